Background: an optimization exercise with open tools, aiming at small area and a short achievable clock period. Do not read the settings as production practice.
Only simulation tests tie the RTL to the original design; equivalence was not proved.
Runs are listed by start time; runs that overlapped did not see each other's results, and the first one shown may already differ from the original design.
The series may have gaps, and a smaller design here may also do less where the tests do not look.
No activity file was given, so power comes from the tool's default toggle rates.

[run.sh]
#!/bin/bash
# synth_recipe.tcl (not shown) runs the flow's synth.tcl, then flattens the netlist and writes it again
# the make line also repeats each setting of config.mk as NAME=value (left out here)
make -C /OpenROAD-flow-scripts/flow DESIGN_CONFIG=/design/flow/config.mk WORK_HOME=/design/flow/orfs CLKGATE_MAP_FILE= SYNTH_SCRIPT=/design/flow/synth_recipe.tcl finish
[config.mk]
export PLATFORM = sky130hd
export DESIGN_NAME = noc_mesh
export DESIGN_NICKNAME = noc_mesh
export VERILOG_FILES = /design/flow/design.v
export SDC_FILE = /design/flow/constraint.sdc
export NUM_CORES = 8
export LEC_CHECK = 0
export CAP_MARGIN = 20
export CORE_MARGIN = 2
export CORE_UTILIZATION = 22
export PLACE_DENSITY = 0.35
export SLEW_MARGIN = 20
[constraint.sdc]
create_clock -name core_clock -period 6.0 [get_ports {clk}]
set_input_delay 1.2000 -clock core_clock [delete_from_list [all_inputs] [get_ports {clk}]]
set_output_delay 1.2000 -clock core_clock [all_outputs]
set_load 0.01 [all_outputs]
[design.v]
`default_nettype none
module port_arbiter (
    input  wire       clk,
    input  wire       reset,
    input  wire [3:0] request,
    input  wire       advance,
    output reg  [3:0] grant
);
    reg [1:0] ptr;
    reg [1:0] grant_idx;
    reg       found;
    reg [1:0] idx;
    integer   i;
    always @(*) begin
        grant     = 4'b0000;
        grant_idx = ptr;
        found     = 1'b0;
        idx       = 2'd0;
        for (i = 0; i < 4; i = i + 1) begin
            idx = ptr + i[1:0];
            if (!found && request[idx]) begin
                grant[idx] = 1'b1;
                grant_idx  = idx;
                found      = 1'b1;
            end
        end
    end
    always @(posedge clk) begin
        if (reset)
            ptr <= 2'd0;
        else if (advance && found)
            ptr <= grant_idx + 2'd1;
    end
endmodule
`default_nettype wire
`default_nettype none
module flit_deserializer (
    input  wire        clk,
    input  wire        reset,
    input  wire [6:0]  serial_in,
    output wire [66:0] flit_out
);
    wire       in_valid  = serial_in[6];
    wire [1:0] in_vc     = serial_in[5:4];
    wire [3:0] in_nibble = serial_in[3:0];
    reg  [3:0]  count;
    wire        last_nibble;
    reg         valid_q;
    reg  [63:0] shift_q;
    reg  [1:0]  vc_q;
    assign last_nibble = (count == 4'd15);
    always @(posedge clk) begin
        if (reset) begin
            count   <= 4'd0;
            valid_q <= 1'b0;
        end else begin
            valid_q <= in_valid && last_nibble;
            if (in_valid)
                count <= count + 4'd1;
        end
    end
    always @(posedge clk) begin
        if (in_valid) begin
            shift_q <= {shift_q[59:0], in_nibble};
            if (last_nibble)
                vc_q <= in_vc;
        end
    end
    assign flit_out = {valid_q, vc_q, shift_q};
endmodule
`default_nettype wire
`default_nettype none
module flit_serializer (
    input  wire        clk,
    input  wire        reset,
    input  wire [66:0] flit_in,
    output wire        full,
    output wire [6:0]  serial_out
);
    reg         busy;
    wire        accept;
    reg  [3:0]  count;
    reg  [63:0] shift_q;
    reg  [1:0]  vc_q;
    assign accept = flit_in[66] && !busy;
    always @(posedge clk) begin
        if (reset) begin
            busy  <= 1'b0;
            count <= 4'd0;
        end else if (accept) begin
            busy  <= 1'b1;
            count <= 4'd0;
        end else if (busy) begin
            count <= count + 4'd1;
            if (count == 4'd15)
                busy <= 1'b0;
        end
    end
    always @(posedge clk) begin
        if (accept) begin
            shift_q <= flit_in[63:0];
            vc_q    <= flit_in[65:64];
        end else if (busy) begin
            shift_q <= {shift_q[59:0], 4'd0};
        end
    end
    assign full       = busy;
    assign serial_out = {busy, vc_q, shift_q[63:60]};
endmodule
`default_nettype wire
`default_nettype none
module mesh_router #(
    parameter ROUTER_X     = 1,
    parameter ROUTER_Y     = 1,
    parameter BUFFER_DEPTH = 2
) (
    input  wire         clk,
    input  wire         reset,
    input  wire [267:0] in_link,
    output wire [3:0]   in_full,
    output wire [267:0] out_link,
    input  wire [3:0]   out_full
);
    localparam MESH_DIM = 3;
    localparam PTR_W    = (BUFFER_DEPTH > 1) ? $clog2(BUFFER_DEPTH) : 1;
    localparam CNT_W    = $clog2(BUFFER_DEPTH + 1);
    wire [66:0] head [0:3];
    wire [3:0]  head_valid;
    reg  [3:0]  pop;
    wire [3:0]  ready;
    reg  [3:0]  request [0:3];
    wire [3:0]  grant   [0:3];
    function automatic [PTR_W-1:0] next_ptr(input [PTR_W-1:0] ptr);
        next_ptr = (ptr == BUFFER_DEPTH - 1) ? {PTR_W{1'b0}} : ptr + 1'b1;
    endfunction
    function automatic [1:0] route(input [2:0] dest_x, input [2:0] dest_y);
        reg [2:0] cx;
        reg [2:0] cy;
        begin
            cx = dest_x;
            cy = dest_y;
            if (cx < 3'd1)
                cx = 3'd1;
            if (cx > MESH_DIM)
                cx = MESH_DIM;
            if (cy < 3'd1)
                cy = 3'd1;
            if (cy > MESH_DIM)
                cy = MESH_DIM;
            if (cx > ROUTER_X)
                route = 2'd1;
            else if (cx < ROUTER_X)
                route = 2'd3;
            else if (cy > ROUTER_Y)
                route = 2'd0;
            else if (cy < ROUTER_Y)
                route = 2'd2;
            else if (dest_x == 3'd0)
                route = 2'd3;
            else if (dest_x == MESH_DIM + 1)
                route = 2'd1;
            else if (dest_y == 3'd0)
                route = 2'd2;
            else
                route = 2'd0;
        end
    endfunction
    genvar i;
    generate
        for (i = 0; i < 4; i = i + 1) begin : g_in
            reg  [66:0]      mem [0:BUFFER_DEPTH-1];
            reg  [PTR_W-1:0] wr_ptr;
            reg  [PTR_W-1:0] rd_ptr;
            reg  [CNT_W-1:0] count;
            wire             push;
            assign in_full[i]    = (count == BUFFER_DEPTH);
            assign push          = in_link[i*67+66] && !in_full[i];
            assign head[i]       = mem[rd_ptr];
            assign head_valid[i] = (count != 0);
            always @(posedge clk) begin
                if (reset) begin
                    wr_ptr <= {PTR_W{1'b0}};
                    rd_ptr <= {PTR_W{1'b0}};
                    count  <= {CNT_W{1'b0}};
                end else begin
                    if (push)
                        wr_ptr <= next_ptr(wr_ptr);
                    if (pop[i])
                        rd_ptr <= next_ptr(rd_ptr);
                    count <= count + push - pop[i];
                end
            end
            always @(posedge clk) begin
                if (push)
                    mem[wr_ptr] <= in_link[i*67 +: 67];
            end
        end
    endgenerate
    integer ri, rd;
    reg [1:0] dir;
    always @(*) begin
        dir = 2'd0;
        for (ri = 0; ri < 4; ri = ri + 1) begin
            dir = route(head[ri][63:61], head[ri][60:58]);
            for (rd = 0; rd < 4; rd = rd + 1)
                request[rd][ri] = head_valid[ri] && (dir == rd);
        end
    end
    integer pd, pi;
    always @(*) begin
        pop = 4'b0000;
        for (pd = 0; pd < 4; pd = pd + 1)
            for (pi = 0; pi < 4; pi = pi + 1)
                if (grant[pd][pi] && ready[pd])
                    pop[pi] = 1'b1;
    end
    genvar d;
    generate
        for (d = 0; d < 4; d = d + 1) begin : g_out
            reg  [66:0] pick;
            reg         valid_q;
            reg  [1:0]  vc_q;
            reg  [63:0] flit_q;
            integer     k;
            assign ready[d] = !valid_q || !out_full[d];
            port_arbiter arb_inst (
                .clk     (clk),
                .reset   (reset),
                .request (request[d]),
                .advance (ready[d]),
                .grant   (grant[d])
            );
            always @(*) begin
                pick = 67'd0;
                for (k = 0; k < 4; k = k + 1)
                    if (grant[d][k])
                        pick = head[k];
            end
            always @(posedge clk) begin
                if (reset)
                    valid_q <= 1'b0;
                else if (ready[d])
                    valid_q <= |grant[d];
            end
            always @(posedge clk) begin
                if (ready[d] && |grant[d]) begin
                    vc_q   <= pick[65:64];
                    flit_q <= pick[63:0];
                end
            end
            assign out_link[d*67 +: 67] = {valid_q, vc_q, flit_q};
        end
    endgenerate
endmodule
`default_nettype wire
`default_nettype none
module mesh_edge_side (
    input  wire         clk,
    input  wire         reset,
    input  wire [6:0]   serial_in,
    input  wire [1:0]   sel,
    output reg  [6:0]   serial_out,
    output wire [200:0] to_mesh,
    input  wire [200:0] from_mesh,
    output wire [2:0]   from_mesh_full
);
    wire [6:0] ser_out [0:2];
    genvar p;
    generate
        for (p = 0; p < 3; p = p + 1) begin : g_port
            wire [6:0] port_in = {serial_in[6] && (sel == p), serial_in[5:0]};
            flit_deserializer deser_inst (
                .clk       (clk),
                .reset     (reset),
                .serial_in (port_in),
                .flit_out  (to_mesh[p*67 +: 67])
            );
            flit_serializer ser_inst (
                .clk        (clk),
                .reset      (reset),
                .flit_in    (from_mesh[p*67 +: 67]),
                .full       (from_mesh_full[p]),
                .serial_out (ser_out[p])
            );
        end
    endgenerate
    always @(*) begin
        serial_out = 7'd0;
        if (sel < 2'd3)
            serial_out = ser_out[sel];
    end
endmodule
`default_nettype wire
`default_nettype none
module noc_mesh (
    input  wire       clk,
    input  wire       reset,
    input  wire [6:0] west_in,
    input  wire [6:0] south_in,
    input  wire [6:0] east_in,
    input  wire [6:0] north_in,
    input  wire [1:0] west_sel,
    input  wire [1:0] south_sel,
    input  wire [1:0] east_sel,
    input  wire [1:0] north_sel,
    output wire [6:0] west_out,
    output wire [6:0] south_out,
    output wire [6:0] east_out,
    output wire [6:0] north_out
);
    localparam MESH_DIM = 3;
    localparam ROUTER_BUFFER_DEPTH = 2;
    wire [6:0] side_in  [0:3];
    wire [1:0] side_sel [0:3];
    wire [6:0] side_out [0:3];
    wire [200:0] side_to_mesh   [0:3];
    wire [200:0] side_from_mesh [0:3];
    wire [2:0]   side_full      [0:3];
    wire [267:0] r_in       [0:8];
    wire [267:0] r_out      [0:8];
    wire [3:0]   r_in_full  [0:8];
    wire [3:0]   r_out_full [0:8];
    assign side_in[0]  = north_in;
    assign side_in[1]  = east_in;
    assign side_in[2]  = south_in;
    assign side_in[3]  = west_in;
    assign side_sel[0] = north_sel;
    assign side_sel[1] = east_sel;
    assign side_sel[2] = south_sel;
    assign side_sel[3] = west_sel;
    assign north_out = side_out[0];
    assign east_out  = side_out[1];
    assign south_out = side_out[2];
    assign west_out  = side_out[3];
    genvar gs, gx, gy, gd;
    generate
        for (gs = 0; gs < 4; gs = gs + 1) begin : g_side
            mesh_edge_side side_inst (
                .clk            (clk),
                .reset          (reset),
                .serial_in      (side_in[gs]),
                .sel            (side_sel[gs]),
                .serial_out     (side_out[gs]),
                .to_mesh        (side_to_mesh[gs]),
                .from_mesh      (side_from_mesh[gs]),
                .from_mesh_full (side_full[gs])
            );
        end
        for (gx = 0; gx < MESH_DIM; gx = gx + 1) begin : g_col
            for (gy = 0; gy < MESH_DIM; gy = gy + 1) begin : g_row
                mesh_router #(
                    .ROUTER_X     (gx + 1),
                    .ROUTER_Y     (gy + 1),
                    .BUFFER_DEPTH (ROUTER_BUFFER_DEPTH)
                ) router_inst (
                    .clk      (clk),
                    .reset    (reset),
                    .in_link  (r_in[gx*3+gy]),
                    .in_full  (r_in_full[gx*3+gy]),
                    .out_link (r_out[gx*3+gy]),
                    .out_full (r_out_full[gx*3+gy])
                );
                for (gd = 0; gd < 4; gd = gd + 1) begin : g_dir
                    localparam integer NX = gx + (gd == 1) - (gd == 3);
                    localparam integer NY = gy + (gd == 0) - (gd == 2);
                    localparam integer PORT = (gd == 0 || gd == 2) ? gx : gy;
                    if (NX < 0 || NX >= MESH_DIM || NY < 0 || NY >= MESH_DIM) begin : g_edge
                        assign r_in[gx*3+gy][gd*67 +: 67]          = side_to_mesh[gd][PORT*67 +: 67];
                        assign side_from_mesh[gd][PORT*67 +: 67]   = r_out[gx*3+gy][gd*67 +: 67];
                        assign r_out_full[gx*3+gy][gd]             = side_full[gd][PORT];
                    end else begin : g_link
                        assign r_in[gx*3+gy][gd*67 +: 67] = r_out[NX*3+NY][(gd ^ 2)*67 +: 67];
                        assign r_out_full[gx*3+gy][gd]    = r_in_full[NX*3+NY][gd ^ 2];
                    end
                end
            end
        end
    endgenerate
endmodule
`default_nettype wire
==> results of run 1 <==
-- layout make-up --
type	instances	area [um^2]
Fill cell	185000	1340000
Sequential cell	9120	270000
Multi-Input combinational cell	15900	123000
Clock buffer	1490	31800
Tap cell	24100	30200
Timing Repair Buffer	1518	14200
Clock inverter	525	4680
Inverter	389	1470
Antenna cell	114	285
-- placed cells by master (no fill, tap or decap), drive strengths merged, types with 57 or more instances in the layout --
cell,Yosys,final
o211a,70,70
clkinv,17,420
inv,372,394
a31oi,142,142
mux2i,1240,1240
nand4,68,68
o311ai,69,69
o31ai,79,79
edfxtp,8712,8712
nor3b,62,62
nand2,1191,1191
bufinv,0,84
diode,0,114
buf,455,1461
nor2,1013,1013
clkbuf,1676,1490
xnor2,139,139
mux2,2337,2337
a22oi,258,258
nor2b,101,101
o21ai,2070,2070
dfxtp,408,408
o211ai,429,429
a211oi,183,183
clkdlybuf4s50,0,57
and2,111,111
o221a,74,74
mux4,101,101
a21oi,655,655
nor3,355,355
xor2,107,107
and3,156,156
o22ai,1613,1613
ha,357,357
a221o,190,190
a221oi,1431,1431
o221ai,290,290
nand3,328,328
-- power groups by stage --
stage                     clock (mW)  sequential [mW]  combinational (mW)
after global placement             0              114                 150
final                           69.0              113                 152
after detailed placement           0              114                 149
after CTS                       70.7              113                 150
after global routing            72.9              114                 157
after floorplan                    0              105                69.1
-- worst reg2reg max path, stage by stage (launching register included) --
cell and delay [ps]:
dfxtp_4 340, buf_4 420, nor3b_1 350, o22ai_1 180
buf_4 200, or2_2 340, mux4_2 610, a21oi_1 690
a21o_2 780, buf_4 500, a221oi_1 130, o22ai_1 610
buf_4 240
-- routing by layer --
metal	track usage (%)	wire (um)	up-vias
met4	7.55	83600	76
met2	31.4	855000	13600
met1	27.3	825000	142000
met5	0	538	-
met3	3.81	141000	2642
li1	-	-	113000
-- logic make-up (layout without fill, tap and decap cells) --
kind of cell    count (synthesis)  count (layout)
compound gates               7943            7943
xor+xnor                      246             246
fa+ha+maj                     363             363
buf+inv                      2520            3922
flops                        9120            9120
mux                          3678            3678
other cells                     0             114
simple gates                 3702            3702
-- flip-flops by register name, summed over array words and instances, names as in the netlist, 36 cells and up, named ones only --
signal / flops
g_col.g_row.router_inst.g_in.count: 72
g_col.g_row.router_inst.g_in.mem: 4752
g_col.g_row.router_inst.g_in.rd_ptr: 36
g_col.g_row.router_inst.g_in.wr_ptr: 36
g_col.g_row.router_inst.g_out.arb_inst.ptr: 72
g_col.g_row.router_inst.g_out.flit_q: 2304
g_col.g_row.router_inst.g_out.valid_q: 36
g_col.g_row.router_inst.g_out.vc_q: 72
g_side.side_inst.g_port.deser_inst.count: 48
g_side.side_inst.g_port.deser_inst.shift_q: 768
g_side.side_inst.g_port.ser_inst.count: 48
g_side.side_inst.g_port.ser_inst.shift_q: 768
-- worst paths after layout --
| path | endpoint | start | slack, ps | depth (start not counted) |
|---|---|---|---|---|
| hold / removal | flip-flop | east_in[0] | 310 | 1 |
| hold reg to reg | g_col[2].g_row[1].router_inst.g_in[1].mem[1][5] | flip-flop | 410 | 0 |
| setup / recovery | g_col[0].g_row[0].router_inst.g_out[0].flit_q[16] | flip-flop | 460 | 12 |
| setup reg to reg | g_col[0].g_row[0].router_inst.g_out[0].flit_q[16] | flip-flop | 460 | 12 |
==> results.sh, run 1 <==
export IMPL_finalHoldViolations=0
export IMPL_yosysMostFrequentCell="edfxtp_1"
export IMPL_p_seq_share_pct=33.8
export IMPL_io_pins=66
export IMPL_dieWidth_um=1350
export IMPL_p_sw_mw=151
export IMPL_clk_root_buffer_cell="clkbuf_16"
export IMPL_grt_ovfl_total=0
export IMPL_worst_slew_pin_slew_ps=1410
export IMPL_cts_sinks=9120
export IMPL_synth_warnings=32
export IMPL_outcome="complete, no violations"
export IMPL_hold_ws_ps=315
export IMPL_drt_iter0_drc=36700
export IMPL_num_vias=271000
export IMPL_ys_types=118
export IMPL_gp_congestion=0.888
export IMPL_synth_top_cell_by_area="edfxtp_1"
export IMPL_synth_fa_ha_area_share_pct=1.13
export IMPL_antenna_found_initial=288
export IMPL_ys_seq_area_share_pct=67.6
export IMPL_crit_type="reg2reg"
export IMPL_wl_per_cell_um=35.8
export IMPL_yosys_area_top_type_share_pct=65.5
export IMPL_rsz0062_at_grt="no"
export IMPL_synth_area_um2=399000
export IMPL_grt_start_max_net_pins=134
export IMPL_arrival_ps=6790
export IMPL_cts_tree="done"
export IMPL_ctsHoldBuffers=0
export IMPL_synth_edf_count=8712
export IMPL_clk_pin_slew_worst_paths_ps=60
export IMPL_nNetsFinal=28500
export IMPL_clock_skew_ps=99.8
export IMPL_power_mw=333
export IMPL_cts_resized=0
export IMPL_setup_ws_ps=459
export IMPL_power_frac_comb_pct=45.5
export IMPL_clk_latency_ps=1460
export IMPL_htreeDepth=7
export IMPL_ir_drop_mv=1.03
export IMPL_period_needed_ps=5540
export IMPL_synth_comb_area_leader="compound AO/OA/AOI/OAI gates"
export IMPL_synthFlopType="edfxtp_1"
export IMPL_initial_utilization_pct=22.0
export IMPL_p_leak_nw=152
export IMPL_synth_xor_area_share_pct=0.540
export IMPL_worstPathCellList="buf_4 -> nor3b_1 -> o22ai_1 -> buf_4 -> or2_2 -> mux4_2 -> a21oi_1 -> a21o_2 -> buf_4 -> a221oi_1 -> o22ai_1 -> buf_4"
export IMPL_grt_pass1_vias=256000
export IMPL_path_common_cell="buf_4"
export IMPL_synthTopCellsByArea="edfxtp_1, mux2_2, mux2i_1"
export IMPL_critical_path_slowest_cell="a21o_2"
export IMPL_track_usage_pct=20.0
export IMPL_cp_end_kind="flip-flop"
export IMPL_io_buffers=65
export IMPL_place_inst=51100
export IMPL_first_pass_iters=10
export IMPL_crit_fanout=31
export IMPL_required_ps=7250
export IMPL_clkPwrFrac_pct=20.7
export IMPL_postSynthAreaPerCell_um2=14.5
export IMPL_synth_top_cells_by_count="edfxtp_1, mux2_2, o21ai_0"
export IMPL_synth_seq_cells=9120
export IMPL_place_ws_ps=283
export IMPL_fmax_ghz=0.180
export IMPL_fin_cells=53200
export IMPL_utilization_pct=26.2
export IMPL_dp_hpwl_um=1360000
export IMPL_cpLargestDelayFamily="compound AO/OA/AOI/OAI gates"
export IMPL_wl_um=1900000
export IMPL_post_route_period_util_pct=92.4
export IMPL_relSlewSlack_pct=5.59
export IMPL_drc_errors=0
export IMPL_setup_viol=0
export IMPL_cap_violations=0
export IMPL_design_area_um2=475000
export IMPL_critPathBufInv=4
export IMPL_slew_violations=0
export IMPL_p_int_mw=183
export IMPL_die_height_um=1350
export IMPL_swShare_pct=45.2
export IMPL_drive_above_1_share_pct=21.2
export IMPL_rows=495
export IMPL_clockBufferDepth=6
export IMPL_fp_coreArea_um2=1810000
export IMPL_hp_class="in2reg"
export IMPL_cts_buffers=1193
export IMPL_area_growth_pct=18.9
export IMPL_viasPerCell=5.09
export IMPL_power_density_nw_per_um2=702
export IMPL_muxShareOfSynthArea_pct=10.3
export IMPL_grt_pass1_wl_um=2490000
export IMPL_max_stage_delay_ps=770
export IMPL_synth_simple_area_share_pct=4.32
export IMPL_ant_nets=0
export IMPL_post_cts_buffers=0
export IMPL_fin_tns_setup_ps=0
export IMPL_die_area_um2=1830000
export IMPL_synth_compound_area_share_pct=13.7
export IMPL_syn_inst=27600
export IMPL_async_flop_share_pct=0
export IMPL_place_area_um2=438000
export IMPL_cp_start_kind="flip-flop"
==> inputs of run 2 (changes only) <==
--- a/design.v
+++ b/design.v
@@ -1,4 +1,6 @@
 `default_nettype none
-module port_arbiter (
+module port_arbiter #(
+    parameter [3:0] MASK = 4'b1111
+) (
     input  wire       clk,
     input  wire       reset,
@@ -7,29 +9,52 @@
     output reg  [3:0] grant
 );
-    reg [1:0] ptr;
-    reg [1:0] grant_idx;
-    reg       found;
-    reg [1:0] idx;
-    integer   i;
-    always @(*) begin
-        grant     = 4'b0000;
-        grant_idx = ptr;
-        found     = 1'b0;
-        idx       = 2'd0;
-        for (i = 0; i < 4; i = i + 1) begin
-            idx = ptr + i[1:0];
-            if (!found && request[idx]) begin
-                grant[idx] = 1'b1;
-                grant_idx  = idx;
-                found      = 1'b1;
+    localparam integer NREQ = MASK[0] + MASK[1] + MASK[2] + MASK[3];
+    localparam integer LO   = MASK[0] ? 0 : (MASK[1] ? 1 : (MASK[2] ? 2 : 3));
+    localparam integer HI   = MASK[3] ? 3 : (MASK[2] ? 2 : (MASK[1] ? 1 : 0));
+    wire [3:0] req = request & MASK;
+    generate
+        if (NREQ <= 1) begin : g_one
+            always @(*) grant = req;
+        end else if (NREQ == 2) begin : g_two
+            reg hi_first;
+            always @(*) begin
+                grant = 4'b0000;
+                grant[LO] = req[LO] && (!hi_first || !req[HI]);
+                grant[HI] = req[HI] && (hi_first || !req[LO]);
+            end
+            always @(posedge clk) begin
+                if (reset)
+                    hi_first <= 1'b0;
+                else if (advance && (req[LO] || req[HI]))
+                    hi_first <= grant[LO];
+            end
+        end else begin : g_many
+            reg [1:0] ptr;
+            reg [1:0] grant_idx;
+            reg       found;
+            reg [1:0] idx;
+            integer   i;
+            always @(*) begin
+                grant     = 4'b0000;
+                grant_idx = ptr;
+                found     = 1'b0;
+                idx       = 2'd0;
+                for (i = 0; i < 4; i = i + 1) begin
+                    idx = ptr + i[1:0];
+                    if (!found && req[idx]) begin
+                        grant[idx] = 1'b1;
+                        grant_idx  = idx;
+                        found      = 1'b1;
+                    end
+                end
+            end
+            always @(posedge clk) begin
+                if (reset)
+                    ptr <= 2'd0;
+                else if (advance && found)
+                    ptr <= grant_idx + 2'd1;
             end
         end
-    end
-    always @(posedge clk) begin
-        if (reset)
-            ptr <= 2'd0;
-        else if (advance && found)
-            ptr <= grant_idx + 2'd1;
-    end
+    endgenerate
 endmodule
 `default_nettype wire
@@ -98,10 +123,12 @@
     end
     always @(posedge clk) begin
-        if (accept) begin
+        if (accept)
             shift_q <= flit_in[63:0];
-            vc_q    <= flit_in[65:64];
-        end else if (busy) begin
+        else
             shift_q <= {shift_q[59:0], 4'd0};
-        end
+    end
+    always @(posedge clk) begin
+        if (accept)
+            vc_q <= flit_in[65:64];
     end
     assign full       = busy;
@@ -123,14 +150,23 @@
 );
     localparam MESH_DIM = 3;
-    localparam PTR_W    = (BUFFER_DEPTH > 1) ? $clog2(BUFFER_DEPTH) : 1;
-    localparam CNT_W    = $clog2(BUFFER_DEPTH + 1);
-    wire [66:0] head [0:3];
-    wire [3:0]  head_valid;
-    reg  [3:0]  pop;
-    wire [3:0]  ready;
-    reg  [3:0]  request [0:3];
-    wire [3:0]  grant   [0:3];
-    function automatic [PTR_W-1:0] next_ptr(input [PTR_W-1:0] ptr);
-        next_ptr = (ptr == BUFFER_DEPTH - 1) ? {PTR_W{1'b0}} : ptr + 1'b1;
+    localparam [3:0] EDGE_IN = {ROUTER_X == 1, ROUTER_Y == 1, ROUTER_X == MESH_DIM, ROUTER_Y == MESH_DIM};
+    function automatic [3:0] can_go(input integer i);
+        begin
+            if (EDGE_IN[i])
+                can_go = 4'b1111;
+            else if (i == 0 || i == 2)
+                can_go = {ROUTER_X == 1, 1'b1, ROUTER_X == MESH_DIM, 1'b1};
+            else if (i == 3)
+                can_go = 4'b0111;
+            else
+                can_go = 4'b1101;
+        end
+    endfunction
+    function automatic [3:0] can_come(input integer d);
+        integer k;
+        begin
+            for (k = 0; k < 4; k = k + 1)
+                can_come[k] = can_go(k) >> d;
+        end
     endfunction
     function automatic [1:0] route(input [2:0] dest_x, input [2:0] dest_y);
@@ -166,63 +202,58 @@
         end
     endfunction
+    wire [65:0] head [0:3];
+    wire [3:0]  head_valid;
+    wire [3:0]  pop;
+    wire [3:0]  ready;
+    wire [3:0]  request [0:3];
+    wire [3:0]  grant   [0:3];
     genvar i;
     generate
         for (i = 0; i < 4; i = i + 1) begin : g_in
-            reg  [66:0]      mem [0:BUFFER_DEPTH-1];
-            reg  [PTR_W-1:0] wr_ptr;
-            reg  [PTR_W-1:0] rd_ptr;
-            reg  [CNT_W-1:0] count;
-            wire             push;
-            assign in_full[i]    = (count == BUFFER_DEPTH);
-            assign push          = in_link[i*67+66] && !in_full[i];
-            assign head[i]       = mem[rd_ptr];
-            assign head_valid[i] = (count != 0);
+            reg  [65:0] e0;
+            reg  [65:0] e1;
+            reg         v0;
+            reg         v1;
+            wire        push;
+            wire [65:0] din = in_link[i*67 +: 66];
+            wire [1:0]  dir = route(e0[63:61], e0[60:58]);
+            assign in_full[i]    = v1;
+            assign push          = in_link[i*67+66] && !v1;
+            assign head[i]       = e0;
+            assign head_valid[i] = v0;
             always @(posedge clk) begin
                 if (reset) begin
-                    wr_ptr <= {PTR_W{1'b0}};
-                    rd_ptr <= {PTR_W{1'b0}};
-                    count  <= {CNT_W{1'b0}};
+                    v0 <= 1'b0;
+                    v1 <= 1'b0;
                 end else begin
-                    if (push)
-                        wr_ptr <= next_ptr(wr_ptr);
-                    if (pop[i])
-                        rd_ptr <= next_ptr(rd_ptr);
-                    count <= count + push - pop[i];
+                    v0 <= (v0 && !pop[i]) || v1 || push;
+                    v1 <= (v1 && !pop[i]) || (v0 && !pop[i] && push);
                 end
             end
             always @(posedge clk) begin
-                if (push)
-                    mem[wr_ptr] <= in_link[i*67 +: 67];
+                if (!v0 || pop[i])
+                    e0 <= v1 ? e1 : din;
+            end
+            always @(posedge clk) begin
+                if (!v1)
+                    e1 <= din;
+            end
+            genvar o;
+            for (o = 0; o < 4; o = o + 1) begin : g_req
+                assign request[o][i] = v0 && (dir == o) && ((can_go(i) >> o) & 1);
             end
+            assign pop[i] = (grant[0][i] && ready[0]) || (grant[1][i] && ready[1]) ||
+                            (grant[2][i] && ready[2]) || (grant[3][i] && ready[3]);
         end
     endgenerate
-    integer ri, rd;
-    reg [1:0] dir;
-    always @(*) begin
-        dir = 2'd0;
-        for (ri = 0; ri < 4; ri = ri + 1) begin
-            dir = route(head[ri][63:61], head[ri][60:58]);
-            for (rd = 0; rd < 4; rd = rd + 1)
-                request[rd][ri] = head_valid[ri] && (dir == rd);
-        end
-    end
-    integer pd, pi;
-    always @(*) begin
-        pop = 4'b0000;
-        for (pd = 0; pd < 4; pd = pd + 1)
-            for (pi = 0; pi < 4; pi = pi + 1)
-                if (grant[pd][pi] && ready[pd])
-                    pop[pi] = 1'b1;
-    end
     genvar d;
     generate
         for (d = 0; d < 4; d = d + 1) begin : g_out
-            reg  [66:0] pick;
+            reg  [65:0] pick;
             reg         valid_q;
-            reg  [1:0]  vc_q;
-            reg  [63:0] flit_q;
+            reg  [65:0] flit_q;
             integer     k;
             assign ready[d] = !valid_q || !out_full[d];
-            port_arbiter arb_inst (
+            port_arbiter #(.MASK(can_come(d))) arb_inst (
                 .clk     (clk),
                 .reset   (reset),
@@ -232,8 +263,7 @@
             );
             always @(*) begin
-                pick = 67'd0;
+                pick = 66'd0;
                 for (k = 0; k < 4; k = k + 1)
-                    if (grant[d][k])
-                        pick = head[k];
+                    pick = pick | (head[k] & {66{grant[d][k]}});
             end
             always @(posedge clk) begin
@@ -244,10 +274,8 @@
             end
             always @(posedge clk) begin
-                if (ready[d] && |grant[d]) begin
-                    vc_q   <= pick[65:64];
-                    flit_q <= pick[63:0];
-                end
+                if (ready[d])
+                    flit_q <= pick;
             end
-            assign out_link[d*67 +: 67] = {valid_q, vc_q, flit_q};
+            assign out_link[d*67 +: 67] = {valid_q, flit_q};
         end
     endgenerate
@@ -260,5 +288,5 @@
     input  wire [6:0]   serial_in,
     input  wire [1:0]   sel,
-    output reg  [6:0]   serial_out,
+    output wire [6:0]   serial_out,
     output wire [200:0] to_mesh,
     input  wire [200:0] from_mesh,
@@ -285,9 +313,9 @@
         end
     endgenerate
-    always @(*) begin
-        serial_out = 7'd0;
-        if (sel < 2'd3)
-            serial_out = ser_out[sel];
-    end
+    wire [5:0] data_lo = sel[0] ? ser_out[1][5:0] : ser_out[0][5:0];
+    wire [5:0] data    = sel[1] ? ser_out[2][5:0] : data_lo;
+    wire       vld_lo  = sel[0] ? ser_out[1][6] : ser_out[0][6];
+    wire       vld     = sel[1] ? (!sel[0] && ser_out[2][6]) : vld_lo;
+    assign serial_out = {vld, data};
 endmodule
 `default_nettype wire
==> results.sh, run 2 <==
export IMPL_outcome="complete, no violations"
export IMPL_period_needed_ps=4920
export IMPL_finalHoldViolations=0
export IMPL_post_route_period_util_pct=82.0
export IMPL_synth_area_um2=333000
export IMPL_htreeDepth=7
export IMPL_syn_inst=21900
export IMPL_io_buffers=65
export IMPL_synth_edf_count=5568
export IMPL_clk_root_buffer_cell="clkbuf_16"
export IMPL_grt_pass1_wl_um=1850000
export IMPL_area_growth_pct=18.8
export IMPL_wl_per_cell_um=32.4
export IMPL_antenna_found_initial=246
export IMPL_rsz0062_at_grt="no"
export IMPL_drt_iter0_drc=26800
export IMPL_nNetsFinal=22500
export IMPL_grt_start_max_net_pins=82
export IMPL_synth_top_cells_by_count="edfxtp_1, dfxtp_1, mux2_2"
export IMPL_place_ws_ps=1160
export IMPL_initial_utilization_pct=22.1
export IMPL_die_height_um=1230
export IMPL_arrival_ps=5760
export IMPL_clk_latency_ps=1270
export IMPL_cts_sinks=8996
export IMPL_cts_resized=0
export IMPL_track_usage_pct=17.8
export IMPL_hp_start="reset"
export IMPL_ant_nets=0
export IMPL_postSynthAreaPerCell_um2=15.2
export IMPL_required_ps=6840
export IMPL_mostFrequentLayoutCell="edfxtp_1"
export IMPL_io_pins=66
export IMPL_die_area_um2=1520000
export IMPL_max_stage_delay_ps=800
export IMPL_dieWidth_um=1230
export IMPL_slew_violations=0
export IMPL_fp_coreArea_um2=1510000
export IMPL_drc_errors=0
export IMPL_grt_ovfl_total=0
export IMPL_synth_warnings=20
export IMPL_relSlewSlack_pct=16.2
export IMPL_post_cts_buffers=0
export IMPL_clockBufferDepth=6
export IMPL_fmax_ghz=0.203
export IMPL_cp_start_kind="flip-flop"
export IMPL_ys_seq_area_share_pct=70.9
export IMPL_viasPerCell=4.66
export IMPL_first_pass_iters=13
export IMPL_drive_above_1_share_pct=24.1
export IMPL_cap_violations=0
export IMPL_synth_seq_cells=8996
export IMPL_clock_skew_ps=81.3
export IMPL_worstPathCellList="clkinv_1 -> ha_1 -> inv_1 -> nor3_1 -> a22oi_1 -> nand2_1 -> a211o_2 -> a222oi_1 -> nand2_2 -> buf_4"
export IMPL_cp_end_kind="flip-flop"
export IMPL_synth_top_cell_by_area="edfxtp_1"
export IMPL_synthTopCellsByArea="edfxtp_1, dfxtp_1, mux2_2"
export IMPL_ys_types=114
export IMPL_setup_viol=0
export IMPL_critical_path_slowest_cell="a211o_2"
export IMPL_clk_pin_slew_worst_paths_ps=60
export IMPL_cts_buffers=1140
export IMPL_cts_tree="done"
export IMPL_grt_pass1_vias=195000
export IMPL_crit_fanout=66
export IMPL_dp_hpwl_um=980000
export IMPL_ctsHoldBuffers=0
export IMPL_hp_class="in2reg"
export IMPL_wl_um=1400000
export IMPL_yosys_area_top_type_share_pct=50.3
export IMPL_worst_slew_pin_slew_ps=1260
export IMPL_async_flop_share_pct=0
export IMPL_largest_registers="g_col.g_row.router_inst.g_in.e0: 2376 flops, g_col.g_row.router_inst.g_in.e1: 2376 flops, g_col.g_row.router_inst.g_out.flit_q: 2376 flops"
export IMPL_synthFlopType="edfxtp_1"
export IMPL_final_cell_mix="edfxtp_1, dfxtp_1, mux2_2"
export IMPL_fin_tns_setup_ps=0
export IMPL_yosysMostFrequentCell="edfxtp_1"
export IMPL_utilization_pct=26.2
export IMPL_num_vias=202000
export IMPL_gp_congestion=0.838
export IMPL_crit_type="reg2reg"
export IMPL_setup_ws_ps=1080
export IMPL_rows=451
[run 2: changes by cell type after synthesis, sizes merged, moves of 1403 or more]
cell / delta
edfxtp: -3144
dfxtp: +3020
o21ai: -1886
o22ai: -1598
a22oi: +1593
a221oi: -1403
[run 2: worst max-delay path, delay by kind of cell, from the launching register on]
kind	cells	cell delay, ps
AO/OA/AOI/OAI	3	1320
buffers and inverters	3	1280
flip-flops	1	670
AND/OR/NAND/NOR	3	590
adder cells (fa/ha/maj)	1	530
[run 2: per-stage QoR]
stage / std cells / instance area, um^2 / hold WS [ps]
floorplan: 21900 / 333000 / 400
global placement: 41200 / 359000 / 408
detailed placement: 41200 / 359000 / 413
CTS: 43200 / 395000 / 313
global route: 43300 / 395000 / 347
finish: 43400 / 395000 / 395
[run 2: routing by layer]
layer,share of wire (%),wire [um],vias to the layer above,GRT usage (%)
met4,4.1,57700,48,6.59
li1,-,-,85800,-
met1,44,624000,105000,24.5
met3,6.6,92300,1951,3.13
met2,45,630000,8940,27.8
met5,0.022,310,-,0
[run 2: kinds of logic (layout without fill, tap and decap cells)]
| family | count (synthesis) | count (layout) | share of synthesized area [%] |
|---|---|---|---|
| AO/OA/AOI/OAI | 4105 | 4105 | 9.91 |
| XOR/XNOR | 107 | 107 | 0.290 |
| adder cells (fa/ha/maj) | 220 | 220 | 0.825 |
| buffers and inverters | 1578 | 2707 | 1.90 |
| flip-flops | 8996 | 8996 | 70.9 |
| multiplexers | 3244 | 3244 | 11.2 |
| other | 1 | 152 | 0.00113 |
| AND/OR/NAND/NOR | 3687 | 3687 | 5.00 |
[run 2: final timing paths]
check	endpoint	slack, ps	depth (start not counted)
setup / recovery	g_col[2].g_row[1].router_inst.g_in[2].e0[8]	1080	10
hold / removal	flip-flop	400	2
setup reg to reg	g_col[2].g_row[1].router_inst.g_in[2].e0[8]	1080	10
hold reg to reg	flip-flop	420	0
[run 2: layout make-up]
type | instances | area (um^2)
Fill cell | 154000 | 1110000
Antenna cell | 143 | 358
Multi-Input combinational cell | 11400 | 91500
Clock buffer | 1604 | 32300
Clock inverter | 379 | 3680
Sequential cell | 8996 | 236000
Tap cell | 20200 | 25200
Inverter | 187 | 717
Timing Repair Buffer | 537 | 5220
Power of run 2 is not shown: the default activity estimate is doubtful for this run.
==> inputs of run 3 (changes only) <==
--- a/design.v
+++ b/design.v
@@ -30,28 +30,28 @@
             end
         end else begin : g_many
-            reg [1:0] ptr;
-            reg [1:0] grant_idx;
-            reg       found;
-            reg [1:0] idx;
-            integer   i;
-            always @(*) begin
-                grant     = 4'b0000;
-                grant_idx = ptr;
-                found     = 1'b0;
-                idx       = 2'd0;
-                for (i = 0; i < 4; i = i + 1) begin
-                    idx = ptr + i[1:0];
-                    if (!found && req[idx]) begin
-                        grant[idx] = 1'b1;
-                        grant_idx  = idx;
-                        found      = 1'b1;
+            reg  [1:0] ptr;
+            wire [3:0] p = {ptr == 2'd3, ptr == 2'd2, ptr == 2'd1, ptr == 2'd0};
+            genvar gi, gj;
+            for (gi = 0; gi < 4; gi = gi + 1) begin : g_gnt
+                wire [3:0] blocked;
+                for (gj = 0; gj < 4; gj = gj + 1) begin : g_blk
+                    if (gj == gi) begin : g_self
+                        assign blocked[gj] = 1'b0;
+                    end else begin : g_other
+                        wire [3:0] span;
+                        genvar gk;
+                        for (gk = 0; gk < 4; gk = gk + 1) begin : g_span
+                            assign span[gk] = (((gk - gi - 1) & 3) <= ((gj - gi - 1) & 3)) && p[gk];
+                        end
+                        assign blocked[gj] = req[gj] && |span;
                     end
                 end
+                always @(*) grant[gi] = req[gi] && !(|blocked);
             end
             always @(posedge clk) begin
                 if (reset)
                     ptr <= 2'd0;
-                else if (advance && found)
-                    ptr <= grant_idx + 2'd1;
+                else if (advance && |req)
+                    ptr <= {grant[1] || grant[2], grant[0] || grant[2]};
             end
         end
@@ -123,8 +123,5 @@
     end
     always @(posedge clk) begin
-        if (accept)
-            shift_q <= flit_in[63:0];
-        else
-            shift_q <= {shift_q[59:0], 4'd0};
+        shift_q <= (flit_in[63:0] & {64{accept}}) | ({shift_q[59:0], 4'd0} & {64{busy}});
     end
     always @(posedge clk) begin
@@ -215,4 +212,5 @@
             reg         v0;
             reg         v1;
+            reg         nv1;      
             wire        push;
             wire [65:0] din = in_link[i*67 +: 66];
@@ -224,18 +222,20 @@
             always @(posedge clk) begin
                 if (reset) begin
-                    v0 <= 1'b0;
-                    v1 <= 1'b0;
+                    v0  <= 1'b0;
+                    v1  <= 1'b0;
+                    nv1 <= 1'b1;
                 end else begin
-                    v0 <= (v0 && !pop[i]) || v1 || push;
-                    v1 <= (v1 && !pop[i]) || (v0 && !pop[i] && push);
+                    v0  <= (v0 && !pop[i]) || v1 || push;
+                    v1  <= (v1 && !pop[i]) || (v0 && !pop[i] && push);
+                    nv1 <= !((v1 && !pop[i]) || (v0 && !pop[i] && push));
                 end
             end
+            wire [65:0] e1_next = (e1 & {66{v1}}) | (din & {66{nv1}});
             always @(posedge clk) begin
                 if (!v0 || pop[i])
-                    e0 <= v1 ? e1 : din;
+                    e0 <= e1_next;
             end
             always @(posedge clk) begin
-                if (!v1)
-                    e1 <= din;
+                e1 <= e1_next;
             end
             genvar o;
@@ -263,7 +263,7 @@
             );
             always @(*) begin
-                pick = 66'd0;
+                pick = flit_q & {66{!ready[d]}};
                 for (k = 0; k < 4; k = k + 1)
-                    pick = pick | (head[k] & {66{grant[d][k]}});
+                    pick = pick | (head[k] & {66{grant[d][k] && ready[d]}});
             end
             always @(posedge clk) begin
@@ -274,6 +274,5 @@
             end
             always @(posedge clk) begin
-                if (ready[d])
-                    flit_q <= pick;
+                flit_q <= pick;
             end
             assign out_link[d*67 +: 67] = {valid_q, flit_q};
--- a/config.mk
+++ b/config.mk
@@ -8,5 +8,6 @@
 export CAP_MARGIN = 20
 export CORE_MARGIN = 2
-export CORE_UTILIZATION = 22
-export PLACE_DENSITY = 0.35
+export CORE_UTILIZATION = 50
+export PLACE_DENSITY = 0.62
+export SETUP_SLACK_MARGIN = 2.8
 export SLEW_MARGIN = 20
==> results.sh, run 3 <==
export IMPL_cts_buffers=877
export IMPL_required_ps=4800
export IMPL_relSlewSlack_pct=18.1
export IMPL_arrival_ps=2200
export IMPL_dp_hpwl_um=771000
export IMPL_die_height_um=786
export IMPL_grt_pass1_vias=197000
export IMPL_worst_slew_pin_slew_ps=1230
export IMPL_cp_start_kind="flip-flop"
export IMPL_rsz0062_at_grt="yes"
export IMPL_multi_input_area_um2=85900
export IMPL_viasPerCell=6.85
export IMPL_cts_sinks=9032
export IMPL_synth_top_cell_by_area="dfxtp_1"
export IMPL_dieWidth_um=786
export IMPL_period_needed_ps=3400
export IMPL_synth_area_um2=306000
export IMPL_die_area_um2=618000
export IMPL_drt_iter0_drc=45700
export IMPL_drive_above_1_share_pct=10.3
export IMPL_async_flop_share_pct=0
export IMPL_nNetsFinal=22700
export IMPL_crit_fanout=1
export IMPL_grt_pass1_wl_um=1600000
export IMPL_synth_warnings=20
export IMPL_layout_area_seq_um2=213000
export IMPL_synth_seq_cells=9032
export IMPL_finalHoldViolations=0
export IMPL_slew_violations=0
export IMPL_clockBufferDepth=4
export IMPL_htreeDepth=6
export IMPL_yosysMostFrequentCell="dfxtp_1"
export IMPL_nFillCells=49200
export IMPL_io_pins=66
export IMPL_track_usage_pct=36.6
export IMPL_initial_utilization_pct=50.1
export IMPL_clk_root_buffer_cell="clkbuf_16"
export IMPL_area_growth_pct=13.2
export IMPL_clock_skew_ps=73.7
export IMPL_drc_errors=0
export IMPL_largest_registers="g_col.g_row.router_inst.g_in.e0: 2376 flops, g_col.g_row.router_inst.g_in.e1: 2376 flops, g_col.g_row.router_inst.g_out.flit_q: 2376 flops"
export IMPL_synth_top_cells_by_count="dfxtp_1, a22o_1, edfxtp_1"
export IMPL_wl_um=1180000
export IMPL_rows=287
export IMPL_cts_tree="done"
export IMPL_fin_tns_setup_ps=0
export IMPL_fp_coreArea_um2=610000
export IMPL_clk_pin_slew_worst_paths_ps=60
export IMPL_gp_congestion=0.964
export IMPL_crit_type="reg2out"
export IMPL_io_buffers=65
export IMPL_cp_end_kind="output pin"
export IMPL_final_cell_mix="dfxtp_1, a22o_1, edfxtp_1"
export IMPL_outcome="complete, no violations"
export IMPL_hp_class="reg2reg"
export IMPL_antenna_found_initial=85
export IMPL_cap_violations=0
export IMPL_fmax_ghz=0.294
export IMPL_ys_seq_area_share_pct=69.5
export IMPL_synthTopCellsByArea="dfxtp_1, edfxtp_1, a22o_1"
export IMPL_grt_start_max_net_pins=102
export IMPL_postSynthAreaPerCell_um2=13.3
export IMPL_yosys_area_top_type_share_pct=38.2
export IMPL_grt_ovfl_total=0
export IMPL_ys_types=94
export IMPL_synthFlopType="dfxtp_1"
export IMPL_ant_nets=0
export IMPL_synth_edf_count=3192
export IMPL_clk_latency_ps=1200
export IMPL_post_route_period_util_pct=56.7
export IMPL_wl_per_cell_um=37.6
export IMPL_mostFrequentLayoutCell="dfxtp_1"
export IMPL_num_vias=215000
export IMPL_first_pass_iters=17
export IMPL_setup_viol=0
export IMPL_syn_inst=23000
## run 3: cell count changes after synthesis, moves of 771 or more
cell | before | now
nand3_1 | 130 | 962
a22o_1 | 626 | 3357
clkbuf_1 | 894 | 1665
a222oi_1 | 629 | 1635
nand2_1 | 2291 | 1394
edfxtp_1 | 5568 | 3192
mux2_2 | 3101 | 2
dfxtp_1 | 3428 | 5840
## run 3: per-layer routing
| metal | vias up | track usage, % | part of all wire [%] |
|---|---|---|---|
| met5 | - | 0 | 0.025 |
| li1 | 89900 | - | - |
| met3 | 2869 | 11.1 | 13 |
| met1 | 107000 | 50.1 | 39 |
| met2 | 15500 | 50.5 | 40 |
| met4 | 44 | 23.3 | 7.9 |
## run 3: cell families after synthesis
| logic type | share of synthesized area [%] |
|---|---|
| XOR/XNOR | 0.172 |
| adder cells (fa/ha/maj) | 0.693 |
| flip-flops | 69.5 |
| AO/OA/AOI/OAI | 20.7 |
| buffers and inverters | 3.19 |
| multiplexers | 0.184 |
| AND/OR/NAND/NOR | 5.58 |
## run 3: per-stage QoR
step | setup slack [ps] | hold slack (ps) | instances | cell area, um^2 | util [%]
2_1_floorplan | 1210 | 407 | 23000 | 306000 | -
3_3_place_gp | 1690 | 427 | 29600 | 313000 | 51.3
3_5_place_dp | 1650 | 435 | 29600 | 313000 | 51.3
4_1_cts | 2460 | 398 | 31300 | 345000 | 56.6
5_1_grt | 2540 | 415 | 31400 | 346000 | 56.7
6_report | 2600 | 396 | 31400 | 346000 | 56.7
## run 3: layout make-up
type                    count  area share [%]
well taps                8092            2.92
repair buffers            531            1.48
flip-flops and latches   9032            61.5
clock inverters           404            1.24
repair inverters            2         0.00361
diodes                     30          0.0217
multi-input cells       11500            24.8
clock buffers            1264            7.35
inverters                 609           0.665
## run 3: timing repair
| action | in CTS | in global routing |
|---|---|---|
| setup buffers | 44 | 48 |
| gates resized for setup | 436 | 126 |
| endpoints found under the hold margin | 0 | 0 |
| hold buffers | 0 | 0 |
| pin swaps | 31 | 23 |
| endpoints found under the setup margin | 3213 | 2137 |
| gates cloned | 46 | 13 |
## run 3: path summary, 6_finish.rpt
path / startpoint / endpoint / slack [ps] / depth (start not counted)
max reg2reg: g_col[2].g_row[0].router_inst.g_in[2].e0[62] / g_col[2].g_row[0].router_inst.g_out[0].flit_q[4] / 2730 / 8
min reg2reg: flip-flop / flip-flop / 400 / 0
min: flip-flop / flip-flop / 400 / 0
max: g_side[0].side_inst.g_port[0].ser_inst.vc_q[0] / north_out[4] / 2600 / 3
## run 3: worst max-delay path, cell delays in order, from the launching register on
cell,delay (ps)
edfxtp_1,620
mux2i_1,150
o21ai_1,140
buf_2,140
Power of run 3 is not shown: the default activity estimate is doubtful for this run.
==> inputs of run 4 (changes only) <==
--- a/design.v
+++ b/design.v
@@ -106,6 +106,5 @@
     wire        accept;
     reg  [3:0]  count;
-    reg  [63:0] shift_q;
-    reg  [1:0]  vc_q;
+    reg  [59:0] shift_q;
     assign accept = flit_in[66] && !busy;
     always @(posedge clk) begin
@@ -122,13 +121,22 @@
         end
     end
+    reg  [3:0]  top_n;
+    reg  [1:0]  vc_n;
     always @(posedge clk) begin
-        shift_q <= (flit_in[63:0] & {64{accept}}) | ({shift_q[59:0], 4'd0} & {64{busy}});
+        shift_q[59:0] <= (flit_in[59:0] & {60{accept}}) | ({shift_q[55:0], 4'd0} & {60{busy}});
+        top_n         <= ~((flit_in[63:60] & {4{accept}}) | (shift_q[59:56] & {4{busy}}));
     end
     always @(posedge clk) begin
-        if (accept)
-            vc_q <= flit_in[65:64];
+        vc_n <= ~((flit_in[65:64] & {2{accept}}) | (~vc_n & {2{busy}}));
+    end
+    reg         busy_pin;
+    always @(posedge clk) begin
+        if (reset)
+            busy_pin <= 1'b0;
+        else
+            busy_pin <= accept || (busy_pin && count != 4'd15);
     end
     assign full       = busy;
-    assign serial_out = {busy, vc_q, shift_q[63:60]};
+    assign serial_out = {busy_pin, vc_n, top_n};
 endmodule
 `default_nettype wire
@@ -210,4 +218,5 @@
             reg  [65:0] e0;
             reg  [65:0] e1;
+            reg  [1:0]  dir;      
             reg         v0;
             reg         v1;
@@ -215,5 +224,4 @@
             wire        push;
             wire [65:0] din = in_link[i*67 +: 66];
-            wire [1:0]  dir = route(e0[63:61], e0[60:58]);
             assign in_full[i]    = v1;
             assign push          = in_link[i*67+66] && !v1;
@@ -233,6 +241,8 @@
             wire [65:0] e1_next = (e1 & {66{v1}}) | (din & {66{nv1}});
             always @(posedge clk) begin
-                if (!v0 || pop[i])
-                    e0 <= e1_next;
+                if (!v0 || pop[i]) begin
+                    e0  <= e1_next;
+                    dir <= route(e1_next[63:61], e1_next[60:58]);
+                end
             end
             always @(posedge clk) begin
@@ -312,8 +322,10 @@
         end
     endgenerate
-    wire [5:0] data_lo = sel[0] ? ser_out[1][5:0] : ser_out[0][5:0];
-    wire [5:0] data    = sel[1] ? ser_out[2][5:0] : data_lo;
-    wire       vld_lo  = sel[0] ? ser_out[1][6] : ser_out[0][6];
-    wire       vld     = sel[1] ? (!sel[0] && ser_out[2][6]) : vld_lo;
+    wire       s0 = (sel == 2'd0);
+    wire       s1 = (sel == 2'd1);
+    wire       s2 = (sel == 2'd2);
+    wire [5:0] data = ~((ser_out[0][5:0] & {6{s0}}) | (ser_out[1][5:0] & {6{s1}}) |
+                        (ser_out[2][5:0] & {6{sel[1]}}));
+    wire       vld  = (ser_out[0][6] && s0) || (ser_out[1][6] && s1) || (ser_out[2][6] && s2);
     assign serial_out = {vld, data};
 endmodule
--- a/config.mk
+++ b/config.mk
@@ -8,6 +8,8 @@
 export CAP_MARGIN = 20
 export CORE_MARGIN = 2
-export CORE_UTILIZATION = 50
-export PLACE_DENSITY = 0.62
-export SETUP_SLACK_MARGIN = 2.8
+export CORE_UTILIZATION = 60
+export CTS_CLUSTER_DIAMETER = 100
+export CTS_CLUSTER_SIZE = 20
+export PLACE_DENSITY = 0.65
+export SETUP_SLACK_MARGIN = 3.0
 export SLEW_MARGIN = 20
==> results.sh, run 4 <==
export IMPL_die_area_um2=523000
export IMPL_cap_violations=0
export IMPL_worstReg2RegStart="g_col[1].g_row[1].router_inst.g_in[3].v0"
export IMPL_clockBufferDepth=4
export IMPL_async_flop_share_pct=0
export IMPL_crit_path_start="g_col[1].g_row[1].router_inst.g_in[3].v0"
export IMPL_worstPathCellList="nor3b_4 -> a21o_1 -> nor3_2 -> clkbuf_8 -> or4b_2"
export IMPL_grt_ovfl_total=0
export IMPL_critical_path_slowest_cell="or4b_2"
export IMPL_synth_top_cells_by_count="dfxtp_1, a22o_1, edfxtp_1"
export IMPL_viasPerCell=7.21
export IMPL_cp_end_kind="flip-flop"
export IMPL_reg2reg_slack_ps=2770
export IMPL_largest_registers="g_col.g_row.router_inst.g_in.e0: 2376 flops, g_col.g_row.router_inst.g_in.e1: 2376 flops, g_col.g_row.router_inst.g_out.flit_q: 2376 flops"
export IMPL_first_pass_iters=17
export IMPL_mostFrequentLayoutCell="dfxtp_1"
export IMPL_grt_pass1_wl_um=1550000
export IMPL_max_stage_delay_ps=1100
export IMPL_yosysMostFrequentCell="dfxtp_1"
export IMPL_r2r_end="g_col[1].g_row[1].router_inst.g_in[1].e0[1]"
export IMPL_synthFlopType="dfxtp_1"
export IMPL_grt_pass1_vias=195000
export IMPL_ant_nets=0
export IMPL_arrival_ps=3980
export IMPL_rows=264
export IMPL_cts_sinks=9116
export IMPL_area_growth_pct=7.50
export IMPL_slew_violations=0
export IMPL_synth_top_cell_by_area="dfxtp_1"
export IMPL_hp_class="reg2reg"
export IMPL_clock_skew_ps=60.6
export IMPL_cts_buffers=526
export IMPL_required_ps=6750
export IMPL_syn_inst=23300
export IMPL_cts_tree="done"
export IMPL_fin_tns_setup_ps=0
export IMPL_fmax_ghz=0.309
export IMPL_setup_worst_path_end="g_col[1].g_row[1].router_inst.g_in[1].e0[1]"
export IMPL_relSlewSlack_pct=17.1
export IMPL_die_height_um=723
export IMPL_gp_congestion=1.01
export IMPL_synth_seq_cells=9116
export IMPL_wl_um=1140000
export IMPL_rsz0062_at_grt="yes"
export IMPL_ys_seq_area_share_pct=69.3
export IMPL_drc_errors=0
export IMPL_cp_start_kind="flip-flop"
export IMPL_fin_cells=29800
export IMPL_drive_above_1_share_pct=6.58
export IMPL_synth_area_um2=310000
export IMPL_dieWidth_um=723
export IMPL_period_needed_ps=3230
export IMPL_ys_types=99
export IMPL_initial_utilization_pct=60.1
export IMPL_finalHoldViolations=0
export IMPL_clk_root_buffer_cell="clkbuf_16"
export IMPL_place_inst=28700
export IMPL_io_buffers=65
export IMPL_setup_viol=0
export IMPL_fp_coreArea_um2=516000
export IMPL_num_vias=215000
export IMPL_drt_iter0_drc=44300
export IMPL_synth_warnings=20
export IMPL_synth_edf_count=3240
export IMPL_place_area_um2=316000
export IMPL_antenna_found_initial=88
export IMPL_final_cell_mix="dfxtp_1, a22o_1, edfxtp_1"
export IMPL_yosys_area_top_type_share_pct=37.9
export IMPL_r2r_cells=5
export IMPL_clk_latency_ps=1130
export IMPL_dp_hpwl_um=754000
export IMPL_outcome="complete, no violations"
export IMPL_ctsHoldBuffers=0
export IMPL_post_route_period_util_pct=53.9
export IMPL_wl_per_cell_um=38.3
export IMPL_clk_pin_slew_worst_paths_ps=80
export IMPL_hold_ws_ps=431
export IMPL_grt_start_max_net_pins=84
export IMPL_crit_fanout=71
export IMPL_design_area_um2=334000
export IMPL_worst_slew_pin_slew_ps=1240
export IMPL_io_pins=66
export IMPL_crit_type="reg2reg"
export IMPL_track_usage_pct=41.9
export IMPL_htreeDepth=6
export IMPL_nNetsFinal=22700
export IMPL_postSynthAreaPerCell_um2=13.3
export IMPL_synthTopCellsByArea="dfxtp_1, edfxtp_1, a22o_1"
[run 4: layer usage]
metal	vias up	GRT usage, %	share of wire (%)	wire length (um)
li1	89600	-	-	-
met1	106000	57.9	37	427000
met2	16300	57.4	40	461000
met3	2730	11.7	14	156000
met4	24	28.3	8.4	96300
met5	-	0.231	0.029	333
[run 4: what timing repair did]
action,in CTS,in global routing
setup endpoints to repair,2677,2533
pin swaps,30,23
cloned,42,14
setup buffers,17,28
resized for setup,372,138
[run 4: worst min path at each step]
| stage | startpoint | end | cells after the start |
|---|---|---|---|
| 3_5_place_dp | g_side[1].side_inst.g_port[0].ser_inst.shift_q[57] | g_side[1].side_inst.g_port[0].ser_inst.top_n[1] | 1 |
| 5_1_grt | g_side[0].side_inst.g_port[0].ser_inst.shift_q[56] | g_side[0].side_inst.g_port[0].ser_inst.top_n[0] | 1 |
| 6_report | g_side[0].side_inst.g_port[0].ser_inst.shift_q[56] | g_side[0].side_inst.g_port[0].ser_inst.top_n[0] | 1 |
| 2_1_floorplan | g_col[2].g_row[1].router_inst.g_out[1].flit_q[65] | g_side[1].side_inst.g_port[1].ser_inst.vc_n[1] | 1 |
| 4_1_cts | g_side[1].side_inst.g_port[0].ser_inst.shift_q[57] | g_side[1].side_inst.g_port[0].ser_inst.top_n[1] | 1 |
| 3_3_place_gp | g_col[2].g_row[2].router_inst.g_out[1].flit_q[64] | g_side[1].side_inst.g_port[2].ser_inst.vc_n[0] | 1 |
[run 4: cell families (layout without fill, tap and decap cells)]
family	Yosys count	after routing	synth area share [%]
buffers and inverters	2570	2050	3.21
XOR/XNOR	60	60	0.169
AO/OA/AOI/OAI	7618	7624	20.7
adder cells (fa/ha/maj)	192	192	0.774
AND/OR/NAND/NOR	3704	3752	5.68
flip-flops	9116	9116	69.3
multiplexers	54	54	0.174
other	0	33	0
[run 4: layout make-up]
type,count,area [um^2]
antenna,33,82.6
clock buffer,909,15000
clock inverter,40,435
fill,38700,182000
inverter,648,2470
multi-input combinational,11700,87500
sequential,9116,215000
tap,6916,8650
timing repair buffer,452,4250
timing repair inverter,1,7.51
[run 4: per-stage QoR]
stage,util (%),worst slack (ps)
finish,64.6,2770
floorplan,-,2090
global placement,61.2,1700
global route,64.6,2710
detailed placement,61.2,1660
CTS,64.4,2690
[run 4: critical path: cells and delay by family, from the launching register on]
kind            cells  cell delay, ps
flops               1             590
buf+inv             1             380
compound gates      1             260
simple gates        3            1620
Power of run 4 is not shown: the default activity estimate is doubtful for this run.
==> inputs of run 5 (changes only) <==
--- a/design.v
+++ b/design.v
@@ -106,5 +106,6 @@
     wire        accept;
     reg  [3:0]  count;
-    reg  [59:0] shift_q;
+    reg  [63:0] shift_q;
+    reg  [1:0]  vc_q;
     assign accept = flit_in[66] && !busy;
     always @(posedge clk) begin
@@ -121,22 +122,12 @@
         end
     end
-    reg  [3:0]  top_n;
-    reg  [1:0]  vc_n;
     always @(posedge clk) begin
-        shift_q[59:0] <= (flit_in[59:0] & {60{accept}}) | ({shift_q[55:0], 4'd0} & {60{busy}});
-        top_n         <= ~((flit_in[63:60] & {4{accept}}) | (shift_q[59:56] & {4{busy}}));
+        shift_q <= (flit_in[63:0] & {64{accept}}) | ({shift_q[59:0], 4'd0} & {64{busy}});
     end
     always @(posedge clk) begin
-        vc_n <= ~((flit_in[65:64] & {2{accept}}) | (~vc_n & {2{busy}}));
-    end
-    reg         busy_pin;
-    always @(posedge clk) begin
-        if (reset)
-            busy_pin <= 1'b0;
-        else
-            busy_pin <= accept || (busy_pin && count != 4'd15);
+        vc_q <= (flit_in[65:64] & {2{accept}}) | (vc_q & {2{busy}});
     end
     assign full       = busy;
-    assign serial_out = {busy_pin, vc_n, top_n};
+    assign serial_out = {busy, vc_q, shift_q[63:60]};
 endmodule
 `default_nettype wire
@@ -218,5 +209,4 @@
             reg  [65:0] e0;
             reg  [65:0] e1;
-            reg  [1:0]  dir;      
             reg         v0;
             reg         v1;
@@ -224,4 +214,5 @@
             wire        push;
             wire [65:0] din = in_link[i*67 +: 66];
+            wire [1:0]  dir = route(e0[63:61], e0[60:58]);
             assign in_full[i]    = v1;
             assign push          = in_link[i*67+66] && !v1;
@@ -241,8 +232,6 @@
             wire [65:0] e1_next = (e1 & {66{v1}}) | (din & {66{nv1}});
             always @(posedge clk) begin
-                if (!v0 || pop[i]) begin
-                    e0  <= e1_next;
-                    dir <= route(e1_next[63:61], e1_next[60:58]);
-                end
+                if (!v0 || pop[i])
+                    e0 <= e1_next;
             end
             always @(posedge clk) begin
@@ -325,6 +314,6 @@
     wire       s1 = (sel == 2'd1);
     wire       s2 = (sel == 2'd2);
-    wire [5:0] data = ~((ser_out[0][5:0] & {6{s0}}) | (ser_out[1][5:0] & {6{s1}}) |
-                        (ser_out[2][5:0] & {6{sel[1]}}));
+    wire [5:0] data = (ser_out[0][5:0] & {6{s0}}) | (ser_out[1][5:0] & {6{s1}}) |
+                      (ser_out[2][5:0] & {6{sel[1]}});
     wire       vld  = (ser_out[0][6] && s0) || (ser_out[1][6] && s1) || (ser_out[2][6] && s2);
     assign serial_out = {vld, data};
==> results.sh, run 5 <==
export IMPL_final_cell_mix="dfxtp_1, a22o_1, edfxtp_1"
export IMPL_cts_tree="done"
export IMPL_synth_seq_cells=9032
export IMPL_arrival_ps=1980
export IMPL_htreeDepth=6
export IMPL_max_stage_delay_ps=350
export IMPL_grt_start_max_net_pins=89
export IMPL_die_height_um=718
export IMPL_r2r_cells=7
export IMPL_first_pass_iters=17
export IMPL_area_growth_pct=8.24
export IMPL_clk_latency_ps=1130
export IMPL_yosysMostFrequentCell="dfxtp_1"
export IMPL_track_usage_pct=42.3
export IMPL_critPathBufInv=2
export IMPL_clk_pin_slew_worst_paths_ps=80
export IMPL_ys_types=100
export IMPL_num_vias=214000
export IMPL_rows=262
export IMPL_relSlewSlack_pct=9.51
export IMPL_post_route_period_util_pct=53.0
export IMPL_synth_top_cell_by_area="dfxtp_1"
export IMPL_ys_seq_area_share_pct=69.5
export IMPL_critical_path_slowest_cell="dfxtp_2"
export IMPL_clock_skew_ps=61.1
export IMPL_holdPathStages=0
export IMPL_cts_sinks=9032
export IMPL_outcome="complete, no violations"
export IMPL_cpLargestDelayFamily="flip-flops"
export IMPL_gp_congestion=0.973
export IMPL_async_flop_share_pct=0
export IMPL_drive_above_1_share_pct=7.56
export IMPL_crit_type="reg2out"
export IMPL_postSynthAreaPerCell_um2=13.4
export IMPL_worstPathCellList="buf_12 -> mux2i_2 -> o22ai_1 -> buf_2"
export IMPL_viasPerCell=7.31
export IMPL_mostFrequentLayoutCell="dfxtp_1"
export IMPL_grt_ovfl_total=0
export IMPL_drt_iter0_drc=46300
export IMPL_initial_utilization_pct=60.2
export IMPL_yosys_area_top_type_share_pct=38.4
export IMPL_hp_class="reg2reg"
export IMPL_cts_buffers=522
export IMPL_crit_cells=4
export IMPL_synth_edf_count=3168
export IMPL_io_pins=66
export IMPL_clk_root_buffer_cell="clkbuf_16"
export IMPL_setup_viol=0
export IMPL_die_area_um2=516000
export IMPL_finalHoldViolations=0
export IMPL_grt_pass1_wl_um=1550000
export IMPL_ctsHoldBuffers=0
export IMPL_cp_end_kind="output pin"
export IMPL_cap_violations=0
export IMPL_crit_fanout=5
export IMPL_synth_top_cells_by_count="dfxtp_1, a22o_1, edfxtp_1"
export IMPL_antenna_found_initial=79
export IMPL_synthFlopType="dfxtp_1"
export IMPL_nNetsFinal=22300
export IMPL_synth_warnings=20
export IMPL_wl_um=1140000
export IMPL_grt_pass1_vias=195000
export IMPL_io_buffers=65
export IMPL_fmax_ghz=0.315
export IMPL_drc_errors=0
export IMPL_synthTopCellsByArea="dfxtp_1, edfxtp_1, a22o_1"
export IMPL_slew_violations=0
export IMPL_dieWidth_um=718
export IMPL_fp_coreArea_um2=508000
export IMPL_largest_registers="g_col.g_row.router_inst.g_in.e0: 2376 flops, g_col.g_row.router_inst.g_in.e1: 2376 flops, g_col.g_row.router_inst.g_out.flit_q: 2376 flops"
export IMPL_fin_tns_setup_ps=0
export IMPL_clockBufferDepth=4
export IMPL_ant_nets=0
export IMPL_worst_slew_pin_slew_ps=1360
export IMPL_dp_hpwl_um=742000
export IMPL_synth_area_um2=306000
export IMPL_required_ps=4800
export IMPL_cp_start_kind="flip-flop"
export IMPL_wl_per_cell_um=39.1
export IMPL_syn_inst=22900
export IMPL_rsz0062_at_grt="yes"
export IMPL_period_needed_ps=3180
==> run 5: cell count changes in the layout (fill, tap and decap cells not counted), sizes merged, moves of 115 or more <==
cell    delta
nand4    +176
nand3    -360
o21ai    +214
and3     +228
a221oi   +115
a32oi    -218
a22oi    -903
a222oi   +429
==> run 5: layout make-up <==
cell class	instances	area, um^2
tap	6732	8420
timing repair buffer	540	5540
clock buffer	895	14800
timing repair inverter	2	13.8
sequential	9032	213000
clock inverter	45	576
antenna	35	87.6
multi-input combinational	11300	86500
inverter	620	2360
fill	37600	177000
==> run 5: what timing repair did <==
item                                   4_1_cts  5_1_grt
endpoints found under the hold margin        0        0
cloned                                      51       20
resized for setup                          570      215
setup endpoints to repair                 3477     2715
setup buffers                               50       73
pin swaps                                   42       42
==> run 5: final timing paths <==
| path | startpoint | to | slack [ps] |
|---|---|---|---|
| setup / recovery | g_side[0].side_inst.g_port[2].ser_inst.busy | north_out[6] | 2820 |
| hold / removal | flip-flop | flip-flop | 440 |
| setup reg to reg | g_col[2].g_row[0].router_inst.g_in[2].e0[62] | g_col[2].g_row[0].router_inst.g_out[0].flit_q[54] | 2880 |
| hold reg to reg | flip-flop | flip-flop | 440 |
==> run 5: per-layer routing <==
metal	part of all wire (%)	up-vias	GRT usage [%]	wire length (um)
met4	8.6	58	28.5	98300
met3	15	2965	14.6	169000
met2	40	16700	57.5	458000
li1	-	88500	-	-
met1	37	105000	57.0	418000
met5	0.034	-	0	392
==> run 5: per-stage QoR <==
| stage | area, um^2 | hold WS (ps) | std cells | util (%) | worst slack (ps) |
|---|---|---|---|---|---|
| after floorplan | 306000 | 417 | 22900 | - | 1690 |
| after global placement | 311000 | 428 | 28100 | 61.3 | 1810 |
| after detailed placement | 311000 | 434 | 28100 | 61.3 | 1790 |
| after CTS | 329000 | 422 | 29100 | 64.7 | 2600 |
| after global routing | 331000 | 452 | 29200 | 65.1 | 2780 |
| final | 331000 | 437 | 29200 | 65.1 | 2820 |
==> run 5: logic make-up (layout without fill, tap and decap cells) <==
family / Yosys count / count (layout) / share of synthesized area (%)
adder cells (fa/ha/maj): 168 / 168 / 0.687
other: 0 / 35 / 0
AND/OR/NAND/NOR: 3617 / 3661 / 5.71
XOR/XNOR: 60 / 60 / 0.172
AO/OA/AOI/OAI: 7379 / 7384 / 20.6
multiplexers: 55 / 55 / 0.181
buffers and inverters: 2560 / 2102 / 3.20
flip-flops: 9032 / 9032 / 69.5
==> run 5: worst register-to-register path, delay by kind of cell, from the launching register on <==
| family | cells | cell delay [ps] |
|---|---|---|
| AOI/OAI and AO/OA | 4 | 1870 |
| and+or+nand+nor | 1 | 150 |
| buffers and inverters | 2 | 430 |
| DFF | 1 | 520 |
Power of run 5 is not shown: the default activity estimate is doubtful for this run.
==> inputs of run 6 (changes only) <==
==> design.v: back to that of run 4 <==
--- a/config.mk
+++ b/config.mk
@@ -8,8 +8,8 @@
 export CAP_MARGIN = 20
 export CORE_MARGIN = 2
-export CORE_UTILIZATION = 60
+export CORE_UTILIZATION = 65
 export CTS_CLUSTER_DIAMETER = 100
 export CTS_CLUSTER_SIZE = 20
-export PLACE_DENSITY = 0.65
+export PLACE_DENSITY = 0.72
 export SETUP_SLACK_MARGIN = 3.0
 export SLEW_MARGIN = 20
==> results.sh, run 6 <==
export IMPL_first_pass_iters=17
export IMPL_fmax_ghz=0.302
export IMPL_hp_start="g_side[2].side_inst.g_port[1].ser_inst.shift_q[36]"
export IMPL_crit_type="reg2reg"
export IMPL_track_usage_pct=44.8
export IMPL_antenna_found_initial=81
export IMPL_cp_end_kind="flip-flop"
export IMPL_final_cell_mix="dfxtp_1, a22o_1, edfxtp_1"
export IMPL_synth_warnings=20
export IMPL_finalHoldViolations=0
export IMPL_postSynthAreaPerCell_um2=13.3
export IMPL_design_area_um2=333000
export IMPL_setup_viol=0
export IMPL_initial_utilization_pct=65.3
export IMPL_cts_sinks=9116
export IMPL_synth_area_um2=310000
export IMPL_ctsHoldBuffers=0
export IMPL_cts_buffers=525
export IMPL_clockBufferDepth=4
export IMPL_ys_seq_area_share_pct=69.3
export IMPL_grt_pass1_vias=197000
export IMPL_cts_tree="done"
export IMPL_clk_pin_slew_worst_paths_ps=90
export IMPL_synth_top_cell_by_area="dfxtp_1"
export IMPL_die_height_um=695
export IMPL_gp_congestion=1.00
export IMPL_arrival_ps=4340
export IMPL_cp_start_kind="flip-flop"
export IMPL_multi_input_area_um2=87400
export IMPL_cap_violations=0
export IMPL_ant_nets=0
export IMPL_wl_um=1130000
export IMPL_synth_seq_cells=9116
export IMPL_worst_slew_pin_slew_ps=1260
export IMPL_grt_pass1_wl_um=1530000
export IMPL_syn_inst=23300
export IMPL_io_buffers=65
export IMPL_place_area_um2=315000
export IMPL_async_flop_share_pct=0
export IMPL_mostFrequentLayoutCell="dfxtp_1"
export IMPL_io_pins=66
export IMPL_dp_hpwl_um=734000
export IMPL_outcome="complete, no violations"
export IMPL_nFillCells=32900
export IMPL_worstReg2RegStart="g_col[1].g_row[1].router_inst.g_in[3].v0"
export IMPL_die_area_um2=483000
export IMPL_reg2reg_slack_ps=2680
export IMPL_yosysMostFrequentCell="dfxtp_1"
export IMPL_post_route_period_util_pct=55.3
export IMPL_drt_iter0_drc=49500
export IMPL_ys_types=99
export IMPL_area_growth_pct=7.20
export IMPL_r2r_end="g_col[1].g_row[1].router_inst.g_in[3].v1"
export IMPL_fp_coreArea_um2=475000
export IMPL_grt_ovfl_total=0
export IMPL_wl_per_cell_um=38.6
export IMPL_nNetsFinal=22600
export IMPL_holdPathStages=1
export IMPL_rsz0062_at_grt="yes"
export IMPL_slew_violations=0
export IMPL_dieWidth_um=695
export IMPL_relSlewSlack_pct=15.7
export IMPL_drive_above_1_share_pct=6.43
export IMPL_synth_edf_count=3240
export IMPL_clock_skew_ps=45.1
export IMPL_fin_tns_setup_ps=0
export IMPL_htreeDepth=6
export IMPL_period_needed_ps=3320
export IMPL_worstHoldEndpoint="g_side[2].side_inst.g_port[1].ser_inst.shift_q[40]"
export IMPL_synthTopCellsByArea="dfxtp_1, edfxtp_1, a22o_1"
export IMPL_clk_latency_ps=1140
export IMPL_layout_area_seq_um2=215000
export IMPL_yosys_area_top_type_share_pct=37.9
export IMPL_grt_start_max_net_pins=110
export IMPL_r2r_cells=6
export IMPL_clk_root_buffer_cell="clkbuf_16"
export IMPL_num_vias=218000
export IMPL_largest_registers="g_col.g_row.router_inst.g_in.e0: 2376 flops, g_col.g_row.router_inst.g_in.e1: 2376 flops, g_col.g_row.router_inst.g_out.flit_q: 2376 flops"
export IMPL_synth_top_cells_by_count="dfxtp_1, a22o_1, edfxtp_1"
export IMPL_hp_class="reg2reg"
export IMPL_drc_errors=0
export IMPL_crit_fanout=67
export IMPL_required_ps=7020
export IMPL_rows=253
export IMPL_synthFlopType="dfxtp_1"
export IMPL_viasPerCell=7.45
## run 6: changes by cell type after synthesis, sizes merged, moves of 214 or more
cell	change
a222oi	-429
and3	-228
a32oi	+218
a22oi	+903
nand3	+356
o21ai	-214
## run 6: per-stage QoR
stage / worst slack, ps / hold slack [ps] / cells / utilization, %
6_report: 2680 / 423 / 29200 / 70.0
5_1_grt: 2690 / 448 / 29200 / 70.0
4_1_cts: 2700 / 408 / 29200 / 69.8
3_5_place_dp: 1650 / 421 / 28200 / 66.3
3_3_place_gp: 1650 / 417 / 28200 / 66.3
2_1_floorplan: 2090 / 406 / 23300 / -
## run 6: area by class of cell
class	instances	share of cell area, %
flip-flops and latches	9116	64.7
multi-input cells	11700	26.3
clock buffers	917	4.56
well taps	6375	2.40
repair buffers	418	1.18
inverters	648	0.737
clock inverters	31	0.119
diodes	31	0.0233
## run 6: repair_timing
item | 4_1_cts | 5_1_grt
setup buffers | 10 | 12
gates resized for setup | 377 | 133
setup endpoints to repair | 2675 | 2404
gates cloned | 39 | 14
pin swaps | 21 | 25
## run 6: metal layers
metal / up-vias / global-route usage [%] / wire [um]
li1: 89400 / - / -
met1: 107000 / 61.2 / 406000
met2: 18200 / 59.9 / 445000
met3: 3217 / 15.0 / 172000
met4: 42 / 31.8 / 103000
met5: - / 0 / 335
## run 6: worst max-delay path by stage
stage                                                          startpoint                                          endpoint
after floorplan                                              north_sel[1]  g_side[0].side_inst.g_port[0].deser_inst.vc_q[0]
after global placement                                        east_sel[0]                                       east_out[5]
after detailed placement                                      east_sel[0]                                       east_out[4]
after CTS                 g_side[3].side_inst.g_port[0].ser_inst.top_n[1]                                       west_out[1]
after global routing       g_side[3].side_inst.g_port[0].ser_inst.vc_n[0]                                       west_out[4]
final                            g_col[1].g_row[1].router_inst.g_in[3].v0          g_col[1].g_row[1].router_inst.g_in[3].v1
## run 6: cell families after synthesis
| family | Yosys count | share of synthesized area, % |
|---|---|---|
| flip-flops | 9116 | 69.3 |
| AO/OA/AOI/OAI | 7618 | 20.7 |
| AND/OR/NAND/NOR | 3704 | 5.68 |
| buffers and inverters | 2570 | 3.21 |
| adder cells (fa/ha/maj) | 192 | 0.774 |
| XOR/XNOR | 60 | 0.169 |
| multiplexers | 54 | 0.174 |
## run 6: critical path, stage by stage, from the launching register on
cell and delay, ps:
dfxtp_1 690, nor3b_2 500, o41ai_1 270, a211oi_4 590
buf_6 640, nor3_1 290, and2_1 220
Power of run 6 is not shown: the default activity estimate is doubtful for this run.
==> inputs of run 7 (changes only) <==
--- a/design.v
+++ b/design.v
@@ -220,4 +220,5 @@
             reg  [1:0]  dir;      
             reg         v0;
+            reg         v0e;      
             reg         v1;
             reg         nv1;      
@@ -231,8 +232,10 @@
                 if (reset) begin
                     v0  <= 1'b0;
+                    v0e <= 1'b0;
                     v1  <= 1'b0;
                     nv1 <= 1'b1;
                 end else begin
                     v0  <= (v0 && !pop[i]) || v1 || push;
+                    v0e <= (v0e && !pop[i]) || v1 || push;
                     v1  <= (v1 && !pop[i]) || (v0 && !pop[i] && push);
                     nv1 <= !((v1 && !pop[i]) || (v0 && !pop[i] && push));
@@ -241,5 +244,5 @@
             wire [65:0] e1_next = (e1 & {66{v1}}) | (din & {66{nv1}});
             always @(posedge clk) begin
-                if (!v0 || pop[i]) begin
+                if (!v0e || pop[i]) begin
                     e0  <= e1_next;
                     dir <= route(e1_next[63:61], e1_next[60:58]);
--- a/config.mk
+++ b/config.mk
@@ -8,8 +8,8 @@
 export CAP_MARGIN = 20
 export CORE_MARGIN = 2
-export CORE_UTILIZATION = 65
+export CORE_UTILIZATION = 60
 export CTS_CLUSTER_DIAMETER = 100
 export CTS_CLUSTER_SIZE = 20
-export PLACE_DENSITY = 0.72
+export PLACE_DENSITY = 0.65
 export SETUP_SLACK_MARGIN = 3.0
 export SLEW_MARGIN = 20
==> results.sh, run 7 <==
export IMPL_worst_slew_pin_slew_ps=1310
export IMPL_dp_hpwl_um=761000
export IMPL_relSlewSlack_pct=13.0
export IMPL_worstPathCellList="mux2i_1 -> nor2_1 -> a21oi_1 -> buf_2"
export IMPL_routed_wl_met3_um=159000
export IMPL_ys_seq_area_share_pct=69.3
export IMPL_io_pins=66
export IMPL_cts_buffers=527
export IMPL_crit_fanout=1
export IMPL_final_cell_mix="dfxtp_1, a22o_1, edfxtp_1"
export IMPL_mostFrequentLayoutCell="dfxtp_1"
export IMPL_syn_inst=23400
export IMPL_viasPerCell=7.23
export IMPL_grt_ovfl_total=0
export IMPL_wl_per_cell_um=38.4
export IMPL_htreeDepth=6
export IMPL_ys_types=98
export IMPL_fmax_ghz=0.309
export IMPL_rsz0062_at_grt="yes"
export IMPL_synth_top_cells_by_count="dfxtp_1, a22o_1, edfxtp_1"
export IMPL_outcome="complete, no violations"
export IMPL_antenna_found_initial=79
export IMPL_dieWidth_um=724
export IMPL_r2r_end="g_col[2].g_row[2].router_inst.g_out[2].flit_q[50]"
export IMPL_finalHoldViolations=0
export IMPL_area_growth_pct=7.41
export IMPL_clk_pin_slew_worst_paths_ps=90
export IMPL_r2r_cells=6
export IMPL_synth_warnings=20
export IMPL_first_pass_iters=17
export IMPL_fp_coreArea_um2=517000
export IMPL_route_met2_wl_um=456000
export IMPL_holdPathStages=1
export IMPL_nFillCells=38700
export IMPL_period_needed_ps=3230
export IMPL_drc_errors=0
export IMPL_io_buffers=65
export IMPL_clockBufferDepth=4
export IMPL_track_usage_pct=41.9
export IMPL_worstReg2RegStart="g_col[2].g_row[1].router_inst.g_in[0].v1"
export IMPL_grt_pass1_vias=196000
export IMPL_die_area_um2=525000
export IMPL_critPathBufInv=1
export IMPL_max_stage_delay_ps=400
export IMPL_setup_viol=0
export IMPL_cp_start_kind="flip-flop"
export IMPL_gp_congestion=0.983
export IMPL_arrival_ps=2030
export IMPL_die_height_um=724
export IMPL_worstHoldEndpoint="g_side[1].side_inst.g_port[1].ser_inst.top_n[1]"
export IMPL_wl_um=1150000
export IMPL_cts_sinks=9152
export IMPL_dr_max_layer_used="met5"
export IMPL_post_route_period_util_pct=53.9
export IMPL_crit_cells=4
export IMPL_cts_tree="done"
export IMPL_cp_end_kind="output pin"
export IMPL_drive_above_1_share_pct=6.63
export IMPL_hp_start="g_side[1].side_inst.g_port[1].ser_inst.shift_q[57]"
export IMPL_synth_seq_cells=9152
export IMPL_postSynthAreaPerCell_um2=13.3
export IMPL_nNetsFinal=22800
export IMPL_clk_root_buffer_cell="clkbuf_16"
export IMPL_grt_start_max_net_pins=74
export IMPL_slew_violations=0
export IMPL_wirelength_met1_um=430000
export IMPL_cap_violations=0
export IMPL_clock_skew_ps=47.2
export IMPL_required_ps=4800
export IMPL_fin_tns_setup_ps=0
export IMPL_largest_registers="g_col.g_row.router_inst.g_in.e0: 2376 flops, g_col.g_row.router_inst.g_in.e1: 2376 flops, g_col.g_row.router_inst.g_out.flit_q: 2376 flops"
export IMPL_cpLargestDelayFamily="flip-flops"
export IMPL_reg2reg_slack_ps=2890
export IMPL_rows=264
export IMPL_async_flop_share_pct=0
export IMPL_num_vias=216000
export IMPL_utilization_pct=64.7
export IMPL_synth_area_um2=311000
export IMPL_critical_path_slowest_cell="dfxtp_4"
export IMPL_yosysMostFrequentCell="dfxtp_1"
export IMPL_crit_type="reg2out"
export IMPL_drt_iter0_drc=47200
export IMPL_synth_top_cell_by_area="dfxtp_1"
export IMPL_synthFlopType="dfxtp_1"
export IMPL_hp_class="reg2reg"
export IMPL_yosys_area_top_type_share_pct=38.0
export IMPL_clk_latency_ps=1120
export IMPL_synth_edf_count=3240
export IMPL_initial_utilization_pct=60.2
export IMPL_grt_pass1_wl_um=1560000
export IMPL_ant_nets=0
export IMPL_synthTopCellsByArea="dfxtp_1, edfxtp_1, a22o_1"
run 7: changes by cell type in the layout (fill, tap and decap cells not counted), sizes merged, moves of 37 or more:
cell | previous run | this run
buf | 373 | 413
nor2 | 332 | 292
a22oi | 2321 | 1863
inv | 663 | 746
o211ai | 21 | 83
o21ai | 79 | 122
or3 | 19 | 56
a222oi | 1190 | 1453
a32oi | 264 | 198
nand3 | 989 | 1118
run 7: worst register-to-register path, cell delays in order, from the launching register on:
cell and delay [ps]:
dfxtp_2 560, nand2_1 400, o2111a_2 360, buf_4 180
buf_12 190, a222oi_1 1140, nand2_1 110
run 7: cell type report:
class | count | area, um^2 | share of cell area [%]
Clock inverter | 36 | 389 | 0.116
Timing Repair Buffer | 452 | 4160 | 1.24
Tap cell | 6916 | 8650 | 2.59
Clock buffer | 906 | 15100 | 4.51
Multi-Input combinational cell | 11700 | 87400 | 26.1
Antenna cell | 25 | 62.6 | 0.0187
Inverter | 721 | 2710 | 0.811
Sequential cell | 9152 | 216000 | 64.6
run 7: cells by family (layout without fill, tap and decap cells):
| group | count (synthesis) | in the layout | synth area share (%) |
|---|---|---|---|
| DFF | 9152 | 9152 | 69.3 |
| AOI/OAI and AO/OA | 7500 | 7507 | 20.5 |
| and+or+nand+nor | 3815 | 3859 | 5.80 |
| buffers and inverters | 2655 | 2115 | 3.30 |
| adders and majority gates | 192 | 192 | 0.772 |
| xor gates and xnor gates | 60 | 60 | 0.169 |
| muxes | 52 | 52 | 0.167 |
| other | 0 | 25 | 0 |
run 7: repair_timing:
action / CTS / global route
gates resized for setup: 377 / 143
setup endpoints to repair: 2538 / 1605
gates cloned: 37 / 18
pin swaps: 34 / 25
hold buffers: 0 / 0
setup buffers: 19 / 14
run 7: metal layers:
layer,vias to the layer above,track usage [%]
met5,-,0
met1,107000,57.8
met2,16400,56.5
met4,30,29.6
met3,2917,12.5
li1,90100,-
run 7: metrics by stage:
step                      area [um^2]  worst slack [ps]  instances  hold WS, ps
final                          334000              2770      29900          432
after floorplan                312000              2090      23400          406
after global placement         317000              1710      28800          423
after detailed placement       317000              1680      28800          423
after global routing           334000              2700      29900          440
after CTS                      333000              2610      29800          423
run 7: worst max-delay path by stage:
stage	startpoint	end	slack [ps]
CTS	g_side[2].side_inst.g_port[0].ser_inst.vc_n[0]	south_out[4]	2610
global placement	north_sel[0]	north_out[3]	1710
floorplan	north_sel[1]	g_side[0].side_inst.g_port[0].deser_inst.vc_q[0]	2090
finish	g_side[3].side_inst.g_port[0].ser_inst.top_n[3]	west_out[3]	2770
global route	g_side[3].side_inst.g_port[0].ser_inst.top_n[1]	west_out[1]	2700
detailed placement	south_sel[0]	south_out[0]	1680
Power of run 7 is not shown: the default activity estimate is doubtful for this run.
==> inputs of run 8 (changes only) <==
==> design.v: back to that of run 5 <==
--- a/config.mk
+++ b/config.mk
@@ -12,4 +12,4 @@
 export CTS_CLUSTER_SIZE = 20
 export PLACE_DENSITY = 0.65
-export SETUP_SLACK_MARGIN = 3.0
+export SETUP_SLACK_MARGIN = 2.8
 export SLEW_MARGIN = 20
==> results.sh, run 8 <==
export IMPL_synthFlopType="dfxtp_1"
export IMPL_clk_latency_ps=1130
export IMPL_final_cell_mix="dfxtp_1, a22o_1, edfxtp_1"
export IMPL_outcome="complete, no violations"
export IMPL_ys_seq_area_share_pct=69.5
export IMPL_num_vias=212000
export IMPL_cts_sinks=9032
export IMPL_syn_inst=22900
export IMPL_ant_nets=0
export IMPL_clock_skew_ps=53.5
export IMPL_hp_class="reg2reg"
export IMPL_gp_congestion=0.978
export IMPL_viasPerCell=7.29
export IMPL_initial_utilization_pct=60.2
export IMPL_synth_top_cell_by_area="dfxtp_1"
export IMPL_place_area_um2=311000
export IMPL_io_buffers=65
export IMPL_clockBufferDepth=4
export IMPL_cpLargestDelayFamily="simple AND/OR/NAND/NOR gates"
export IMPL_hold_ws_ps=432
export IMPL_yosys_area_top_type_share_pct=38.4
export IMPL_ys_types=100
export IMPL_async_flop_share_pct=0
export IMPL_reg2reg_slack_ps=2660
export IMPL_synth_warnings=20
export IMPL_slew_violations=0
export IMPL_crit_fanout=65
export IMPL_htreeDepth=6
export IMPL_finalHoldViolations=0
export IMPL_fmax_ghz=0.300
export IMPL_max_stage_delay_ps=920
export IMPL_track_usage_pct=41.9
export IMPL_drt_iter0_drc=47100
export IMPL_drc_errors=0
export IMPL_rsz0062_at_grt="yes"
export IMPL_io_pins=66
export IMPL_cap_violations=0
export IMPL_die_height_um=718
export IMPL_grt_pass1_vias=193000
export IMPL_critical_path_slowest_cell="buf_4"
export IMPL_arrival_ps=4330
export IMPL_mostFrequentLayoutCell="dfxtp_1"
export IMPL_largest_registers="g_col.g_row.router_inst.g_in.e0: 2376 flops, g_col.g_row.router_inst.g_in.e1: 2376 flops, g_col.g_row.router_inst.g_out.flit_q: 2376 flops"
export IMPL_post_route_period_util_pct=55.6
export IMPL_rows=262
export IMPL_crit_type="reg2reg"
export IMPL_design_area_um2=329000
export IMPL_dieWidth_um=718
export IMPL_clk_root_buffer_cell="clkbuf_16"
export IMPL_clk_pin_slew_worst_paths_ps=80
export IMPL_cp_start_kind="flip-flop"
export IMPL_grt_start_max_net_pins=77
export IMPL_critPathBufInv=1
export IMPL_cp_end_kind="flip-flop"
export IMPL_synth_edf_count=3168
export IMPL_ctsHoldBuffers=0
export IMPL_die_area_um2=516000
export IMPL_area_growth_pct=7.63
export IMPL_period_needed_ps=3340
export IMPL_grt_ovfl_total=0
export IMPL_postSynthAreaPerCell_um2=13.4
export IMPL_fp_coreArea_um2=508000
export IMPL_worst_slew_pin_slew_ps=1270
export IMPL_worstPathCellList="or3b_2 -> nor3_2 -> buf_4 -> nor3_1 -> and2_1"
export IMPL_drive_above_1_share_pct=6.79
export IMPL_cts_buffers=522
export IMPL_yosysMostFrequentCell="dfxtp_1"
export IMPL_synthTopCellsByArea="dfxtp_1, edfxtp_1, a22o_1"
export IMPL_nNetsFinal=22200
export IMPL_utilization_pct=64.8
export IMPL_synth_seq_cells=9032
export IMPL_wl_per_cell_um=38.6
export IMPL_synth_area_um2=306000
export IMPL_first_pass_iters=17
export IMPL_synth_top_cells_by_count="dfxtp_1, a22o_1, edfxtp_1"
export IMPL_setup_viol=0
export IMPL_cts_tree="done"
export IMPL_grt_pass1_wl_um=1540000
export IMPL_antenna_found_initial=67
export IMPL_wl_um=1130000
export IMPL_relSlewSlack_pct=15.5
export IMPL_dp_hpwl_um=746000
export IMPL_fin_tns_setup_ps=0
export IMPL_required_ps=7000
## run 8: worst paths after layout
kind / start / to / cells after the start
hold reg to reg: g_col[0].g_row[2].router_inst.g_out[3].flit_q[3] / g_side[3].side_inst.g_port[2].ser_inst.shift_q[3] / 1
setup reg to reg: g_col[1].g_row[2].router_inst.g_in[1].v0 / g_col[1].g_row[2].router_inst.g_in[1].v1 / 5
hold / removal: g_col[0].g_row[2].router_inst.g_out[3].flit_q[3] / g_side[3].side_inst.g_port[2].ser_inst.shift_q[3] / 1
setup / recovery: g_col[1].g_row[2].router_inst.g_in[1].v0 / g_col[1].g_row[2].router_inst.g_in[1].v1 / 5
## run 8: what timing repair did
item | 4_1_cts | 5_1_grt
gates resized for setup | 392 | 116
cloned | 35 | 9
pin swaps | 30 | 19
setup buffers | 24 | 29
setup endpoints to repair | 2780 | 2198
## run 8: worst register-to-register path: cells and delay by family, from the launching register on
kind / cells / cell delay [ps]
buffers and inverters: 1 / 920
flip-flops: 1 / 520
AND/OR/NAND/NOR: 4 / 1780
## run 8: stage by stage
stage	instances	worst slack, ps
floorplan	22900	1690
detailed placement	28100	1710
global route	29100	2660
global placement	28100	1800
finish	29200	2660
CTS	29100	2620
## run 8: kinds of logic (layout without fill, tap and decap cells)
family / Yosys count / count (layout) / synth area share (%)
compound gates: 7379 / 7385 / 20.6
xor+xnor: 60 / 60 / 0.172
fa+ha+maj: 168 / 168 / 0.687
buf+inv: 2560 / 2028 / 3.20
flops: 9032 / 9032 / 69.5
mux: 55 / 55 / 0.181
other cells: 0 / 42 / 0
simple gates: 3617 / 3649 / 5.71
## run 8: cell type report
| class | count | area (um^2) |
|---|---|---|
| Sequential cell | 9032 | 213000 |
| Fill cell | 37600 | 179000 |
| Multi-Input combinational cell | 11300 | 85800 |
| Clock buffer | 894 | 14800 |
| Tap cell | 6732 | 8420 |
| Timing Repair Buffer | 464 | 4300 |
| Inverter | 620 | 2330 |
| Clock inverter | 50 | 684 |
| Antenna cell | 42 | 105 |
## run 8: layer usage
layer / track usage, % / routed length [um] / up-vias
met3: 13.6 / 162000 / 2745
met1: 57.3 / 419000 / 105000
met4: 27.1 / 92500 / 38
li1: - / - / 88300
met5: 0.203 / 381 / -
met2: 57.1 / 452000 / 16200
Power of run 8 is not shown: the default activity estimate is doubtful for this run.
==> inputs of run 9 (changes only) <==
==> design.v: back to that of run 7 <==
--- a/config.mk
+++ b/config.mk
@@ -12,4 +12,4 @@
 export CTS_CLUSTER_SIZE = 20
 export PLACE_DENSITY = 0.65
-export SETUP_SLACK_MARGIN = 2.8
+export SETUP_SLACK_MARGIN = 3.3
 export SLEW_MARGIN = 20
==> results.sh, run 9 <==
export IMPL_outcome="complete, no violations"
export IMPL_synthTopCellsByArea="dfxtp_1, edfxtp_1, a22o_1"
export IMPL_fmax_ghz=0.305
export IMPL_yosys_area_top_type_share_pct=38.0
export IMPL_fin_tns_setup_ps=0
export IMPL_area_growth_pct=8.59
export IMPL_design_area_um2=338000
export IMPL_async_flop_share_pct=0
export IMPL_mostFrequentLayoutCell="dfxtp_1"
export IMPL_die_area_um2=525000
export IMPL_cpLargestDelayFamily="flip-flops"
export IMPL_ant_nets=0
export IMPL_post_route_period_util_pct=54.6
export IMPL_muxShareOfSynthArea_pct=0.167
export IMPL_finalHoldViolations=0
export IMPL_cp_end_kind="output pin"
export IMPL_rows=264
export IMPL_grt_ovfl_total=0
export IMPL_wl_um=1160000
export IMPL_synth_top_cells_by_count="dfxtp_1, a22o_1, edfxtp_1"
export IMPL_synth_xor_area_share_pct=0.169
export IMPL_synth_area_um2=311000
export IMPL_synth_comb_area_leader="compound AO/OA/AOI/OAI gates"
export IMPL_grt_pass1_wl_um=1560000
export IMPL_ctsHoldBuffers=0
export IMPL_cts_tree="done"
export IMPL_synth_fa_ha_area_share_pct=0.772
export IMPL_viasPerCell=7.24
export IMPL_synth_top_cell_by_area="dfxtp_1"
export IMPL_die_height_um=724
export IMPL_crit_type="reg2out"
export IMPL_io_pins=66
export IMPL_postSynthAreaPerCell_um2=13.3
export IMPL_critical_path_slowest_cell="dfxtp_4"
export IMPL_wl_per_cell_um=38.5
export IMPL_cts_buffers=528
export IMPL_grt_start_max_net_pins=100
export IMPL_synth_simple_area_share_pct=5.80
export IMPL_cp_start_kind="flip-flop"
export IMPL_critPathBufInv=1
export IMPL_clk_pin_slew_worst_paths_ps=90
export IMPL_gp_congestion=0.988
export IMPL_nNetsFinal=22900
export IMPL_synth_compound_area_share_pct=20.5
export IMPL_dp_hpwl_um=752000
export IMPL_setup_ws_ps=2720
export IMPL_clk_latency_ps=1180
export IMPL_io_buffers=65
export IMPL_fp_coreArea_um2=517000
export IMPL_clock_skew_ps=45.8
export IMPL_first_pass_iters=17
export IMPL_synth_warnings=20
export IMPL_hp_class="reg2reg"
export IMPL_grt_pass1_vias=197000
export IMPL_required_ps=4800
export IMPL_cap_violations=0
export IMPL_slew_violations=0
export IMPL_htreeDepth=6
export IMPL_drc_errors=0
export IMPL_synth_seq_cells=9152
export IMPL_dieWidth_um=724
export IMPL_final_cell_mix="dfxtp_1, a22o_1, edfxtp_1"
export IMPL_max_stage_delay_ps=390
export IMPL_num_vias=218000
export IMPL_antenna_found_initial=92
export IMPL_synthFlopType="dfxtp_1"
export IMPL_setup_viol=0
export IMPL_drt_iter0_drc=46100
export IMPL_period_needed_ps=3280
export IMPL_rsz0062_at_grt="yes"
export IMPL_syn_inst=23400
export IMPL_worstPathCellList="mux2i_1 -> nor2_1 -> a21oi_1 -> buf_2"
export IMPL_synth_edf_count=3240
export IMPL_arrival_ps=2080
export IMPL_utilization_pct=65.4
export IMPL_relSlewSlack_pct=12.7
export IMPL_yosysMostFrequentCell="dfxtp_1"
export IMPL_place_ws_ps=1660
export IMPL_track_usage_pct=42.2
export IMPL_largest_registers="g_col.g_row.router_inst.g_in.e0: 2376 flops, g_col.g_row.router_inst.g_in.e1: 2376 flops, g_col.g_row.router_inst.g_out.flit_q: 2376 flops"
export IMPL_ys_seq_area_share_pct=69.3
export IMPL_place_area_um2=317000
export IMPL_initial_utilization_pct=60.2
export IMPL_ys_types=98
export IMPL_drive_above_1_share_pct=7.81
export IMPL_crit_fanout=2
export IMPL_cts_sinks=9152
export IMPL_clockBufferDepth=4
export IMPL_clk_root_buffer_cell="clkbuf_16"
export IMPL_worst_slew_pin_slew_ps=1310
==> run 9: layer usage <==
layer / track usage [%] / part of all wire [%] / vias to the layer above / wire length [um]
met5: 0 / 0.019 / - / 217
met4: 28.1 / 8.5 / 36 / 98500
met3: 13.6 / 14 / 2979 / 167000
met2: 57.6 / 40 / 16800 / 464000
met1: 57.5 / 37 / 107000 / 428000
li1: - / - / 90600 / -
==> run 9: cells by family after synthesis <==
family	Yosys count
muxes	52
xor gates and xnor gates	60
AOI/OAI and AO/OA	7500
DFF	9152
and+or+nand+nor	3815
buffers and inverters	2655
adders and majority gates	192
==> run 9: cell type report <==
class / instances / area [um^2]
clock buffer: 928 / 15300
clock inverter: 28 / 313
timing repair buffer: 619 / 6870
fill: 38200 / 179000
inverter: 721 / 2710
multi-input combinational: 11700 / 88300
antenna: 23 / 57.6
sequential: 9152 / 216000
tap: 6916 / 8650
==> run 9: timing repair <==
item,CTS,global route
resized for setup,639,270
endpoints found under the setup margin,3743,3074
setup buffers,67,105
cloned,70,33
pin swaps,69,64
==> run 9: path summary, 6_finish.rpt <==
path / startpoint / to / slack [ps] / cells after the start
setup / recovery: g_side[2].side_inst.g_port[0].ser_inst.vc_n[1] / south_out[5] / 2720 / 4
hold / removal: g_side[1].side_inst.g_port[0].ser_inst.shift_q[58] / g_side[1].side_inst.g_port[0].ser_inst.top_n[2] / 420 / 1
setup reg to reg: g_col[0].g_row[1].router_inst.g_in[3].dir[0] / g_col[0].g_row[1].router_inst.g_out[0].flit_q[41] / 2920 / 10
hold reg to reg: g_side[1].side_inst.g_port[0].ser_inst.shift_q[58] / g_side[1].side_inst.g_port[0].ser_inst.top_n[2] / 420 / 1
==> run 9: stage by stage <==
step	std cells	hold WS (ps)
5_1_grt	30100	451
6_report	30100	418
4_1_cts	29900	428
2_1_floorplan	23400	406
3_3_place_gp	28800	424
3_5_place_dp	28800	426
Power of run 9 is not shown: the default activity estimate is doubtful for this run.
==> inputs of run 10 (changes only) <==
--- a/config.mk
+++ b/config.mk
@@ -11,5 +11,5 @@
 export CTS_CLUSTER_DIAMETER = 100
 export CTS_CLUSTER_SIZE = 20
-export PLACE_DENSITY = 0.65
-export SETUP_SLACK_MARGIN = 3.3
+export PLACE_DENSITY = 0.7
+export SETUP_SLACK_MARGIN = 3.0
 export SLEW_MARGIN = 20
==> results.sh, run 10 <==
export IMPL_num_vias=217000
export IMPL_ant_nets=0
export IMPL_clock_skew_ps=54.4
export IMPL_setup_ws_ps=2790
export IMPL_period_needed_ps=3210
export IMPL_dp_hpwl_um=750000
export IMPL_viasPerCell=7.26
export IMPL_htreeDepth=6
export IMPL_die_area_um2=525000
export IMPL_relSlewSlack_pct=17.5
export IMPL_drive_above_1_share_pct=6.62
export IMPL_clockBufferDepth=4
export IMPL_fmax_ghz=0.311
export IMPL_finalHoldViolations=0
export IMPL_outcome="complete, no violations"
export IMPL_largest_registers="g_col.g_row.router_inst.g_in.e0: 2376 flops, g_col.g_row.router_inst.g_in.e1: 2376 flops, g_col.g_row.router_inst.g_out.flit_q: 2376 flops"
export IMPL_drc_errors=0
export IMPL_ys_types=98
export IMPL_reg2reg_slack_ps=2910
export IMPL_synth_warnings=20
export IMPL_drt_iter0_drc=46700
export IMPL_postSynthAreaPerCell_um2=13.3
export IMPL_synth_top_cell_by_area="dfxtp_1"
export IMPL_synth_edf_count=3240
export IMPL_wl_um=1140000
export IMPL_critical_path_slowest_cell="dfxtp_4"
export IMPL_initial_utilization_pct=60.2
export IMPL_worst_slew_pin_slew_ps=1240
export IMPL_required_ps=4800
export IMPL_holdPathStages=1
export IMPL_clk_pin_slew_worst_paths_ps=90
export IMPL_final_cell_mix="dfxtp_1, a22o_1, edfxtp_1"
export IMPL_cts_sinks=9152
export IMPL_fin_tns_setup_ps=0
export IMPL_rows=264
export IMPL_hp_start="g_side[1].side_inst.g_port[1].ser_inst.shift_q[59]"
export IMPL_async_flop_share_pct=0
export IMPL_cts_tree="done"
export IMPL_clk_latency_ps=1150
export IMPL_io_pins=66
export IMPL_rsz0062_at_grt="yes"
export IMPL_r2r_cells=6
export IMPL_yosysMostFrequentCell="dfxtp_1"
export IMPL_track_usage_pct=41.7
export IMPL_grt_ovfl_total=0
export IMPL_first_pass_iters=17
export IMPL_place_ws_ps=1680
export IMPL_cp_end_kind="output pin"
export IMPL_clk_root_buffer_cell="clkbuf_16"
export IMPL_mostFrequentLayoutCell="dfxtp_1"
export IMPL_grt_start_max_net_pins=94
export IMPL_area_growth_pct=7.47
export IMPL_synth_top_cells_by_count="dfxtp_1, a22o_1, edfxtp_1"
export IMPL_setup_viol=0
export IMPL_synth_area_um2=311000
export IMPL_nNetsFinal=22800
export IMPL_max_stage_delay_ps=410
export IMPL_crit_fanout=2
export IMPL_r2r_end="g_col[1].g_row[2].router_inst.g_in[0].e0[2]"
export IMPL_cts_buffers=528
export IMPL_cp_start_kind="flip-flop"
export IMPL_grt_pass1_wl_um=1550000
export IMPL_worstHoldEndpoint="g_side[1].side_inst.g_port[1].ser_inst.top_n[3]"
export IMPL_die_height_um=724
export IMPL_antenna_found_initial=85
export IMPL_fp_coreArea_um2=517000
export IMPL_synthFlopType="dfxtp_1"
export IMPL_hold_ws_ps=426
export IMPL_io_buffers=65
export IMPL_yosys_area_top_type_share_pct=38.0
export IMPL_dieWidth_um=724
export IMPL_synth_seq_cells=9152
export IMPL_hp_class="reg2reg"
export IMPL_syn_inst=23400
export IMPL_wl_per_cell_um=38.1
export IMPL_critPathBufInv=1
export IMPL_grt_pass1_vias=197000
export IMPL_ys_seq_area_share_pct=69.3
export IMPL_post_route_period_util_pct=53.6
export IMPL_worstReg2RegStart="g_col[1].g_row[2].router_inst.g_in[0].v0"
export IMPL_cpLargestDelayFamily="flip-flops"
export IMPL_arrival_ps=2010
export IMPL_synthTopCellsByArea="dfxtp_1, edfxtp_1, a22o_1"
export IMPL_crit_type="reg2out"
export IMPL_gp_congestion=0.972
export IMPL_cap_violations=0
export IMPL_worstPathCellList="mux2i_1 -> nor2_1 -> a21oi_1 -> buf_2"
export IMPL_slew_violations=0
## run 10: cell counts after synthesis
Identical to the previous run, type by type.
## run 10: layout make-up
type | instances | area (um^2)
inverter | 721 | 2710
clock buffer | 911 | 15100
clock inverter | 41 | 433
tap | 6916 | 8650
sequential | 9152 | 216000
fill | 38500 | 182000
timing repair buffer | 475 | 4410
multi-input combinational | 11700 | 87400
antenna | 27 | 67.6
## run 10: how the worst max path moves through the flow
stage                                                    start                                                to  slack [ps]  cells past startpoint
3_5_place_dp                                      south_sel[0]                                      south_out[5]        1680                      5
2_1_floorplan                                     north_sel[1]  g_side[0].side_inst.g_port[0].deser_inst.vc_q[0]        2090                      3
6_report        g_side[0].side_inst.g_port[0].ser_inst.vc_n[0]                                      north_out[4]        2790                      4
3_3_place_gp                                      north_sel[0]                                      north_out[0]        1680                      5
4_1_cts        g_side[3].side_inst.g_port[0].ser_inst.top_n[3]                                       west_out[3]        2720                      4
5_1_grt        g_side[0].side_inst.g_port[0].ser_inst.top_n[2]                                      north_out[2]        2670                      4
## run 10: kinds of logic (layout without fill, tap and decap cells)
logic type | after synthesis | in the layout | share of synthesized area, %
XOR/XNOR | 60 | 60 | 0.169
buffers and inverters | 2655 | 2148 | 3.30
adder cells (fa/ha/maj) | 192 | 192 | 0.772
AND/OR/NAND/NOR | 3815 | 3853 | 5.80
flip-flops | 9152 | 9152 | 69.3
other | 0 | 27 | 0
AO/OA/AOI/OAI | 7500 | 7508 | 20.5
multiplexers | 52 | 52 | 0.167
## run 10: layer usage
metal	GRT usage, %	share of wire (%)	vias to the layer above
li1	-	-	90200
met1	56.7	37	107000
met2	56.1	40	16900
met3	14.3	15	3080
met4	28.6	8.8	50
met5	0	0.033	-
## run 10: metrics by stage
stage          instances  util, %  area, um^2
3_3_place_gp       28800     61.3      317000
4_1_cts            29800     64.5      334000
6_report           29900     64.7      335000
2_1_floorplan      23400        -      312000
3_5_place_dp       28800     61.3      317000
5_1_grt            29900     64.7      335000
## run 10: timing repair
| action | CTS | global route |
|---|---|---|
| hold buffers | 0 | 0 |
| setup buffers | 21 | 38 |
| endpoints found under the setup margin | 2624 | 1899 |
| pin swaps | 31 | 34 |
| resized for setup | 378 | 118 |
| gates cloned | 35 | 16 |
Power of run 10 is not shown: the default activity estimate is doubtful for this run.
==> inputs of run 11 (changes only) <==
--- a/config.mk
+++ b/config.mk
@@ -8,8 +8,8 @@
 export CAP_MARGIN = 20
 export CORE_MARGIN = 2
-export CORE_UTILIZATION = 60
+export CORE_UTILIZATION = 57
 export CTS_CLUSTER_DIAMETER = 100
 export CTS_CLUSTER_SIZE = 20
-export PLACE_DENSITY = 0.7
+export PLACE_DENSITY = 0.63
 export SETUP_SLACK_MARGIN = 3.0
 export SLEW_MARGIN = 20
==> results.sh, run 11 <==
export IMPL_htreeDepth=6
export IMPL_wl_per_cell_um=38.5
export IMPL_clockBufferDepth=4
export IMPL_grt_ovfl_total=0
export IMPL_yosys_area_top_type_share_pct=38.0
export IMPL_synth_area_um2=311000
export IMPL_crit_path_start="g_side[1].side_inst.g_port[0].ser_inst.top_n[3]"
export IMPL_gp_congestion=0.959
export IMPL_nNetsFinal=22800
export IMPL_cp_end_kind="output pin"
export IMPL_grt_pass1_vias=195000
export IMPL_cts_sinks=9152
export IMPL_largest_registers="g_col.g_row.router_inst.g_in.e0: 2376 flops, g_col.g_row.router_inst.g_in.e1: 2376 flops, g_col.g_row.router_inst.g_out.flit_q: 2376 flops"
export IMPL_track_usage_pct=40.3
export IMPL_first_pass_iters=17
export IMPL_clock_skew_ps=40.6
export IMPL_cap_violations=0
export IMPL_grt_start_max_net_pins=73
export IMPL_clk_latency_ps=1140
export IMPL_clk_pin_slew_worst_paths_ps=90
export IMPL_cpLargestDelayFamily="flip-flops"
export IMPL_worst_slew_pin_slew_ps=1300
export IMPL_period_needed_ps=3230
export IMPL_initial_utilization_pct=57.2
export IMPL_ys_types=98
export IMPL_setup_viol=0
export IMPL_wl_um=1160000
export IMPL_drive_above_1_share_pct=6.58
export IMPL_async_flop_share_pct=0
export IMPL_synth_top_cell_by_area="dfxtp_1"
export IMPL_cp_start_kind="flip-flop"
export IMPL_nFillCells=42100
export IMPL_rsz0062_at_grt="yes"
export IMPL_synth_top_cells_by_count="dfxtp_1, a22o_1, edfxtp_1"
export IMPL_yosysMostFrequentCell="dfxtp_1"
export IMPL_outcome="complete, no violations"
export IMPL_synthTopCellsByArea="dfxtp_1, edfxtp_1, a22o_1"
export IMPL_drt_iter0_drc=45800
export IMPL_slew_violations=0
export IMPL_crit_type="reg2out"
export IMPL_drc_errors=0
export IMPL_fmax_ghz=0.310
export IMPL_synth_warnings=20
export IMPL_die_area_um2=552000
export IMPL_hp_start="g_side[1].side_inst.g_port[1].ser_inst.shift_q[56]"
export IMPL_postSynthAreaPerCell_um2=13.3
export IMPL_crit_fanout=1
export IMPL_dieWidth_um=743
export IMPL_hp_class="reg2reg"
export IMPL_rows=271
export IMPL_post_route_period_util_pct=53.8
export IMPL_relSlewSlack_pct=13.3
export IMPL_fp_coreArea_um2=544000
export IMPL_critPathBufInv=1
export IMPL_max_stage_delay_ps=400
export IMPL_num_vias=215000
export IMPL_antenna_found_initial=75
export IMPL_grt_pass1_wl_um=1570000
export IMPL_die_height_um=743
export IMPL_required_ps=4800
export IMPL_clk_root_buffer_cell="clkbuf_16"
export IMPL_layout_area_seq_um2=216000
export IMPL_critical_path_slowest_cell="dfxtp_4"
export IMPL_cts_buffers=527
export IMPL_viasPerCell=7.12
export IMPL_worstReg2RegStart="g_col[1].g_row[2].router_inst.g_in[3].v0"
export IMPL_worstPathCellList="mux2i_1 -> nor2_1 -> a21oi_1 -> buf_2"
export IMPL_arrival_ps=2030
export IMPL_synth_edf_count=3240
export IMPL_dp_hpwl_um=775000
export IMPL_synthFlopType="dfxtp_1"
export IMPL_synth_seq_cells=9152
export IMPL_multi_input_area_um2=87300
export IMPL_final_cell_mix="dfxtp_1, a22o_1, edfxtp_1"
export IMPL_ys_seq_area_share_pct=69.3
export IMPL_cts_tree="done"
export IMPL_area_growth_pct=7.59
export IMPL_syn_inst=23400
export IMPL_fin_tns_setup_ps=0
export IMPL_ctsHoldBuffers=0
export IMPL_io_pins=66
export IMPL_ant_nets=0
export IMPL_io_buffers=65
export IMPL_finalHoldViolations=0
export IMPL_mostFrequentLayoutCell="dfxtp_1"
run 11: cell types whose count changed in the layout (fill, tap and decap cells not counted), moves of 4 or more:
cell / previous run / this run
buf_12: 26 / 39
buf_4: 304 / 297
buf_6: 52 / 36
clkbuf_1: 364 / 369
clkinv_2: 4 / 0
dfxtp_1: 5789 / 5784
dfxtp_4: 33 / 38
diode_2: 27 / 16
nor2_2: 5 / 9
run 11: logic make-up after synthesis:
group	Yosys count	synth area share, %
multiplexers	52	0.167
XOR/XNOR	60	0.169
adder cells (fa/ha/maj)	192	0.772
buffers and inverters	2655	3.30
flip-flops	9152	69.3
AO/OA/AOI/OAI	7500	20.5
AND/OR/NAND/NOR	3815	5.80
run 11: final timing paths:
kind	to	slack, ps	cells after the start
setup / recovery	east_out[3]	2770	4
hold / removal	g_side[1].side_inst.g_port[1].ser_inst.top_n[0]	440	1
setup reg to reg	g_col[1].g_row[2].router_inst.g_in[3].e0[2]	2920	5
hold reg to reg	g_side[1].side_inst.g_port[1].ser_inst.top_n[0]	440	1
run 11: metal layers:
metal | wire [um] | share of wire [%] | track usage, %
met1 | 445000 | 38 | 55.8
met2 | 471000 | 40 | 55.6
met3 | 154000 | 13 | 11.6
met4 | 93100 | 8.0 | 25.7
met5 | 180 | 0.015 | 0
run 11: what timing repair did:
action,CTS,global route
pin swaps,24,31
setup endpoints to repair,2713,2085
setup buffers,10,31
gates cloned,34,18
gates resized for setup,365,141
run 11: layout make-up:
type                            instances  area share, %
Tap cell                             7234           2.70
Sequential cell                      9152           64.5
Clock inverter                         30         0.0941
Clock buffer                          917           4.51
Inverter                              721          0.810
Antenna cell                           16         0.0120
Timing Repair Buffer                  469           1.36
Multi-Input combinational cell      11700           26.1
run 11: through the flow:
step / instances / hold slack [ps] / setup slack (ps) / utilization (%) / instance area (um^2)
floorplan: 23400 / 406 / 2090 / - / 312000
global placement: 29100 / 422 / 1690 / 58.3 / 317000
detailed placement: 29100 / 421 / 1690 / 58.3 / 317000
CTS: 30100 / 437 / 2690 / 61.4 / 334000
global route: 30200 / 446 / 2700 / 61.5 / 335000
finish: 30200 / 436 / 2770 / 61.5 / 335000
Power of run 11 is not shown: the default activity estimate is doubtful for this run.

==> static timing again, ports no longer ideal <==
The flow's constraints put no driver on any port. The routed layouts listed below were extracted and timed again, unchanged, in two steps. Step 1 (the two cells are an assumption about what drives the block):
set clk [get_ports {clk}]
set_driving_cell -lib_cell sky130_fd_sc_hd__clkbuf_16 $clk
set_driving_cell -lib_cell sky130_fd_sc_hd__buf_2 [delete_from_list [all_inputs] $clk]
Step 2 times the ports against the registers' clock, not the clock port: input delays grow and output delays shrink by t, the midpoint of the rising clock arrivals with the driver on. Three values: no drivers, after step 1, after step 2; two values: the first two.
run | shift t [ns] | setup WS [ns] | hold slack, ns | worst setup path after step 2 | worst slew at a driven data input, ns
run 1 | 1.534 | 0.459 / 0.456 / 0.456 | 0.315 / 0.210 / 0.408 | input to output | 0.12
run 2 | 1.385 | 1.083 / 1.083 / 1.083 | 0.395 / 0.296 / 0.418 | register to register | 0.28
run 3 | 1.316 | 2.596 / 2.445 / 2.504 | 0.396 / 0.396 / 0.396 | input to register | 0.05
run 4 | 1.228 | 2.768 / 2.669 / 2.462 | 0.431 / 0.411 / 0.431 | input to register | 0.12
run 5 | 1.232 | 2.821 / 2.689 / 2.298 | 0.437 / 0.378 / 0.437 | input to register | 0.05
run 6 | 1.258 | 2.685 / 2.613 / 2.423 | 0.423 / 0.337 / 0.423 | input to register | 0.12
run 7 | 1.232 | 2.766 / 2.633 / 2.567 | 0.432 / 0.432 / 0.432 | input to register | 0.06
run 8 | 1.238 | 2.664 / 2.664 / 2.355 | 0.432 / 0.385 / 0.432 | input to register | 0.05
run 9 | 1.251 | 2.722 / 2.620 / 2.490 | 0.418 / 0.418 / 0.418 | input to register | 0.06
run 10 | 1.259 | 2.786 / 2.647 / 2.428 | 0.426 / 0.348 / 0.426 | input to register | 0.06
run 11 | 1.255 | 2.773 / 2.634 / 2.422 | 0.436 / 0.421 / 0.436 | input to register | 0.05
After both steps every run listed still meets setup and hold. For run 5, which loses most, drivers alone change the setup slack by -0.132 ns; drivers and shift together by -0.523 ns.
